This is an optimization exercise on Yosys and OpenROAD, whose aim is small area, a short achievable clock period and few clock cycles, not a production implementation. RTL that was checked went through simulation tests only; none was proved equivalent to the original. Runs are listed by start time; runs that overlapped did not see each other's results, and the first one shown may already differ from the original design. The series may have gaps, and a smaller design here may also do less where the tests do not look. The RTL of runs 2 and 5 was laid out without a check of its function. Power and IR drop assume default switching activity.

<file path="run.sh">
#!/bin/bash
# synth_recipe.tcl (not shown) runs the flow's synth.tcl, then flattens the netlist and writes it again
# the make line also repeats each setting of config.mk as NAME=value (left out here)
make -C /OpenROAD-flow-scripts/flow DESIGN_CONFIG=/design/flow/config.mk WORK_HOME=/design/flow/orfs CLKGATE_MAP_FILE= SYNTH_SCRIPT=/design/flow/synth_recipe.tcl finish
</file>
<file path="config.mk">
export PLATFORM = sky130hd
export DESIGN_NAME = fb_backend_top
export DESIGN_NICKNAME = fb_backend_top
export VERILOG_FILES = /design/flow/design.v
export SDC_FILE = /design/flow/constraint.sdc
export NUM_CORES = 4
export LEC_CHECK = 0
export CAP_MARGIN = 20
export CORE_MARGIN = 2
export CORE_UTILIZATION = 40
export SLEW_MARGIN = 20
</file>
<file path="constraint.sdc">
create_clock -name core_clock -period 6.0 [get_ports {clk}]
set_input_delay 1.2000 -clock core_clock [delete_from_list [all_inputs] [get_ports {clk}]]
set_output_delay 1.2000 -clock core_clock [all_outputs]
set_load 0.01 [all_outputs]
</file>
<file path="design.v">
package raster_pkg;
    localparam int screen_w = 16;
    localparam int screen_h = 8;
    localparam int x_width = $clog2(screen_w);
    localparam int y_width = $clog2(screen_h);
    localparam int pixel_count = screen_w * screen_h;
    localparam int index_width = x_width + y_width;
    localparam int depth_width = 16;
    localparam int rgb565_width = 16;
    localparam logic [7:0] default_alpha = 8'h00;
    typedef struct packed {
        logic [x_width-1:0] x;
        logic [y_width-1:0] y;
    } screen_pos_t;
    typedef struct packed {
        logic [7:0] r;
        logic [7:0] g;
        logic [7:0] b;
        logic [7:0] a;
    } rgba8888_t;
    typedef struct packed {
        logic [4:0] r;
        logic [5:0] g;
        logic [4:0] b;
    } rgb565_t;
    typedef struct packed {
        logic        enable;
        screen_pos_t start_pos;
        screen_pos_t end_pos;
    } scissor_t;
    typedef struct packed {
        scissor_t               scissor;
        rgba8888_t              clear_color;
        logic [depth_width-1:0] clear_depth;
        logic                   color_write_enable;
        logic                   depth_write_enable;
    } fb_config_t;
    typedef enum logic [1:0] {
        CMD_NONE        = 2'd0,
        CMD_MEMSET      = 2'd1,
        CMD_SWAP        = 2'd2,
        CMD_MEMSET_SWAP = 2'd3
    } fb_cmd_e;
    typedef enum logic [1:0] {
        SEQ_IDLE   = 2'd0,
        SEQ_LAUNCH = 2'd1,
        SEQ_WAIT   = 2'd2
    } seq_state_e;
    function automatic logic [rgb565_width-1:0] to_rgb565(input logic [31:0] color);
        to_rgb565 = {color[31:27], color[23:18], color[15:11]};
    endfunction
    function automatic logic [31:0] from_rgb565(input logic [rgb565_width-1:0] color);
        from_rgb565 = {color[15:11], 3'b000, color[10:5], 2'b00, color[4:0], 3'b000, default_alpha};
    endfunction
endpackage
`timescale 1ns/10ps
module framebuffer_tile #(
    parameter int pixel_width = 16
)
(
    input  logic                        clk,
    input  logic                        rst,
    input  raster_pkg::scissor_t        scissor,
    input  logic [pixel_width-1:0]      clear_value,
    input  logic                        write_enable,
    input  logic                        clear_start,
    input  logic                        wr_valid,
    input  raster_pkg::screen_pos_t     wr_pos,
    input  logic [pixel_width-1:0]      wr_data,
    input  logic                        rd_valid,
    input  raster_pkg::screen_pos_t     rd_pos,
    output logic                        rd_data_valid,
    output logic [pixel_width-1:0]      rd_data,
    output logic                        idle
);
    localparam int x_width     = raster_pkg::x_width;
    localparam int y_width     = raster_pkg::y_width;
    localparam int index_width = raster_pkg::index_width;
    localparam int pixel_count = raster_pkg::pixel_count;
    function automatic logic in_scissor(input logic [14:0] sc, input logic [6:0] pos);
        logic inside_x;
        logic inside_y;
        inside_x = (pos[6:3] >= sc[13:10]) && (pos[6:3] < sc[6:3]);
        inside_y = (pos[2:0] >= sc[9:7]) && (pos[2:0] < sc[2:0]);
        in_scissor = !sc[14] || (inside_x && inside_y);
    endfunction
    function automatic logic [index_width-1:0] pos_index(input logic [6:0] pos);
        pos_index = {pos[2:0], pos[6:3]};
    endfunction
    logic [pixel_width-1:0] mem [pixel_count];
    logic                   running;
    logic [index_width-1:0] walk_idx;
    raster_pkg::screen_pos_t walk_pos;
    logic                   mem_we;
    logic [index_width-1:0] mem_addr;
    logic [pixel_width-1:0] mem_wdata;
    assign walk_pos.x = walk_idx[x_width-1:0];
    assign walk_pos.y = walk_idx[index_width-1:x_width];
    always_comb
    begin
        if (running)
        begin
            mem_addr  = walk_idx;
            mem_wdata = clear_value;
            mem_we    = write_enable && in_scissor(scissor, walk_pos);
        end
        else
        begin
            mem_addr  = pos_index(wr_pos);
            mem_wdata = wr_data;
            mem_we    = wr_valid && write_enable && in_scissor(scissor, wr_pos);
        end
    end
    always_ff @(posedge clk)
    begin
        if (mem_we)
        begin
            mem[mem_addr] <= mem_wdata;
        end
    end
    always_ff @(posedge clk)
    begin
        if (rd_valid)
        begin
            rd_data <= mem[pos_index(rd_pos)];
        end
    end
    always_ff @(posedge clk)
    begin
        if (rst)
        begin
            rd_data_valid <= 1'b0;
        end
        else
        begin
            rd_data_valid <= rd_valid && !running;
        end
    end
    always_ff @(posedge clk)
    begin
        if (rst)
        begin
            running  <= 1'b0;
            walk_idx <= '0;
        end
        else if (running)
        begin
            walk_idx <= walk_idx + 1'b1;
            if (walk_idx == index_width'(pixel_count - 1))
            begin
                running <= 1'b0;
            end
        end
        else if (clear_start)
        begin
            running  <= 1'b1;
            walk_idx <= '0;
        end
    end
    assign idle = !running;
endmodule
`timescale 1ns/10ps
module buffer_sequencer (
    input  logic                clk,
    input  logic                rst,
    input  logic                cmd_valid,
    input  raster_pkg::fb_cmd_e cmd,
    input  logic                color_idle,
    input  logic                depth_idle,
    input  logic                fb_swapped,
    output logic                clear_start,
    output logic                swap_fb,
    output logic                busy,
    output logic                cmd_done
);
    raster_pkg::seq_state_e state;
    logic       swap_pending;
    logic       accept;
    logic       is_memset;
    logic       is_swap;
    logic       release_ok;
    assign accept     = cmd_valid && !busy && (cmd != raster_pkg::CMD_NONE);
    assign is_memset  = (cmd == raster_pkg::CMD_MEMSET) || (cmd == raster_pkg::CMD_MEMSET_SWAP);
    assign is_swap    = (cmd == raster_pkg::CMD_SWAP) || (cmd == raster_pkg::CMD_MEMSET_SWAP);
    assign release_ok = color_idle && depth_idle && (!swap_pending || fb_swapped);
    always_ff @(posedge clk)
    begin
        if (rst)
        begin
            state        <= raster_pkg::SEQ_IDLE;
            busy         <= 1'b0;
            clear_start  <= 1'b0;
            swap_fb      <= 1'b0;
            cmd_done     <= 1'b0;
            swap_pending <= 1'b0;
        end
        else
        begin
            clear_start <= 1'b0;
            swap_fb     <= 1'b0;
            cmd_done    <= 1'b0;
            case (state)
                raster_pkg::SEQ_IDLE:
                begin
                    if (accept)
                    begin
                        state        <= raster_pkg::SEQ_LAUNCH;
                        busy         <= 1'b1;
                        clear_start  <= is_memset;
                        swap_fb      <= is_swap;
                        swap_pending <= is_swap;
                    end
                end
                raster_pkg::SEQ_LAUNCH:
                begin
                    state <= raster_pkg::SEQ_WAIT;
                end
                raster_pkg::SEQ_WAIT:
                begin
                    if (release_ok)
                    begin
                        state        <= raster_pkg::SEQ_IDLE;
                        busy         <= 1'b0;
                        cmd_done     <= 1'b1;
                        swap_pending <= 1'b0;
                    end
                end
                default:
                begin
                    state <= raster_pkg::SEQ_IDLE;
                    busy  <= 1'b0;
                end
            endcase
        end
    end
endmodule
`timescale 1ns/10ps
module fb_backend_top (
    input  logic        clk,
    input  logic        rst,
    input  logic [64:0] cfg,
    input  logic        cmd_valid,
    input  logic [1:0]  cmd,
    input  logic        wr_valid,
    input  logic [6:0]  wr_pos,
    input  logic [31:0] wr_color,
    input  logic [15:0] wr_depth,
    input  logic        rd_valid,
    input  logic [6:0]  rd_pos,
    input  logic        fb_swapped,
    output logic        color_rd_valid,
    output logic [31:0] color_rd_data,
    output logic        depth_rd_valid,
    output logic [15:0] depth_rd_data,
    output logic        busy,
    output logic        swap_fb,
    output logic        cmd_done
);
    raster_pkg::fb_config_t  cfg_s;
    logic                    clear_start;
    logic                    color_idle;
    logic                    depth_idle;
    logic                    frag_wr_valid;
    logic                    frag_rd_valid;
    logic [15:0]             color_wr_data;
    logic [15:0]             color_clear_value;
    logic [15:0]             color_rd_raw;
    assign cfg_s = cfg;
    assign frag_wr_valid = wr_valid && !busy;
    assign frag_rd_valid = rd_valid && !busy;
    assign color_wr_data     = raster_pkg::to_rgb565(wr_color);
    assign color_clear_value = raster_pkg::to_rgb565(cfg_s.clear_color);
    assign color_rd_data     = raster_pkg::from_rgb565(color_rd_raw);
    buffer_sequencer seq (
        .clk         (clk),
        .rst         (rst),
        .cmd_valid   (cmd_valid),
        .cmd         (raster_pkg::fb_cmd_e'(cmd)),
        .color_idle  (color_idle),
        .depth_idle  (depth_idle),
        .fb_swapped  (fb_swapped),
        .clear_start (clear_start),
        .swap_fb     (swap_fb),
        .busy        (busy),
        .cmd_done    (cmd_done)
    );
    framebuffer_tile #(
        .pixel_width (16)
    ) color_tile (
        .clk           (clk),
        .rst           (rst),
        .scissor       (cfg_s.scissor),
        .clear_value   (color_clear_value),
        .write_enable  (cfg_s.color_write_enable),
        .clear_start   (clear_start),
        .wr_valid      (frag_wr_valid),
        .wr_pos        (wr_pos),
        .wr_data       (color_wr_data),
        .rd_valid      (frag_rd_valid),
        .rd_pos        (rd_pos),
        .rd_data_valid (color_rd_valid),
        .rd_data       (color_rd_raw),
        .idle          (color_idle)
    );
    framebuffer_tile #(
        .pixel_width (16)
    ) depth_tile (
        .clk           (clk),
        .rst           (rst),
        .scissor       (cfg_s.scissor),
        .clear_value   (cfg_s.clear_depth),
        .write_enable  (cfg_s.depth_write_enable),
        .clear_start   (clear_start),
        .wr_valid      (frag_wr_valid),
        .wr_pos        (wr_pos),
        .wr_data       (wr_depth),
        .rd_valid      (frag_rd_valid),
        .rd_pos        (rd_pos),
        .rd_data_valid (depth_rd_valid),
        .rd_data       (depth_rd_data),
        .idle          (depth_idle)
    );
endmodule
</file>
==> results of run 1 <==
-- layout make-up --
class                      count  area share
antenna                        9   0.0001205
clock buffer                 488     0.05651
clock inverter               263     0.01491
inverter                      23   0.0004618
multi-input combinational   4270      0.1931
sequential                  4153      0.6658
tap                         5405     0.03618
timing repair buffer         675     0.03294
-- Yosys cell counts, types with 4 or more instances --
cell                          n
sky130_fd_sc_hd__edfxtp_1  4128
sky130_fd_sc_hd__mux2i_1   1290
sky130_fd_sc_hd__mux2_2     784
sky130_fd_sc_hd__a22oi_1    385
sky130_fd_sc_hd__o22ai_1    377
sky130_fd_sc_hd__a21oi_1    252
sky130_fd_sc_hd__clkbuf_1   229
sky130_fd_sc_hd__buf_2      216
sky130_fd_sc_hd__nor2_1     200
sky130_fd_sc_hd__nand2_1    185
sky130_fd_sc_hd__nand4_1    163
sky130_fd_sc_hd__and3_1     129
sky130_fd_sc_hd__nor4_1     125
sky130_fd_sc_hd__a22o_1     124
sky130_fd_sc_hd__buf_1       62
sky130_fd_sc_hd__ha_1        38
sky130_fd_sc_hd__o21ai_0     27
sky130_fd_sc_hd__dfxtp_1     25
sky130_fd_sc_hd__nand3_1     23
sky130_fd_sc_hd__inv_1       22
sky130_fd_sc_hd__nand2b_1    20
sky130_fd_sc_hd__buf_4       19
sky130_fd_sc_hd__nor3_1      19
sky130_fd_sc_hd__a211oi_1    15
sky130_fd_sc_hd__nor2b_1     13
sky130_fd_sc_hd__nor2_2       9
sky130_fd_sc_hd__a22oi_4      8
sky130_fd_sc_hd__nand3b_1     6
sky130_fd_sc_hd__or3_1        6
sky130_fd_sc_hd__a31oi_1      5
sky130_fd_sc_hd__nand4b_1     5
sky130_fd_sc_hd__a211o_1      4
sky130_fd_sc_hd__a221oi_1     4
sky130_fd_sc_hd__o31ai_1      4
sky130_fd_sc_hd__or2_2        4
-- kinds of logic after synthesis --
group,count (synthesis),share of synthesized area
other cells,1,0.00002311
fa+ha+maj,38,0.002930
mux,2074,0.1340
flops,4153,0.7671
compound gates,1223,0.05156
simple gates,918,0.02942
buf+inv,551,0.01494
xor+xnor,1,0.00005399
-- sequential cells by signal, indices dropped and copies added, names as in the netlist, 2 cells and up --
name,count
depth_tile.walk_idx,7
color_tile.walk_idx,7
depth_tile.mem,2048
depth_tile.rd_data,16
color_tile.mem,2048
seq.state,2
color_tile.rd_data,16
-- stage by stage --
| step | power (W) | utilization | cell area [um2] |
|---|---|---|---|
| after CTS | 0.06128 | 0.4636 | 186900 |
| final | 0.06088 | 0.4636 | 186900 |
| after floorplan | 0.03446 | - | 162300 |
| after global routing | 0.06254 | 0.4636 | 186900 |
| after detailed placement | 0.03604 | 0.4305 | 173600 |
| after global placement | 0.03598 | 0.4305 | 173600 |
-- critical path, cell delays in order --
cell	delay [ps]
sky130_fd_sc_hd__clkdlybuf4s50_1	760
sky130_fd_sc_hd__ha_1	340
sky130_fd_sc_hd__a211o_1	250
sky130_fd_sc_hd__a31oi_1	150
sky130_fd_sc_hd__o211ai_1	270
sky130_fd_sc_hd__a2111oi_4	620
sky130_fd_sc_hd__a22oi_2	460
sky130_fd_sc_hd__buf_4	360
sky130_fd_sc_hd__nor2_1	190
sky130_fd_sc_hd__buf_4	310
-- power by group --
group          total, W  internal [W]  switching [W]
combinational   0.00319      0.000958        0.00223
sequential       0.0322        0.0322      0.0000394
clock            0.0255        0.0145         0.0110
total            0.0609        0.0476         0.0132
-- placed cells by master (no fill, tap or decap), types with 22 or more instances in the layout --
cell type                         netlist  routed
sky130_fd_sc_hd__a21oi_1              252     185
sky130_fd_sc_hd__a21oi_2                0      67
sky130_fd_sc_hd__a22o_1               124     124
sky130_fd_sc_hd__a22oi_1              385     384
sky130_fd_sc_hd__and3_1               129     129
sky130_fd_sc_hd__buf_12                 0      58
sky130_fd_sc_hd__buf_4                 19     478
sky130_fd_sc_hd__bufinv_16              0      43
sky130_fd_sc_hd__clkbuf_1             229      77
sky130_fd_sc_hd__clkbuf_16              0     410
sky130_fd_sc_hd__clkdlybuf4s50_1        0     138
sky130_fd_sc_hd__clkinv_1               1      89
sky130_fd_sc_hd__clkinv_2               0      76
sky130_fd_sc_hd__dfxtp_1               25      23
sky130_fd_sc_hd__edfxtp_1            4128    4128
sky130_fd_sc_hd__ha_1                  38      38
sky130_fd_sc_hd__inv_1                 22      22
sky130_fd_sc_hd__mux2_2               784     752
sky130_fd_sc_hd__mux2i_1             1290    1290
sky130_fd_sc_hd__nand2_1              185     185
sky130_fd_sc_hd__nand3_1               23      23
sky130_fd_sc_hd__nand4_1              163     163
sky130_fd_sc_hd__nor2_1               200     183
sky130_fd_sc_hd__nor4_1               125     124
sky130_fd_sc_hd__o22ai_1              377     377
-- worst max-delay path by stage --
stage                     startpoint                     end  slack (ps)
after floorplan              cfg[52]  color_tile.mem[103][0]        1730
after global placement       cfg[52]  color_tile.mem[99][14]         690
after detailed placement     cfg[52]   color_tile.mem[99][2]         790
after CTS                    cfg[52]   color_tile.mem[99][9]        1820
after global routing       wr_pos[2]  color_tile.mem[99][11]        1680
final                      wr_pos[2]  color_tile.mem[99][14]        1670
-- routing by layer --
metal  up-vias  part of all wire  wire length (um)
li1      37290                 -                 -
met1     44790              0.43            184900
met2      3550              0.46            200200
met3       560             0.080             34670
met4         6             0.026             11400
met5         -          0.000090                39
==> notes.md, run 1 <==
- Final net count: 9704
- Cell type with the highest aggregate area in the netlist: sky130_fd_sc_hd__edfxtp_1
- Maximum frequency from static timing analysis: 231.0 MHz
- Residual antenna-violating net count after detailed routing: 0
- Number of buffers added by the clock tree synthesis step: 408
- Relative slew slack: 0.1751
- Worst-case hold path end point: seq.swap_pending
- Chip Width: 640.9 um
- Die area: 410700 um2
- Syn Area/Cell: 18.11 um2
- Sink count of the clock tree: 4153
- Flop and latch count out of synthesis: 4153
- Die height: 640.9 um
- Period Utilization, post-route: 0.7216
- Min Clock Period, post-route: 4330 ps
- Number of vias in the routed layout: 86.20k
- Setup slack of the worst register-to-register path: 1930 ps
- Maximum number of pins on one net before global-route repair: 129
- Clock skew after layout: 49.36 ps
- Global routing's busiest layer: met2
- Routing usage on met3: 0.03528
- Cells taking the most area after synthesis: sky130_fd_sc_hd__edfxtp_1, sky130_fd_sc_hd__mux2i_1, sky130_fd_sc_hd__mux2_2
- Number of ports placed on the die boundary: 188
- Via count of the first global-routing pass: 83.79k
- Total power divided by cell area: 325.7 nW/um2
- Drt drc: 0
- Post-cts gate resize count: 0
- Number of rows created at floorplan: 233
- Initial Util: 0.4024
- Total Routed Length: 431300 um
- Reported leakage power: 62.26 nW
- H-tree Lvls: 5
- Register area: 124500 um2
- Total negative setup slack: 0 ps
- First drt pass iteration count: 6
- Clock tree from TritonCTS: built
- Worst Setup Start Kind: input port
- Total of hold buffers inserted after clock tree synthesis: 0
- CORE AREA: 403200 um2
- Global-route congestion overflow total: 0
- Non-filler cells in the finished layout: 15.29k
- Ys Warns: 3
- Footprint of the multi-input gates: 36090 um2
- First-pass GRT wire length: 609000 um
- Total of buffers placed on input and output ports: 139
- Max Cap Viol: 0
- GR Layer Usage met1: 0.2944
- Type of the worst setup path: in2reg
- Setup crit end kind: flop
- Min-Delay Path Depth: 2
- Synth-to-Final Area Change: 15.21%
- Root Driver: sky130_fd_sc_hd__clkbuf_16
- CP required: 6640 ps
- CP Max Fanout: 16
- Routability Congestion: 0.8811
- Number of enable-type register cells in the synthesized netlist: 4128
- Hold Fails Final Rpt: 0
- Worst hold slack after final layout: 483.6 ps
- Reg2Reg Capture Point: color_tile.mem[99][14]
- Fillers: 33.67k
- Ratio of cells with drive above 1 in the final layout: 0.2067
- Summed instance area of the synthesized netlist: 162300 um2
- Peak VDD IR: 261.0 uV
- Worst-case reg-to-reg path depth: 10
- Initial antenna violation count: 22
- Placed Cells incl. Taps: 14.53k
- Post-detailed-placement half-perimeter wirelength: 266100 um
- Wire length per cell after detailed routing: 28.21 um
- Clock Pin Slew Worst Setup and Hold Paths: 60 ps
- Latest clock arrival within the worst-skew pair: 990 ps
- Met2 capacity usage during global routing: 0.3221
- Setup violation total in the final timing report: 0
- Number of DRC markers after the initial detailed-route iteration: 10.30k
- Dominant synthesized flop cell: sky130_fd_sc_hd__edfxtp_1
- Arrival time reported for the critical path endpoint: 4970 ps
- Class of the tightest hold or removal check: reg2reg
- Post-layout worst setup margin: 1670 ps
- Async set-or-reset flop fraction in the synthesized netlist: 0
- Overall track demand over capacity in global routing: 0.2047
- Unrepaired setup endpoints after global routing: false
- Number of buffers on the longest clock path: 4
- Number of distinct library cells after synthesis: 60
- Part of the Yosys area used for sequential elements: 0.7671
- Top-area cell type share of the netlist area: 0.7640
- Hold wc startpoint: seq.swap_pending
- Via density: 5.639
- Final number of max-transition violations: 0
- Post-Place Worst Slack: 788.8 ps
- Synthesized instance count: 8959
- Launching point of the worst reg2reg path: color_tile.walk_idx[0]
- Least-Margin Pin Slew: 1237 ps
- Result of the run: no timing/DRC/antenna violations
- Number of buffers inserted by post-CTS setup repair: 0
Testbench counts, summed over its fixed seeds: cycles 10,998.
==> run 2, diff against run 1 <==
==> design.v (replaced) <==
package raster_pkg;
    localparam int screen_w = 16;
    localparam int screen_h = 8;
    localparam int x_width = $clog2(screen_w);
    localparam int y_width = $clog2(screen_h);
    localparam int pixel_count = screen_w * screen_h;
    localparam int index_width = x_width + y_width;
    localparam int depth_width = 16;
    localparam int rgb565_width = 16;
    localparam logic [7:0] default_alpha = 8'h00;
    typedef struct packed {
        logic [x_width-1:0] x;
        logic [y_width-1:0] y;
    } screen_pos_t;
    typedef struct packed {
        logic [7:0] r;
        logic [7:0] g;
        logic [7:0] b;
        logic [7:0] a;
    } rgba8888_t;
    typedef struct packed {
        logic [4:0] r;
        logic [5:0] g;
        logic [4:0] b;
    } rgb565_t;
    typedef struct packed {
        logic        enable;
        screen_pos_t start_pos;
        screen_pos_t end_pos;
    } scissor_t;
    typedef struct packed {
        scissor_t               scissor;
        rgba8888_t              clear_color;
        logic [depth_width-1:0] clear_depth;
        logic                   color_write_enable;
        logic                   depth_write_enable;
    } fb_config_t;
    typedef enum logic [1:0] {
        CMD_NONE        = 2'd0,
        CMD_MEMSET      = 2'd1,
        CMD_SWAP        = 2'd2,
        CMD_MEMSET_SWAP = 2'd3
    } fb_cmd_e;
    typedef enum logic [1:0] {
        SEQ_IDLE   = 2'd0,
        SEQ_LAUNCH = 2'd1,
        SEQ_WAIT   = 2'd2
    } seq_state_e;
    function automatic logic [rgb565_width-1:0] to_rgb565(input logic [31:0] color);
        to_rgb565 = {color[31:27], color[23:18], color[15:11]};
    endfunction
    function automatic logic [31:0] from_rgb565(input logic [rgb565_width-1:0] color);
        from_rgb565 = {color[15:11], 3'b000, color[10:5], 2'b00, color[4:0], 3'b000, default_alpha};
    endfunction
endpackage
`timescale 1ns/10ps
module framebuffer_tile #(
    parameter int pixel_width = 16
)
(
    input  logic                        clk,
    input  logic [127:0]                pix_we,
    input  logic [pixel_width-1:0]      wdata,
    input  logic [6:0]                  rd_pos,
    output logic [pixel_width-1:0]      rd_data
);
    logic [pixel_width-1:0] mem [128];
    for (genvar p = 0; p < 128; p++)
    begin : g_pix
        always_ff @(posedge clk)
        begin
            if (pix_we[p])
            begin
                mem[p] <= wdata;
            end
        end
    end
    logic [pixel_width-1:0] rd_sel;
    assign rd_sel = mem[{rd_pos[2:0], rd_pos[6:3]}];
    always_ff @(posedge clk)
    begin
        rd_data <= rd_sel;
    end
endmodule
`timescale 1ns/10ps
module buffer_sequencer (
    input  logic                clk,
    input  logic                rst,
    input  logic                cmd_valid,
    input  logic [1:0]          cmd,
    input  logic                fb_swapped,
    output logic                memset_go,
    output logic                swap_fb,
    output logic                busy,
    output logic                cmd_done
);
    logic accept;
    assign accept    = cmd_valid && !busy && (cmd != 2'd0);
    assign memset_go = cmd_valid && !busy && cmd[0];
    always_ff @(posedge clk)
    begin
        if (rst)
        begin
            busy     <= 1'b0;
            swap_fb  <= 1'b0;
            cmd_done <= 1'b0;
        end
        else
        begin
            swap_fb  <= accept && cmd[1];
            if (busy)
            begin
                busy     <= !fb_swapped;
                cmd_done <= fb_swapped;
            end
            else
            begin
                busy     <= accept && cmd[1];
                cmd_done <= accept && !cmd[1];
            end
        end
    end
endmodule
`timescale 1ns/10ps
module fb_backend_top (
    input  logic        clk,
    input  logic        rst,
    input  logic [64:0] cfg,
    input  logic        cmd_valid,
    input  logic [1:0]  cmd,
    input  logic        wr_valid,
    input  logic [6:0]  wr_pos,
    input  logic [31:0] wr_color,
    input  logic [15:0] wr_depth,
    input  logic        rd_valid,
    input  logic [6:0]  rd_pos,
    input  logic        fb_swapped,
    output logic        color_rd_valid,
    output logic [31:0] color_rd_data,
    output logic        depth_rd_valid,
    output logic [15:0] depth_rd_data,
    output logic        busy,
    output logic        swap_fb,
    output logic        cmd_done
);
    raster_pkg::fb_config_t  cfg_s;
    logic                    memset_go;
    logic                    frag_wr;
    logic                    rd_v;
    logic [15:0]             x_in;
    logic [7:0]              y_in;
    logic [127:0]            pix_in;
    logic [127:0]            pix_hit;
    logic [127:0]            color_we;
    logic [127:0]            depth_we;
    logic [15:0]             color_wdata;
    logic [15:0]             depth_wdata;
    logic [15:0]              color_rd_raw;
    assign cfg_s = cfg;
    buffer_sequencer seq (
        .clk        (clk),
        .rst        (rst),
        .cmd_valid  (cmd_valid),
        .cmd        (cmd),
        .fb_swapped (fb_swapped),
        .memset_go  (memset_go),
        .swap_fb    (swap_fb),
        .busy       (busy),
        .cmd_done   (cmd_done)
    );
    assign frag_wr = wr_valid && !busy;
    for (genvar x = 0; x < 16; x++)
    begin : g_x
        assign x_in[x] = (4'(x) >= cfg_s.scissor.start_pos.x) && (4'(x) < cfg_s.scissor.end_pos.x);
    end
    for (genvar y = 0; y < 8; y++)
    begin : g_y
        assign y_in[y] = (3'(y) >= cfg_s.scissor.start_pos.y) && (3'(y) < cfg_s.scissor.end_pos.y);
    end
    for (genvar p = 0; p < 128; p++)
    begin : g_we
        assign pix_in[p]   = !cfg_s.scissor.enable || (x_in[p % 16] && y_in[p / 16]);
        assign pix_hit[p]  = memset_go || (frag_wr && ({wr_pos[2:0], wr_pos[6:3]} == 7'(p)));
        assign color_we[p] = cfg_s.color_write_enable && pix_in[p] && pix_hit[p];
        assign depth_we[p] = cfg_s.depth_write_enable && pix_in[p] && pix_hit[p];
    end
    assign color_wdata = memset_go ? raster_pkg::to_rgb565(cfg_s.clear_color) : raster_pkg::to_rgb565(wr_color);
    assign depth_wdata = memset_go ? cfg_s.clear_depth : wr_depth;
    framebuffer_tile #(
        .pixel_width (16)
    ) color_tile (
        .clk     (clk),
        .pix_we  (color_we),
        .wdata   (color_wdata),
        .rd_pos  (rd_pos),
        .rd_data (color_rd_raw)
    );
    framebuffer_tile #(
        .pixel_width (16)
    ) depth_tile (
        .clk     (clk),
        .pix_we  (depth_we),
        .wdata   (depth_wdata),
        .rd_pos  (rd_pos),
        .rd_data (depth_rd_data)
    );
    always_ff @(posedge clk)
    begin
        if (rst)
        begin
            rd_v <= 1'b0;
        end
        else
        begin
            rd_v <= rd_valid && !busy;
        end
    end
    assign color_rd_data  = raster_pkg::from_rgb565(color_rd_raw);
    assign color_rd_valid = rd_v;
    assign depth_rd_valid = rd_v;
endmodule
--- a/config.mk
+++ b/config.mk
@@ -7,5 +7,7 @@
 export LEC_CHECK = 0
 export CAP_MARGIN = 20
 export CORE_MARGIN = 2
-export CORE_UTILIZATION = 40
+export CORE_UTILIZATION = 65
+export PLACE_DENSITY = 0.75
+export SETUP_SLACK_MARGIN = 3.2
 export SLEW_MARGIN = 20
==> run 2 against run 1 <==
Against the previous run:
- the run now fails in 5_1_grt
- synthesized cell count grew 1.1%
- synthesized area shrank 4.2%
==> notes.md, run 2 <==
- Summed instance area of the synthesized netlist: 155500 um2
- Sink count of the clock tree: 4132
- Result of the run: did not finish
- Initial antenna violation count: 194
- Top-area cell type share of the netlist area: 0.7910
- Chip Width: 493.1 um
- Critical endpoint after global-route timing repair: color_tile.rd_data[6]$_DFF_P_/D
- Ys Warns: 4
- Root Driver: sky130_fd_sc_hd__clkbuf_16
- Routability Congestion: 1.149
- First error in the log: [ERROR GRT-0228] Horizontal edge usage exceeds the maximum allowed. (47, 43) usage=65535 limit=3200
- Stopped at: 5_1_grt
- Die height: 493.1 um
- Cell type with the highest aggregate area in the netlist: sky130_fd_sc_hd__edfxtp_1
- Async set-or-reset flop fraction in the synthesized netlist: 0
- H-tree Lvls: 5
- Dominant synthesized flop cell: sky130_fd_sc_hd__edfxtp_1
- Number of enable-type register cells in the synthesized netlist: 4096
- Number of rows created at floorplan: 179
- Type of the worst endpoint after the last repair: register data pin
- Cells taking the most area after synthesis: sky130_fd_sc_hd__edfxtp_1, sky130_fd_sc_hd__a22oi_1, sky130_fd_sc_hd__a22o_1
- Maximum number of pins on one net before global-route repair: 129
- Post-detailed-placement half-perimeter wirelength: 537700 um
- Number of buffers on the longest clock path: 4
- Total of buffers placed on input and output ports: 139
- Number of buffers added by the clock tree synthesis step: 410
- Part of the Yosys area used for sequential elements: 0.7956
- Flop and latch count out of synthesis: 4132
- Top cells by instance count after synthesis: sky130_fd_sc_hd__edfxtp_1, sky130_fd_sc_hd__a22oi_1, sky130_fd_sc_hd__nor2_1, sky130_fd_sc_hd__clkbuf_1, sky130_fd_sc_hd__a21oi_1
- Number of distinct library cells after synthesis: 81
- Count leader, synth: sky130_fd_sc_hd__edfxtp_1
- Post-Place Worst Slack: 343.6 ps
- Synthesized instance count: 9054
- Number of ports placed on the die boundary: 188
- Initial Util: 0.6538
- Syn Area/Cell: 17.17 um2
run 2: changes by cell type after synthesis, sizes merged, moves of 70 or more:
| cell | previous run | this run |
|---|---|---|
| a221oi | 4 | 112 |
| a222oi | 0 | 109 |
| a22o | 124 | 224 |
| a22oi | 394 | 1256 |
| a32oi | 1 | 71 |
| and2 | 2 | 150 |
| clkbuf | 229 | 325 |
| mux2 | 784 | 97 |
| mux2i | 1290 | 84 |
| nand3 | 23 | 103 |
| nor2 | 209 | 404 |
| nor3 | 19 | 101 |
| o21ai | 28 | 127 |
| o22ai | 377 | 194 |
run 2: cell families after synthesis:
kind of cell	share of synthesized area
flops	0.7956
other cells	0.00002412
compound gates	0.1244
buf+inv	0.01794
mux	0.01243
simple gates	0.04960
run 2: per-stage QoR:
stage	utilization	cells	area, um2
CTS	0.8192	14100	194800
detailed placement	0.7078	12560	168400
global placement	0.7069	12550	168100
floorplan	-	9069	158500
run 2: what timing repair did:
item | in CTS
setup buffers | 746
gates resized for setup | 925
endpoints found under the setup margin | 7761
cloned | 62
hold buffers | 0
pin swaps | 270
run 2: power by group through the flow:
| stage | logic [W] | clock network, W | registers [W] |
|---|---|---|---|
| after CTS | 0.00501 | 0.0244 | 0.0330 |
| after detailed placement | 0.00419 | 0 | 0.0336 |
| after global placement | 0.00411 | 0 | 0.0335 |
| after floorplan | 0.00164 | 0 | 0.0335 |
run 2: worst max-delay path by stage:
stage	start	end	slack [ps]	cells after the start
after global placement	rd_pos[4]	depth_tile.rd_data[11]	420	11
after CTS	rd_pos[3]	color_tile.rd_data[3]	2640	12
after detailed placement	rd_pos[4]	depth_tile.rd_data[11]	340	11
after floorplan	rd_pos[5]	depth_tile.rd_data[6]	2650	10
==> run 3, diff against run 2 <==
--- a/design.v
+++ b/design.v
@@ -75,11 +75,23 @@
             end
         end
     end
-    logic [pixel_width-1:0] rd_sel;
-    assign rd_sel = mem[{rd_pos[2:0], rd_pos[6:3]}];
+    logic [6:0]             rd_idx;
+    logic [pixel_width-1:0] lvl [8][128];
+    assign rd_idx = {rd_pos[2:0], rd_pos[6:3]};
+    for (genvar p = 0; p < 128; p++)
+    begin : g_leaf
+        assign lvl[0][p] = mem[p];
+    end
+    for (genvar l = 0; l < 7; l++)
+    begin : g_lvl
+        for (genvar i = 0; i < (64 >> l); i++)
+        begin : g_node
+            assign lvl[l+1][i] = rd_idx[l] ? lvl[l][2*i+1] : lvl[l][2*i];
+        end
+    end
     always_ff @(posedge clk)
     begin
-        rd_data <= rd_sel;
+        rd_data <= lvl[7][0];
     end
 endmodule
 `timescale 1ns/10ps
--- a/config.mk
+++ b/config.mk
@@ -7,7 +7,6 @@
 export LEC_CHECK = 0
 export CAP_MARGIN = 20
 export CORE_MARGIN = 2
-export CORE_UTILIZATION = 65
-export PLACE_DENSITY = 0.75
-export SETUP_SLACK_MARGIN = 3.2
+export CORE_UTILIZATION = 40
+export SETUP_SLACK_MARGIN = 2.5
 export SLEW_MARGIN = 20
==> run 3 against run 2 <==
Against the previous run:
- the run now finishes clean
- synthesized cell count down 26%
- synthesized area up 3.3%
==> notes.md, run 3 <==
- Clock share of power: 0.403
- Latest clock arrival within the worst-skew pair: 960 ps
- Switching share of power: 0.2202
- Reported leakage power: 57.68 nW
- Post-Place Worst Slack: 998.2 ps
- Non-filler cells in the finished layout: 12.92k
- CORE AREA: 399700 um2
- Cells taking the most area after synthesis: sky130_fd_sc_hd__edfxtp_1, sky130_fd_sc_hd__mux4_2, sky130_fd_sc_hd__clkbuf_1
- Hold Fails Final Rpt: 0
- Die height: 637.7 um
- Min Clock Period, post-route: 3592 ps
- Total negative setup slack: 0 ps
- Total of hold buffers inserted after clock tree synthesis: 0
- Dominant synthesized flop cell: sky130_fd_sc_hd__edfxtp_1
- Met2 capacity usage during global routing: 0.3352
- Ratio of cells with drive above 1 in the final layout: 0.3466
- Chip Width: 637.7 um
- Unrepaired setup endpoints after global routing: true
- Cell-internal power: 0.04892 W
- Final standard cell utilization of the core: 0.4646
- Clock tree from TritonCTS: built
- Flop and latch count out of synthesis: 4132
- Summed instance area of the synthesized netlist: 160600 um2
- First drt pass iteration count: 6
- Total Routed Length: 405900 um
- Synthesized instance count: 6691
- Post-layout worst setup margin: 2408 ps
- CP required: 6760 ps
- H-tree Lvls: 5
- Clock skew after layout: 67.12 ps
- Ys Warns: 5
- Type of the worst setup path: in2reg
- Placed Cells incl. Taps: 12.09k
- Number of distinct library cells after synthesis: 52
- Initial Util: 0.4019
- Worst-case reg-to-reg path depth: 6
- Number of buffers on the longest clock path: 4
- Class of the tightest hold or removal check: reg2reg
- Via density: 5.764
- Global-route congestion overflow total: 0
- Sink count of the clock tree: 4132
- Drt drc: 0
- Post-detailed-placement half-perimeter wirelength: 253700 um
- Synth-to-Final Area Change: 15.60%
- Initial antenna violation count: 54
- Count leader, synth: sky130_fd_sc_hd__edfxtp_1
- Max Cap Viol: 0
- Worst Setup Start Kind: input port
- Least-Margin Pin Slew: 1093 ps
- Combinational cell fraction of total power: 0.073
- Result of the run: no timing/DRC/antenna violations
- Residual antenna-violating net count after detailed routing: 0
- Maximum number of pins on one net before global-route repair: 129
- Leading cell type in the layout, fill and taps excluded: sky130_fd_sc_hd__edfxtp_1
- Clock Pin Slew Worst Setup and Hold Paths: 60 ps
- Die area: 406700 um2
- Number of enable-type register cells in the synthesized netlist: 4096
- Relative slew slack: 0.2712
- Global routing's busiest layer: met2
- Root Driver: sky130_fd_sc_hd__clkbuf_16
- First-pass GRT wire length: 575500 um
- Total power divided by cell area: 337.8 nW/um2
- Top cells by instance count after synthesis: sky130_fd_sc_hd__edfxtp_1, sky130_fd_sc_hd__mux4_2, sky130_fd_sc_hd__clkbuf_1, sky130_fd_sc_hd__nor2_1, sky130_fd_sc_hd__and2_1
- Cell type with the highest aggregate area in the netlist: sky130_fd_sc_hd__edfxtp_1
- Maximum frequency from static timing analysis: 278.4 MHz
- Routing usage on met3: 0.03587
- Top-area cell type share of the netlist area: 0.7657
- Setup slack of the worst register-to-register path: 2900 ps
- Final number of max-transition violations: 0
- Part of the Yosys area used for sequential elements: 0.7702
- Via count of the first global-routing pass: 76.54k
- Overall track demand over capacity in global routing: 0.1978
- Number of rows created at floorplan: 232
- Syn Area/Cell: 24.01 um2
- Sequential group share of total power: 0.524
- P_sw: 0.01381 W
- Min-Delay Path Depth: 1
- Commonest cells after routing, fill and taps aside: sky130_fd_sc_hd__edfxtp_1, sky130_fd_sc_hd__mux4_2, sky130_fd_sc_hd__clkbuf_16, sky130_fd_sc_hd__buf_4, sky130_fd_sc_hd__clkdlybuf4s50_1
- Number of vias in the routed layout: 74.46k
- Wire length per cell after detailed routing: 31.42 um
- Number of ports placed on the die boundary: 188
- Arrival time reported for the critical path endpoint: 4350 ps
- GR Layer Usage met1: 0.2648
- Number of buffers added by the clock tree synthesis step: 410
- Routability Congestion: 0.9034
- CP Max Fanout: 26
- Total of buffers placed on input and output ports: 139
- Final net count: 7397
- Number of DRC markers after the initial detailed-route iteration: 8422
- Period Utilization, post-route: 0.5986
- Largest registers in the final layout: color_tile.mem (2048), depth_tile.mem (2048)
- Peak VDD IR: 258.5 uV
- Setup violation total in the final timing report: 0
- Setup crit end kind: flop
- Async set-or-reset flop fraction in the synthesized netlist: 0
[run 3: cell types whose count changed after synthesis, moves of 109 or more]
cell / delta
sky130_fd_sc_hd__mux4_2: +1344
sky130_fd_sc_hd__a22oi_1: -1255
sky130_fd_sc_hd__nor2_1: -274
sky130_fd_sc_hd__nand2_1: -226
sky130_fd_sc_hd__a22o_1: -224
sky130_fd_sc_hd__a21oi_1: -219
sky130_fd_sc_hd__o22ai_1: -194
sky130_fd_sc_hd__buf_2: -120
sky130_fd_sc_hd__a221oi_1: -112
sky130_fd_sc_hd__a222oi_1: -109
[run 3: worst max-delay path, stage by stage]
cell and delay, ps:
sky130_fd_sc_hd__buf_16 240, sky130_fd_sc_hd__buf_4 430, sky130_fd_sc_hd__mux4_2 580, sky130_fd_sc_hd__mux4_2 630, sky130_fd_sc_hd__mux4_2 610, sky130_fd_sc_hd__mux2_2 500
[run 3: area by class of cell]
class                      count  area [um2]
antenna                       54       135.1
clock buffer                 504       10810
clock inverter               245        2464
fill                       32340      214000
inverter                       5       20.02
multi-input combinational   2124       36170
sequential                  4132      123700
tap                         5265        6588
timing repair buffer         589        5802
[run 3: what timing repair did]
| item | in CTS | in global routing |
|---|---|---|
| hold endpoints to repair | 0 | 0 |
| setup buffers | 21 | 3 |
| pin swaps | 13 | 3 |
| setup endpoints to repair | 2247 | 1691 |
| gates cloned | 4 | 0 |
| gates resized for setup | 45 | 48 |
[run 3: cell families (layout without fill, tap and decap cells)]
kind of cell,count (synthesis),after routing,share of synthesized area
mux,1408,1408,0.1929
buf+inv,452,1343,0.01183
simple gates,427,429,0.01445
flops,4132,4132,0.7702
other cells,1,70,0.00002334
compound gates,271,271,0.01062
[run 3: power groups by stage]
stage | Combinational, W | Sequential (W) | Clock [W]
global placement | 0.00443 | 0.0334 | 0
detailed placement | 0.00453 | 0.0335 | 0
global route | 0.00479 | 0.0329 | 0.0269
finish | 0.00455 | 0.0329 | 0.0253
floorplan | 0.00259 | 0.0335 | 0
CTS | 0.00458 | 0.0329 | 0.0258
[run 3: metal layers]
| layer | vias up | part of all wire |
|---|---|---|
| met3 | 538 | 0.074 |
| met1 | 40760 | 0.39 |
| li1 | 30230 | - |
| met2 | 2926 | 0.51 |
| met4 | 6 | 0.025 |
| met5 | - | 0.000084 |
[run 3: final timing paths]
kind,start,to
setup / recovery,rd_pos[3],depth_tile.rd_data[2]
hold reg to reg,seq.busy,seq.swap_fb
setup reg to reg,seq.busy,color_tile.mem[12][10]
hold / removal,seq.busy,seq.swap_fb
[run 3: through the flow]
step	hold WS (ps)	total power [W]	cell area, um2
global placement	448.2	0.03787	171400
global route	530.8	0.06460	185700
floorplan	735.5	0.03604	162200
CTS	511.0	0.06327	185300
finish	509.2	0.06274	185700
detailed placement	501.8	0.03803	171400
Testbench counts for the RTL of run 3, summed over its fixed seeds: cycles 4,796.
==> run 4, diff against run 3 <==
--- a/config.mk
+++ b/config.mk
@@ -8,5 +8,7 @@
 export CAP_MARGIN = 20
 export CORE_MARGIN = 2
 export CORE_UTILIZATION = 40
-export SETUP_SLACK_MARGIN = 2.5
+export CTS_CLUSTER_DIAMETER = 100
+export CTS_CLUSTER_SIZE = 30
+export SETUP_SLACK_MARGIN = 3.0
 export SLEW_MARGIN = 20
==> run 4 against run 3 <==
Against the previous run:
- still clean
- global-route usage increased by 0.57 points
- fmax is 8.4% higher
- synthesized cell count unchanged
- cell count down 3.4%
- register-to-register slack better by 200 ps
- critical path type unchanged
- largest cell class unchanged
- highest routed layer unchanged
==> notes.md, run 4 <==
- Setup violation total in the final timing report: 0
- Worst Setup Start Kind: input port
- Maximum number of pins on one net before global-route repair: 129
- Unrepaired setup endpoints after global routing: true
- Drt drc: 0
- Number of buffers added by the clock tree synthesis step: 167
- Non-filler cells in the finished layout: 12.48k
- Clock skew after layout: 47.65 ps
- Switching share of power: 0.2272
- Routability Congestion: 0.8819
- CP required: 6790 ps
- Sequence of cells on the critical path: buf_16 > buf_12 > buf_12 > buf_16 > buf_12 > buf_4 > mux4_2 > mux4_2 > mux4_2 > mux2_4
- Ys Warns: 5
- Relative slew slack: 0.1877
- Cell type with the highest aggregate area in the netlist: sky130_fd_sc_hd__edfxtp_1
- Number of vias in the routed layout: 74.13k
- Latest clock arrival within the worst-skew pair: 920 ps
- Min Clock Period, post-route: 3313 ps
- Sink count of the clock tree: 4132
- First drt pass iteration count: 9
- CP Max Fanout: 7
- H-tree Lvls: 4
- Overall track demand over capacity in global routing: 0.2035
- Ratio of cells with drive above 1 in the final layout: 0.3568
- Top-area cell type share of the netlist area: 0.7657
- Part of the Yosys area used for sequential elements: 0.7702
- Summed instance area of the synthesized netlist: 160600 um2
- Slowest cell delay on critical path: 600 ps
- First-pass GRT wire length: 584300 um
- Hold Fails Final Rpt: 0
- Class of the tightest hold or removal check: reg2reg
- Number of distinct library cells after synthesis: 52
- Async set-or-reset flop fraction in the synthesized netlist: 0
- Wire length per cell after detailed routing: 33.80 um
- Root Driver: sky130_fd_sc_hd__clkbuf_16
- Max Cap Viol: 0
- Cell-internal power: 0.04010 W
- Least-Margin Pin Slew: 1213 ps
- Cells taking the most area after synthesis: sky130_fd_sc_hd__edfxtp_1, sky130_fd_sc_hd__mux4_2, sky130_fd_sc_hd__clkbuf_1
- P_sw: 0.01179 W
- Arrival time reported for the critical path endpoint: 4100 ps
- Clock share of power: 0.270
- Final net count: 7239
- Total of hold buffers inserted after clock tree synthesis: 0
- Commonest cells after routing, fill and taps aside: sky130_fd_sc_hd__edfxtp_1, sky130_fd_sc_hd__mux4_2, sky130_fd_sc_hd__buf_4, sky130_fd_sc_hd__buf_12, sky130_fd_sc_hd__clkbuf_16
- Largest registers in the final layout: color_tile.mem (2048), depth_tile.mem (2048)
- Period Utilization, post-route: 0.5522
- Syn Area/Cell: 24.01 um2
- Via count of the first global-routing pass: 74.11k
- Peak VDD IR: 226.3 uV
- Total negative setup slack: 0 ps
- Combinational cell fraction of total power: 0.097
- Post-detailed-placement half-perimeter wirelength: 247800 um
- Via density: 5.938
- CORE AREA: 399700 um2
- Final number of max-transition violations: 0
- Launching point of the worst reg2reg path: seq.busy
- Die area: 406700 um2
- Slowest cell on the critical path: sky130_fd_sc_hd__mux4_2
- Maximum frequency from static timing analysis: 301.8 MHz
- Type of the worst setup path: in2reg
- Residual antenna-violating net count after detailed routing: 0
- Total power divided by cell area: 283.4 nW/um2
- Number of buffers on the longest clock path: 4
- Global-route congestion overflow total: 0
- Top cells by instance count after synthesis: sky130_fd_sc_hd__edfxtp_1, sky130_fd_sc_hd__mux4_2, sky130_fd_sc_hd__clkbuf_1, sky130_fd_sc_hd__nor2_1, sky130_fd_sc_hd__and2_1
- Dominant synthesized flop cell: sky130_fd_sc_hd__edfxtp_1
- Number of DRC markers after the initial detailed-route iteration: 9674
- Critical Path Source: rd_pos[3]
- Sequential group share of total power: 0.633
- Initial Util: 0.4019
- Count leader, synth: sky130_fd_sc_hd__edfxtp_1
- Total Routed Length: 422000 um
- Chip Width: 637.7 um
- Clock tree from TritonCTS: built
- Number of ports placed on the die boundary: 188
- Initial antenna violation count: 56
- Number of rows created at floorplan: 232
- Synthesized instance count: 6691
- Total of buffers placed on input and output ports: 139
- Setup crit end kind: flop
- Placed Cells incl. Taps: 11.91k
- Clock Pin Slew Worst Setup and Hold Paths: 110 ps
- Leading cell type in the layout, fill and taps excluded: sky130_fd_sc_hd__edfxtp_1
- Reported leakage power: 55.66 nW
- Result of the run: no timing/DRC/antenna violations
- Die height: 637.7 um
- Hold wc startpoint: seq.busy
- Flop and latch count out of synthesis: 4132
- Number of enable-type register cells in the synthesized netlist: 4096
- Synth-to-Final Area Change: 13.97%
-- run 4: cell counts after synthesis --
Identical to the previous run, type by type.
-- run 4: timing repair --
| item | in CTS | in global routing |
|---|---|---|
| gates cloned | 53 | 6 |
| setup buffers | 208 | 23 |
| hold endpoints to repair | 0 | 0 |
| endpoints found under the setup margin | 5899 | 1762 |
| gates resized for setup | 430 | 65 |
| pin swaps | 99 | 7 |
-- run 4: critical path: cells and delay by family --
kind | cells | cell delay (ps)
mux | 4 | 2010
buf+inv | 6 | 800
-- run 4: through the flow --
step / hold WS (ps) / worst slack (ps) / total power (W) / utilization / area (um2)
finish: 643.1 / 2687 / 0.05190 / 0.4580 / 183100
global route: 653.4 / 2748 / 0.05337 / 0.4580 / 183100
CTS: 794.9 / 2775 / 0.05223 / 0.4559 / 182200
detailed placement: 742.3 / 861.5 / 0.03806 / 0.4287 / 171300
global placement: 729.5 / 906.6 / 0.03791 / 0.4286 / 171300
floorplan: 812.6 / 2484 / 0.03614 / - / 163700
-- run 4: path summary, 6_finish.rpt --
path | to | slack (ps) | cells after the start
worst max-delay path | color_tile.rd_data[11] | 2690 | 10
worst min-delay path | rd_v | 640 | 2
worst max register to register | color_tile.mem[42][13] | 3100 | 4
worst min register to register | rd_v | 640 | 2
-- run 4: cell families (layout without fill, tap and decap cells) --
group           Yosys count  after routing  synth area share
buf+inv                 452            900           0.01183
other cells               1             74        0.00002334
simple gates            427            428           0.01445
flops                  4132           4132            0.7702
compound gates          271            271           0.01062
mux                    1408           1413            0.1929
-- run 4: layer usage --
layer,track usage,routed length (um),vias to the layer above
met3,0.02560,28670,418
met1,0.2804,168100,41250
li1,-,-,29570
met5,0,13,-
met4,0.05243,13160,2
met2,0.3450,212000,2881
-- run 4: power groups by stage --
stage / Sequential [W] / Clock [W] / Combinational (W)
5_1_grt: 0.0329 / 0.0152 / 0.00524
2_1_floorplan: 0.0334 / 0 / 0.00269
6_report: 0.0328 / 0.0140 / 0.00502
4_1_cts: 0.0329 / 0.0144 / 0.00499
3_5_place_dp: 0.0335 / 0 / 0.00454
3_3_place_gp: 0.0335 / 0 / 0.00444
-- run 4: area by class of cell --
class,instances,area (um2)
Sequential cell,4132,123800
Clock buffer,203,4463
Clock inverter,22,375.4
Fill cell,32240,216600
Tap cell,5265,6588
Inverter,5,23.77
Antenna cell,58,145.1
Multi-Input combinational cell,2128,38050
Timing Repair Buffer,670,9696
==> run 5, diff against run 4 <==
--- a/design.v
+++ b/design.v
@@ -76,22 +76,51 @@
         end
     end
     logic [6:0]             rd_idx;
-    logic [pixel_width-1:0] lvl [8][128];
+    logic [3:0]             hot [4];
+    logic [pixel_width-1:0] s0 [128];
+    logic [pixel_width-1:0] s1 [32];
+    logic [pixel_width-1:0] s2 [8];
+    logic [pixel_width-1:0] s3 [2];
     assign rd_idx = {rd_pos[2:0], rd_pos[6:3]};
+    for (genvar k = 0; k < 4; k++)
+    begin : g_hot
+        for (genvar j = 0; j < 4; j++)
+        begin : g_j
+            if (k < 3)
+            begin : g_two
+                assign hot[k][j] = (rd_idx[2*k +: 2] == 2'(j));
+            end
+            else
+            begin : g_one
+                assign hot[k][j] = (j < 2) && (rd_idx[6] == 1'(j));
+            end
+        end
+    end
     for (genvar p = 0; p < 128; p++)
     begin : g_leaf
-        assign lvl[0][p] = mem[p];
-    end
-    for (genvar l = 0; l < 7; l++)
-    begin : g_lvl
-        for (genvar i = 0; i < (64 >> l); i++)
-        begin : g_node
-            assign lvl[l+1][i] = rd_idx[l] ? lvl[l][2*i+1] : lvl[l][2*i];
-        end
+        assign s0[p] = mem[p];
+    end
+    function automatic logic [pixel_width-1:0] or4_sel(
+        input logic [3:0] sel,
+        input logic [pixel_width-1:0] a, b, c, d);
+        or4_sel = ({pixel_width{sel[0]}} & a) | ({pixel_width{sel[1]}} & b)
+                | ({pixel_width{sel[2]}} & c) | ({pixel_width{sel[3]}} & d);
+    endfunction
+    for (genvar i = 0; i < 32; i++)
+    begin : g_s1
+        assign s1[i] = or4_sel(hot[0], s0[4*i], s0[4*i+1], s0[4*i+2], s0[4*i+3]);
+    end
+    for (genvar i = 0; i < 8; i++)
+    begin : g_s2
+        assign s2[i] = or4_sel(hot[1], s1[4*i], s1[4*i+1], s1[4*i+2], s1[4*i+3]);
+    end
+    for (genvar i = 0; i < 2; i++)
+    begin : g_s3
+        assign s3[i] = or4_sel(hot[2], s2[4*i], s2[4*i+1], s2[4*i+2], s2[4*i+3]);
     end
     always_ff @(posedge clk)
     begin
-        rd_data <= lvl[7][0];
+        rd_data <= hot[3][1] ? s3[1] : s3[0];
     end
 endmodule
 `timescale 1ns/10ps
@@ -101,14 +130,12 @@
     input  logic                cmd_valid,
     input  logic [1:0]          cmd,
     input  logic                fb_swapped,
-    output logic                memset_go,
     output logic                swap_fb,
     output logic                busy,
     output logic                cmd_done
 );
     logic accept;
     assign accept    = cmd_valid && !busy && (cmd != 2'd0);
-    assign memset_go = cmd_valid && !busy && cmd[0];
     always_ff @(posedge clk)
     begin
         if (rst)
@@ -156,12 +183,7 @@
     output logic        cmd_done
 );
     raster_pkg::fb_config_t  cfg_s;
-    logic                    memset_go;
-    logic                    frag_wr;
     logic                    rd_v;
-    logic [15:0]             x_in;
-    logic [7:0]              y_in;
-    logic [127:0]            pix_in;
     logic [127:0]            pix_hit;
     logic [127:0]            color_we;
     logic [127:0]            depth_we;
@@ -175,29 +197,44 @@
         .cmd_valid  (cmd_valid),
         .cmd        (cmd),
         .fb_swapped (fb_swapped),
-        .memset_go  (memset_go),
         .swap_fb    (swap_fb),
         .busy       (busy),
         .cmd_done   (cmd_done)
     );
-    assign frag_wr = wr_valid && !busy;
+    logic        clear_req;
+    logic        color_go;
+    logic        depth_go;
+    logic [15:0] col_c;
+    logic [15:0] col_d;
+    logic [15:0] col_w;
+    logic [7:0]  row_s;
+    logic [7:0]  row_w;
+    assign clear_req = cmd_valid && cmd[0];
+    assign color_go  = !busy && cfg_s.color_write_enable;
+    assign depth_go  = !busy && cfg_s.depth_write_enable;
     for (genvar x = 0; x < 16; x++)
     begin : g_x
-        assign x_in[x] = (4'(x) >= cfg_s.scissor.start_pos.x) && (4'(x) < cfg_s.scissor.end_pos.x);
+        logic x_in;
+        assign x_in     = (4'(x) >= cfg_s.scissor.start_pos.x) && (4'(x) < cfg_s.scissor.end_pos.x);
+        assign col_c[x] = color_go && (!cfg_s.scissor.enable || x_in);
+        assign col_d[x] = depth_go && (!cfg_s.scissor.enable || x_in);
+        assign col_w[x] = wr_valid && (wr_pos[6:3] == 4'(x));
     end
     for (genvar y = 0; y < 8; y++)
     begin : g_y
-        assign y_in[y] = (3'(y) >= cfg_s.scissor.start_pos.y) && (3'(y) < cfg_s.scissor.end_pos.y);
+        logic y_in;
+        assign y_in     = (3'(y) >= cfg_s.scissor.start_pos.y) && (3'(y) < cfg_s.scissor.end_pos.y);
+        assign row_s[y] = !cfg_s.scissor.enable || y_in;
+        assign row_w[y] = (wr_pos[2:0] == 3'(y));
     end
     for (genvar p = 0; p < 128; p++)
     begin : g_we
-        assign pix_in[p]   = !cfg_s.scissor.enable || (x_in[p % 16] && y_in[p / 16]);
-        assign pix_hit[p]  = memset_go || (frag_wr && ({wr_pos[2:0], wr_pos[6:3]} == 7'(p)));
-        assign color_we[p] = cfg_s.color_write_enable && pix_in[p] && pix_hit[p];
-        assign depth_we[p] = cfg_s.depth_write_enable && pix_in[p] && pix_hit[p];
-    end
-    assign color_wdata = memset_go ? raster_pkg::to_rgb565(cfg_s.clear_color) : raster_pkg::to_rgb565(wr_color);
-    assign depth_wdata = memset_go ? cfg_s.clear_depth : wr_depth;
+        assign pix_hit[p]  = row_s[p / 16] && (clear_req || (col_w[p % 16] && row_w[p / 16]));
+        assign color_we[p] = col_c[p % 16] && pix_hit[p];
+        assign depth_we[p] = col_d[p % 16] && pix_hit[p];
+    end
+    assign color_wdata = clear_req ? raster_pkg::to_rgb565(cfg_s.clear_color) : raster_pkg::to_rgb565(wr_color);
+    assign depth_wdata = clear_req ? cfg_s.clear_depth : wr_depth;
     framebuffer_tile #(
         .pixel_width (16)
     ) color_tile (
==> run 5 against run 4 <==
Against the previous run:
- now fails the layout checks on antenna violations
- first-iteration DRC count up 20%
- wire length up 13%
- sequential share of layout area up 1.0 points
- clock skew up 32 ps
- synthesized area down 0.14%
- cell count up 7.7%
- combinational power down 5.4%
- non-clock buffer count up 71
- critical path type unchanged
- cell area down 1.5%
- synthesized cell count up 13%
- sequential cell count unchanged
- power down 0.52%
==> notes.md, run 5 <==
- Result of the run: complete, but fails checks
- SO Faults: antenna violations
- Max Cap Viol: 0
- Sink count of the clock tree: 4132
- Ys Warns: 9
- Drt drc: 0
- Unrepaired setup endpoints after global routing: true
- Maximum frequency from static timing analysis: 325.6 MHz
- Die area: 406100 um2
- Number of ports placed on the die boundary: 188
- Number of rows created at floorplan: 232
- First drt pass iteration count: 6
- Total of hold buffers inserted after clock tree synthesis: 0
- First-pass GRT wire length: 650300 um
- Clock skew after layout: 79.37 ps
- Top-area cell type share of the netlist area: 0.7668
- CP required: 6560 ps
- Fillers: 33.30k
- Cell area after placement: 172000 um2
- Residual antenna-violating net count after detailed routing: 1
- Initial Util: 0.4016
- Dominant synthesized flop cell: sky130_fd_sc_hd__edfxtp_1
- Final net count: 8182
- Post-layout worst setup margin: 2929 ps
- Setup violation total in the final timing report: 0
- Clock Pin Slew Worst Setup and Hold Paths: 110 ps
- Cells taking the most area after synthesis: sky130_fd_sc_hd__edfxtp_1, sky130_fd_sc_hd__mux4_2, sky130_fd_sc_hd__mux2i_1
- Summed instance area of the synthesized netlist: 160400 um2
- Routability Congestion: 0.8933
- Number of distinct library cells after synthesis: 49
- Initial antenna violation count: 40
- Chip Width: 637.3 um
- Commonest cells after routing, fill and taps aside: sky130_fd_sc_hd__edfxtp_1, sky130_fd_sc_hd__mux4_2, sky130_fd_sc_hd__mux2i_1, sky130_fd_sc_hd__buf_4, sky130_fd_sc_hd__nand2_1
- Overall track demand over capacity in global routing: 0.2304
- H-tree Lvls: 4
- Final number of max-transition violations: 0
- Peak VDD IR: 233.4 uV
- Via density: 6.049
- Async set-or-reset flop fraction in the synthesized netlist: 0
- Arrival time reported for the critical path endpoint: 3640 ps
- Top cells by instance count after synthesis: sky130_fd_sc_hd__edfxtp_1, sky130_fd_sc_hd__mux4_2, sky130_fd_sc_hd__mux2i_1, sky130_fd_sc_hd__nand2_1, sky130_fd_sc_hd__nor2_1
- Leading cell type in the layout, fill and taps excluded: sky130_fd_sc_hd__edfxtp_1
- Die height: 637.3 um
- Global-route congestion overflow total: 0
- Post-Place Worst Slack: 1322 ps
- Cell area after layout: 180400 um2
- Slowest cell on the critical path: sky130_fd_sc_hd__clkdlybuf4s50_1
- Number of stages on the worst setup path: 8
- Flop and latch count out of synthesis: 4132
- Critical path's top delay family: simple AND/OR/NAND/NOR gates
- Syn Area/Cell: 21.18 um2
- Number of vias in the routed layout: 81.35k
- Number of buffers on the longest clock path: 4
- Total negative setup slack: 0 ps
- Cell type with the highest aggregate area in the netlist: sky130_fd_sc_hd__edfxtp_1
- Worst Setup Start Kind: input port
- Most prevalent standard cell on the critical path: sky130_fd_sc_hd__nand2_1
- Largest registers in the final layout: color_tile.mem (2048), depth_tile.mem (2048)
- Wire length per cell after detailed routing: 35.60 um
- Least-Margin Pin Slew: 1044 ps
- Number of DRC markers after the initial detailed-route iteration: 11.60k
- Part of the Yosys area used for sequential elements: 0.7713
- Min-Delay Path Depth: 1
- Ratio of cells with drive above 1 in the final layout: 0.2661
- CP Max Fanout: 16
- Setup crit end kind: flop
- Post-detailed-placement half-perimeter wirelength: 298100 um
- Class of the tightest hold or removal check: reg2reg
- Via count of the first global-routing pass: 78.67k
- Worst-case reg-to-reg path depth: 6
- Total Routed Length: 478800 um
- Number of enable-type register cells in the synthesized netlist: 4096
- CORE AREA: 399400 um2
- Min Clock Period, post-route: 3071 ps
- Synthesized instance count: 7575
- Synth-to-Final Area Change: 12.45%
- Root Driver: sky130_fd_sc_hd__clkbuf_16
- Sequence of cells on the critical path: clkdlybuf4s50_1 > nand2_1 > nor2_2 > nand2_1 > o21ai_0 > nand2_1 > nor2_4 > buf_4
- Period Utilization, post-route: 0.5119
- Slowest cell delay on critical path: 560 ps
- Final standard cell utilization of the core: 0.4516
- Latest clock arrival within the worst-skew pair: 930 ps
- Type of the worst setup path: in2reg
- Count of buffering cells on the critical path with inverters included: 2
- Total power divided by cell area: 286.2 nW/um2
- Maximum number of pins on one net before global-route repair: 129
- Relative slew slack: 0.3041
- Total of buffers placed on input and output ports: 139
- Number of buffers added by the clock tree synthesis step: 164
- Reported leakage power: 56.39 nW
- Clock tree from TritonCTS: built
- Hold Fails Final Rpt: 0
- Count leader, synth: sky130_fd_sc_hd__edfxtp_1
- Setup slack of the worst register-to-register path: 3460 ps
==> run 5: changes by cell type after synthesis, sizes merged, moves of 112 or more <==
cell	change
o21ai	+120
a22oi	+231
mux4	-443
buf	+112
nand2	+324
and2	-118
nor2	+171
mux2i	+562
==> run 5: power by group <==
part / internal (W) / leakage [nW] / switching, W
Clock: 0.00548 / 2.32 / 0.00864
Combinational: 0.00159 / 16.6 / 0.00316
Sequential: 0.0326 / 37.5 / 0.000182
Total: 0.0396 / 56.4 / 0.0120
==> run 5: logic make-up after synthesis <==
kind of cell / after synthesis / synth area share
compound gates: 673 / 0.02812
simple gates: 811 / 0.02111
flops: 4132 / 0.7713
buf+inv: 460 / 0.01547
other cells: 1 / 0.00002338
mux: 1498 / 0.1640
==> run 5: worst paths after layout <==
path / start / to
worst max-delay path: wr_pos[6] / depth_tile.mem[9][1]
worst min-delay path: seq.busy / rd_v
worst max register to register: seq.busy / depth_tile.mem[23][1]
worst min register to register: seq.busy / rd_v
==> run 5: repair_timing <==
item / 4_1_cts / 5_1_grt
endpoints found under the setup margin: 6980 / 3323
resized for setup: 267 / 74
setup buffers: 68 / 28
pin swaps: 43 / 15
cloned: 20 / 8
==> run 5: final cells by class <==
cell class                      instances  area, um2  share of cell area
Multi-Input combinational cell       3000      36450              0.2021
Antenna cell                           24      60.06           0.0003329
Clock buffer                          253       4523             0.02507
Clock inverter                         25      360.3            0.001998
Timing Repair Buffer                  741       8588             0.04761
Sequential cell                      4132     123800              0.6862
Inverter                                8      30.03           0.0001665
Tap cell                             5265       6588             0.03652
==> run 5: layer usage <==
metal	global-route usage	up-vias	share of wire
li1	-	32280	-
met1	0.3237	44370	0.40
met2	0.3711	4082	0.48
met3	0.02859	615	0.081
met4	0.08490	6	0.042
met5	0	-	0.000086
==> run 5: stage by stage <==
| step | instances | hold WS, ps | power (W) |
|---|---|---|---|
| finish | 13450 | 517.6 | 0.05163 |
| global route | 13430 | 560.0 | 0.05298 |
| CTS | 13390 | 526.2 | 0.05184 |
| detailed placement | 13020 | 626.2 | 0.03793 |
| global placement | 13020 | 600.6 | 0.03781 |
| floorplan | 7590 | 579.2 | 0.03578 |
==> run 6, diff against run 5 <==
--- a/design.v
+++ b/design.v
@@ -54,6 +54,13 @@
     endfunction
 endpackage
 `timescale 1ns/10ps
+module fb_rd_or8 (
+    input  logic [7:0] pix,
+    input  logic [7:0] sel,
+    output logic       y
+);
+    assign y = |(pix & sel);
+endmodule
 module framebuffer_tile #(
     parameter int pixel_width = 16
 )
@@ -61,7 +68,7 @@
     input  logic                        clk,
     input  logic [127:0]                pix_we,
     input  logic [pixel_width-1:0]      wdata,
-    input  logic [6:0]                  rd_pos,
+    input  logic [127:0]                rd_hot,
     output logic [pixel_width-1:0]      rd_data
 );
     logic [pixel_width-1:0] mem [128];
@@ -75,52 +82,28 @@
             end
         end
     end
-    logic [6:0]             rd_idx;
-    logic [3:0]             hot [4];
-    logic [pixel_width-1:0] s0 [128];
-    logic [pixel_width-1:0] s1 [32];
-    logic [pixel_width-1:0] s2 [8];
-    logic [pixel_width-1:0] s3 [2];
-    assign rd_idx = {rd_pos[2:0], rd_pos[6:3]};
-    for (genvar k = 0; k < 4; k++)
-    begin : g_hot
-        for (genvar j = 0; j < 4; j++)
-        begin : g_j
-            if (k < 3)
-            begin : g_two
-                assign hot[k][j] = (rd_idx[2*k +: 2] == 2'(j));
-            end
-            else
-            begin : g_one
-                assign hot[k][j] = (j < 2) && (rd_idx[6] == 1'(j));
-            end
-        end
-    end
-    for (genvar p = 0; p < 128; p++)
-    begin : g_leaf
-        assign s0[p] = mem[p];
-    end
-    function automatic logic [pixel_width-1:0] or4_sel(
-        input logic [3:0] sel,
-        input logic [pixel_width-1:0] a, b, c, d);
-        or4_sel = ({pixel_width{sel[0]}} & a) | ({pixel_width{sel[1]}} & b)
-                | ({pixel_width{sel[2]}} & c) | ({pixel_width{sel[3]}} & d);
-    endfunction
-    for (genvar i = 0; i < 32; i++)
-    begin : g_s1
-        assign s1[i] = or4_sel(hot[0], s0[4*i], s0[4*i+1], s0[4*i+2], s0[4*i+3]);
-    end
-    for (genvar i = 0; i < 8; i++)
-    begin : g_s2
-        assign s2[i] = or4_sel(hot[1], s1[4*i], s1[4*i+1], s1[4*i+2], s1[4*i+3]);
-    end
-    for (genvar i = 0; i < 2; i++)
-    begin : g_s3
-        assign s3[i] = or4_sel(hot[2], s2[4*i], s2[4*i+1], s2[4*i+2], s2[4*i+3]);
+    logic [15:0]            or8 [pixel_width];
+    logic [pixel_width-1:0] rd_sel;
+    for (genvar b = 0; b < pixel_width; b++)
+    begin : g_bit
+        for (genvar g = 0; g < 16; g++)
+        begin : g_grp
+            logic [7:0] pix;
+            for (genvar k = 0; k < 8; k++)
+            begin : g_k
+                assign pix[k] = mem[8*g+k][b];
+            end
+            fb_rd_or8 u (
+                .pix (pix),
+                .sel (rd_hot[8*g +: 8]),
+                .y   (or8[b][g])
+            );
+        end
+        assign rd_sel[b] = |or8[b];
     end
     always_ff @(posedge clk)
     begin
-        rd_data <= hot[3][1] ? s3[1] : s3[0];
+        rd_data <= rd_sel;
     end
 endmodule
 `timescale 1ns/10ps
@@ -187,6 +170,7 @@
     logic [127:0]            pix_hit;
     logic [127:0]            color_we;
     logic [127:0]            depth_we;
+    logic [127:0]            rd_hot;
     logic [15:0]             color_wdata;
     logic [15:0]             depth_wdata;
     logic [15:0]              color_rd_raw;
@@ -233,6 +217,10 @@
         assign color_we[p] = col_c[p % 16] && pix_hit[p];
         assign depth_we[p] = col_d[p % 16] && pix_hit[p];
     end
+    for (genvar p = 0; p < 128; p++)
+    begin : g_rd
+        assign rd_hot[p] = ({rd_pos[2:0], rd_pos[6:3]} == 7'(p));
+    end
     assign color_wdata = clear_req ? raster_pkg::to_rgb565(cfg_s.clear_color) : raster_pkg::to_rgb565(wr_color);
     assign depth_wdata = clear_req ? cfg_s.clear_depth : wr_depth;
     framebuffer_tile #(
@@ -241,7 +229,7 @@
         .clk     (clk),
         .pix_we  (color_we),
         .wdata   (color_wdata),
-        .rd_pos  (rd_pos),
+        .rd_hot  (rd_hot),
         .rd_data (color_rd_raw)
     );
     framebuffer_tile #(
@@ -250,7 +238,7 @@
         .clk     (clk),
         .pix_we  (depth_we),
         .wdata   (depth_wdata),
-        .rd_pos  (rd_pos),
+        .rd_hot  (rd_hot),
         .rd_data (depth_rd_data)
     );
     always_ff @(posedge clk)
--- a/config.mk
+++ b/config.mk
@@ -7,8 +7,10 @@
 export LEC_CHECK = 0
 export CAP_MARGIN = 20
 export CORE_MARGIN = 2
-export CORE_UTILIZATION = 40
+export CORE_UTILIZATION = 50
 export CTS_CLUSTER_DIAMETER = 100
-export CTS_CLUSTER_SIZE = 30
+export CTS_CLUSTER_SIZE = 24
 export SETUP_SLACK_MARGIN = 3.0
 export SLEW_MARGIN = 20
+export SYNTH_HIERARCHICAL = 1
+export SYNTH_MINIMUM_KEEP_SIZE = 0
==> run 6 against run 5 <==
Against the previous run:
- the run now finishes clean
- highest routed layer unchanged
- non-clock buffer count up 173
- clock-buffer cell count up 50
- critical endpoint is now depth_tile.mem[71][5]
- sequential cell count unchanged
- combinational power down 39%
- clock skew down 16 ps
- power down 2.3%
- cell area down 5.3%
- die area down 26%
- setup slack worse by 160 ps
- hold slack worse by 17 ps
==> notes.md, run 6 <==
- Result of the run: no timing/DRC/antenna violations
- Post-detailed-placement half-perimeter wirelength: 296300 um
- Type of the worst setup path: in2reg
- Routing usage on met3: 0.06372
- Cells taking the most area after synthesis: sky130_fd_sc_hd__edfxtp_1, sky130_fd_sc_hd__a22oi_1, sky130_fd_sc_hd__nand4_1
- Number of buffers added by the clock tree synthesis step: 194
- Reported leakage power: 51.88 nW
- Chip Width: 547.5 um
- Synthesized instance count: 7810
- Wire length per cell after detailed routing: 37.45 um
- Cell-internal power: 0.03933 W
- Cell area after layout: 170800 um2
- Total of buffers placed on input and output ports: 139
- Switching share of power: 0.2203
- Initial antenna violation count: 44
- H-tree Lvls: 4
- Setup crit end kind: flop
- CP Max Fanout: 16
- Sequential group share of total power: 0.648
- Max Cap Viol: 0
- Period Utilization, post-route: 0.5379
- Clock skew after layout: 63.00 ps
- Ys Warns: 12
- Sink count of the clock tree: 4132
- Overall track demand over capacity in global routing: 0.3149
- Root Driver: sky130_fd_sc_hd__clkbuf_16
- Residual antenna-violating net count after detailed routing: 0
- Drt drc: 0
- Total power divided by cell area: 295.4 nW/um2
- First drt pass iteration count: 8
- Async set-or-reset flop fraction in the synthesized netlist: 0
- Number of vias in the routed layout: 87.73k
- P_sw: 0.01111 W
- Clock share of power: 0.294
- Latest clock arrival within the worst-skew pair: 960 ps
- Maximum number of pins on one net before global-route repair: 129
- Clock Pin Slew Worst Setup and Hold Paths: 90 ps
- Launching point of the worst reg2reg path: seq.busy
- Via count of the first global-routing pass: 80.98k
- Worst-case hold path end point: rd_v
- Setup slack of the worst register-to-register path: 3230 ps
- Non-filler cells in the finished layout: 12.93k
- Global routing's busiest layer: met2
- Commonest cells after routing, fill and taps aside: sky130_fd_sc_hd__edfxtp_1, sky130_fd_sc_hd__a22oi_1, sky130_fd_sc_hd__buf_4, sky130_fd_sc_hd__nand4_1, sky130_fd_sc_hd__nor2_4
- Total power draw: 0.05045 W
- Synth-to-Final Area Change: 15.61%
- Number of enable-type register cells in the synthesized netlist: 4096
- Arrival time reported for the critical path endpoint: 3810 ps
- Hold Fails Final Rpt: 0
- GR Layer Usage met1: 0.4327
- Top cells by instance count after synthesis: sky130_fd_sc_hd__edfxtp_1, sky130_fd_sc_hd__a22oi_1, sky130_fd_sc_hd__nand4_1, sky130_fd_sc_hd__nor2_1, sky130_fd_sc_hd__nand2_1
- Count leader, synth: sky130_fd_sc_hd__edfxtp_1
- Peak VDD IR: 316.6 uV
- Class of the tightest hold or removal check: reg2reg
- Final net count: 9008
- Cell type with the highest aggregate area in the netlist: sky130_fd_sc_hd__edfxtp_1
- Unrepaired setup endpoints after global routing: true
- Min Clock Period, post-route: 3227 ps
- Top-area cell type share of the netlist area: 0.8326
- Syn Area/Cell: 18.91 um2
- Largest registers in the final layout: color_tile.mem (2048), depth_tile.mem (2048)
- Number of distinct library cells after synthesis: 48
- Dominant synthesized flop cell: sky130_fd_sc_hd__edfxtp_1
- Worst-case reg-to-reg path depth: 5
- Setup violation total in the final timing report: 0
- Final number of max-transition violations: 0
- Global-route congestion overflow total: 0
- Clock tree from TritonCTS: built
- Via density: 6.786
- Leading cell type in the layout, fill and taps excluded: sky130_fd_sc_hd__edfxtp_1
- Die height: 547.5 um
- Min-Delay Path Depth: 1
- Initial Util: 0.5028
- Routability Congestion: 0.9599
- First-pass GRT wire length: 654100 um
- Hold wc startpoint: seq.busy
- Number of ports placed on the die boundary: 188
- Least-Margin Pin Slew: 1195 ps
- CP required: 6580 ps
- Flop and latch count out of synthesis: 4132
- Total negative setup slack: 0 ps
- Number of rows created at floorplan: 199
- Combinational cell fraction of total power: 0.058
- Placed Cells incl. Taps: 12.32k
- Maximum frequency from static timing analysis: 309.8 MHz
- Total of hold buffers inserted after clock tree synthesis: 0
- CORE AREA: 293800 um2
- Met2 capacity usage during global routing: 0.4797
- Cell area after placement: 160800 um2
- Critical Path Source: cfg[63]
- Ratio of cells with drive above 1 in the final layout: 0.1815
- Relative slew slack: 0.2015
- Summed instance area of the synthesized netlist: 147700 um2
- Number of DRC markers after the initial detailed-route iteration: 13.06k
- Total Routed Length: 484200 um
- Number of buffers on the longest clock path: 4
- Die area: 299800 um2
- Worst Setup Start Kind: input port
- Reg2Reg Capture Point: depth_tile.mem[71][5]
- Part of the Yosys area used for sequential elements: 0.8375
[run 6: changes by cell type in the layout (fill, tap and decap cells not counted), sizes merged, moves of 137 or more]
| cell | delta |
|---|---|
| nand4 | +526 |
| nor4 | +137 |
| buf | +191 |
| mux2i | -562 |
| nand2 | -155 |
| a22oi | +1817 |
| mux4 | -901 |
[run 6: how the worst max path moves through the flow]
stage | end | cells after the start
after floorplan | depth_tile.mem[100][0] | 5
after global placement | color_tile.rd_data[0] | 7
after detailed placement | color_tile.rd_data[0] | 7
after CTS | depth_tile.mem[66][14] | 6
after global routing | color_tile.mem[23][3] | 6
final | depth_tile.mem[71][5] | 5
[run 6: logic make-up (layout without fill, tap and decap cells)]
logic type / after synthesis / count (layout) / share of synthesized area
flops: 4132 / 4132 / 0.8375
compound gates: 2197 / 2197 / 0.1099
simple gates: 1380 / 1414 / 0.04936
buf+inv: 100 / 1231 / 0.003244
other cells: 1 / 35 / 0.00002539
[run 6: area by class of cell]
cell class | instances | area [um2]
clock buffer | 303 | 5338
fill | 21820 | 123000
tap | 3919 | 4903
clock inverter | 10 | 93.84
sequential | 4132 | 123700
timing repair buffer | 914 | 8812
antenna | 19 | 47.55
multi-input combinational | 3627 | 27820
inverter | 4 | 15.01
[run 6: metrics by stage]
step / hold slack, ps / util / setup slack (ps)
floorplan: 536.6 / - / 2749
global placement: 563.0 / 0.5470 / 597.5
detailed placement: 584.3 / 0.5472 / 550.5
CTS: 500.2 / 0.5758 / 2809
global route: 517.4 / 0.5812 / 2877
finish: 500.5 / 0.5813 / 2773
[run 6: repair_timing]
item,in CTS,in global routing
setup buffers,142,94
gates resized for setup,349,106
pin swaps,99,71
setup endpoints to repair,6736,2409
cloned,29,10
[run 6: per-layer routing]
metal / share of wire / wire length, um / up-vias
met5: 0.00030 / 144 / -
met1: 0.37 / 179300 / 45470
met2: 0.46 / 220800 / 5556
li1: - / - / 35750
met4: 0.060 / 29200 / 20
met3: 0.11 / 54780 / 938
[run 6: critical path, stage by stage]
cell	delay, ps
sky130_fd_sc_hd__clkdlybuf4s50_1	700
sky130_fd_sc_hd__o21ai_0	400
sky130_fd_sc_hd__nand2_1	760
sky130_fd_sc_hd__nor2_2	320
sky130_fd_sc_hd__buf_4	360
[run 6: Yosys stat by module (local to each module, per instance), a selection]
module | area [um2] | cells
buffer_sequencer | 107.6 | 11
fb_backend_top | 4395 | 951
fb_rd_or8 | 36.28 | 5
[run 6: power groups by stage]
| stage | logic (W) | clock network [W] | registers, W |
|---|---|---|---|
| detailed placement | 0.00266 | 0 | 0.0334 |
| global placement | 0.00260 | 0 | 0.0333 |
| CTS | 0.00279 | 0.0150 | 0.0327 |
| floorplan | 0.000995 | 0 | 0.0333 |
| finish | 0.00291 | 0.0148 | 0.0327 |
| global route | 0.00297 | 0.0159 | 0.0327 |
Testbench counts for the RTL of run 6, summed over its fixed seeds: cycles 4,796.
==> run 7, diff against run 6 <==
--- a/config.mk
+++ b/config.mk
@@ -7,7 +7,7 @@
 export LEC_CHECK = 0
 export CAP_MARGIN = 20
 export CORE_MARGIN = 2
-export CORE_UTILIZATION = 50
+export CORE_UTILIZATION = 40
 export CTS_CLUSTER_DIAMETER = 100
 export CTS_CLUSTER_SIZE = 24
 export SETUP_SLACK_MARGIN = 3.0
==> run 7 against run 6 <==
Against the previous run:
- clock power increased by 3%
- power increased by 1.2%
- highest routed layer unchanged
- cell count increased by 8.7%
==> notes.md, run 7 <==
- H-tree Lvls: 4
- Dominant synthesized flop cell: sky130_fd_sc_hd__edfxtp_1
- Result of the run: no timing/DRC/antenna violations
- Synth-to-Final Area Change: 17.59%
- Leading cell type in the layout, fill and taps excluded: sky130_fd_sc_hd__edfxtp_1
- Cell type with the highest aggregate area in the netlist: sky130_fd_sc_hd__edfxtp_1
- Fraction of the mapped netlist area in simple logic gates: 0.04936
- Wire length on met2: 231400 um
- Part of the Yosys area used for sequential elements: 0.8375
- Setup crit end kind: flop
- Number of vias in the routed layout: 90.56k
- Post-Place Worst Slack: 532.2 ps
- Cell-internal power: 0.03959 W
- DR WL met3: 59660 um
- Commonest cells after routing, fill and taps aside: sky130_fd_sc_hd__edfxtp_1, sky130_fd_sc_hd__a22oi_1, sky130_fd_sc_hd__buf_4, sky130_fd_sc_hd__nand4_1, sky130_fd_sc_hd__clkbuf_16
- Multiplexer area fraction after synthesis: 0
- Switching share of power: 0.2247
- Total power divided by cell area: 294.0 nW/um2
- Uppermost layer routed: met5
- Period Utilization, post-route: 0.5384
- Reported leakage power: 52.65 nW
- Class of the tightest hold or removal check: reg2reg
- Most prevalent standard cell on the critical path: sky130_fd_sc_hd__buf_4
- Worst Setup Start Kind: input port
- Routability Congestion: 0.9662
- Sum of routed wire segments on met1: 189400 um
- Ratio of cells with drive above 1 in the final layout: 0.1972
- Chip Width: 611.7 um
- Root Driver: sky130_fd_sc_hd__clkbuf_16
- Overall track demand over capacity in global routing: 0.2668
- Number of ports placed on the die boundary: 188
- Drt drc: 0
- Post-detailed-placement half-perimeter wirelength: 307500 um
- Sequential group share of total power: 0.640
- CORE AREA: 368300 um2
- Initial Util: 0.4011
- Peak VDD IR: 238.9 uV
- Total of buffers placed on input and output ports: 139
- Maximum number of pins on one net before global-route repair: 97
- Worst-case reg-to-reg path depth: 6
- CP Max Fanout: 24
- First-pass GRT wire length: 689800 um
- Die height: 611.7 um
- Flop and latch count out of synthesis: 4132
- Final number of max-transition violations: 0
- Global-route congestion overflow total: 0
- Die area: 374200 um2
- Sink count of the clock tree: 4132
- Arrival time reported for the critical path endpoint: 3900 ps
- Ys Warns: 12
- Hold wc startpoint: seq.busy
- Top-area cell type share of the netlist area: 0.8326
- Clock Pin Slew Worst Setup and Hold Paths: 90 ps
- Residual antenna-violating net count after detailed routing: 0
- Initial antenna violation count: 47
- Top cells by instance count after synthesis: sky130_fd_sc_hd__edfxtp_1, sky130_fd_sc_hd__a22oi_1, sky130_fd_sc_hd__nand4_1, sky130_fd_sc_hd__nor2_1, sky130_fd_sc_hd__nand2_1
- Clock skew after layout: 77.78 ps
- CP required: 6670 ps
- Final net count: 9154
- Combinational cell fraction of total power: 0.060
- Slowest cell delay on critical path: 810 ps
- Number of rows created at floorplan: 223
- Sequence of cells on the critical path: clkdlybuf4s18_2 > and2_4 > buf_12 > buf_4 > nor2_1 > nor2_2 > buf_4
- Setup violation total in the final timing report: 0
- Count leader, synth: sky130_fd_sc_hd__edfxtp_1
- Total Routed Length: 516400 um
- Number of DRC markers after the initial detailed-route iteration: 15.29k
- Clock share of power: 0.299
- Via count of the first global-routing pass: 82.87k
- Min-Delay Path Depth: 2
- Synthesized instance count: 7810
- Latest clock arrival within the worst-skew pair: 1000 ps
- Critical path's top delay family: simple AND/OR/NAND/NOR gates
- Number of buffers added by the clock tree synthesis step: 199
- Cells taking the most area after synthesis: sky130_fd_sc_hd__edfxtp_1, sky130_fd_sc_hd__a22oi_1, sky130_fd_sc_hd__nand4_1
- First drt pass iteration count: 7
- Worst-case hold path end point: seq.busy
- Number of enable-type register cells in the synthesized netlist: 4096
- Largest registers in the final layout: color_tile.mem (2048), depth_tile.mem (2048)
- Total negative setup slack: 0 ps
- Type of the worst setup path: in2reg
- Hold Fails Final Rpt: 0
- Number of buffers on the longest clock path: 4
- Setup slack of the worst register-to-register path: 3460 ps
- P_sw: 0.01148 W
- Reg2Reg Capture Point: color_tile.mem[101][3]
- Clock tree from TritonCTS: built
- Number of distinct library cells after synthesis: 48
- Synthesized-area fraction occupied by adder cells: 0
- Unrepaired setup endpoints after global routing: true
- Relative slew slack: 0.2458
- Summed instance area of the synthesized netlist: 147700 um2
- Async set-or-reset flop fraction in the synthesized netlist: 0
- Launching point of the worst reg2reg path: seq.busy
- Count of buffering cells on the critical path with inverters included: 4
- Least-Margin Pin Slew: 1130 ps
- Post-layout worst setup margin: 2770 ps
- Max Cap Viol: 0
- Min Clock Period, post-route: 3230 ps
- Wire length per cell after detailed routing: 36.76 um
- Compound-Gate Fraction of Synth Area: 0.1099
- Maximum frequency from static timing analysis: 309.6 MHz
- Via density: 6.446
- Slowest cell on the critical path: sky130_fd_sc_hd__nor2_1
- Combinational family with the most area after synthesis: compound AO/OA/AOI/OAI gates
- Syn Area/Cell: 18.91 um2
- Xor/xnor cell area share of the yosys netlist: 0
- Total of hold buffers inserted after clock tree synthesis: 0
## run 7: changes by cell type in the layout (fill, tap and decap cells not counted), moves of 19 or more
cell	previous run	this run
sky130_fd_sc_hd__nor4_2	53	72
sky130_fd_sc_hd__buf_6	32	53
sky130_fd_sc_hd__buf_4	626	708
sky130_fd_sc_hd__nor2_4	205	186
sky130_fd_sc_hd__diode_2	19	74
sky130_fd_sc_hd__nor2_2	165	205
## run 7: stage by stage
stage / hold WS (ps) / instances / util / instance area [um2] / total power [W]
after floorplan: 536.6 / 7825 / - / 150000 / 0.03430
after global placement: 576.8 / 13290 / 0.4401 / 162100 / 0.03601
after detailed placement: 603.2 / 13290 / 0.4405 / 162200 / 0.03611
after CTS: 556.1 / 13880 / 0.4668 / 171900 / 0.05101
after global routing: 592.7 / 14030 / 0.4715 / 173700 / 0.05211
final: 557.9 / 14050 / 0.4716 / 173700 / 0.05107
## run 7: area by class of cell
class	count	area (um2)
diodes	74	185.2
clock buffers	304	5469
clock inverters	16	256.5
fillers	30530	194600
inverters	4	15.01
multi-input cells	3647	27910
flip-flops and latches	4132	123800
well taps	4837	6052
repair buffers	1035	10060
## run 7: worst max path at each step
| stage | startpoint | to | slack, ps | depth (start not counted) |
|---|---|---|---|---|
| 2_1_floorplan | wr_pos[3] | depth_tile.mem[100][0] | 2750 | 5 |
| 3_3_place_gp | rd_pos[4] | color_tile.rd_data[11] | 610 | 10 |
| 3_5_place_dp | rd_pos[4] | color_tile.rd_data[11] | 530 | 10 |
| 4_1_cts | cfg[62] | color_tile.mem[24][8] | 2520 | 6 |
| 5_1_grt | cfg[54] | depth_tile.mem[57][7] | 2850 | 6 |
| 6_report | cmd_valid | depth_tile.mem[63][7] | 2770 | 7 |
## run 7: what timing repair did
action / CTS / global route
resized for setup: 386 / 132
cloned: 54 / 7
setup endpoints to repair: 5718 / 2350
pin swaps: 142 / 58
setup buffers: 207 / 92
## run 7: logic make-up after synthesis
| group | Yosys count |
|---|---|
| buffers and inverters | 100 |
| AOI/OAI and AO/OA | 2197 |
| other | 1 |
| and+or+nand+nor | 1380 |
| DFF | 4132 |
## run 7: power groups by stage
| stage | registers, W | logic [W] | clock network, W |
|---|---|---|---|
| after floorplan | 0.0333 | 0.000995 | 0 |
| after global routing | 0.0327 | 0.00311 | 0.0163 |
| after global placement | 0.0333 | 0.00268 | 0 |
| after detailed placement | 0.0334 | 0.00275 | 0 |
| after CTS | 0.0327 | 0.00292 | 0.0154 |
| final | 0.0327 | 0.00308 | 0.0153 |
## run 7: tightest hold or removal path, stage by stage (launching register included)
cell                       delay [ps]
sky130_fd_sc_hd__dfxtp_4          380
sky130_fd_sc_hd__nand2b_1          80
sky130_fd_sc_hd__a21oi_1           60
## run 7: per-module statistics from Yosys, one instance, submodules excluded, excerpt
module,cells inside,times used,flip-flops and latches,cell area (um2)
buffer_sequencer,11,1,3,107.6
fb_backend_top,951,1,1,4395
fb_rd_or8,5,512,0,36.28
## run 7: routing by layer
layer | vias up | GRT usage
met4 | 19 | 0.1594
li1 | 36110 | -
met3 | 1085 | 0.05279
met2 | 6269 | 0.4026
met1 | 47080 | 0.3588
met5 | - | 0.001679
==> run 8, diff against run 7 <==
==> flow/run.sh (new file) <==
#!/bin/bash
# The standard layout, with the port buffers that buffer_ports inserts made
# plain buffers (buf_4) instead of the delay cell it picks on its own; the
# resizer then sizes them like any other buffer.
set -euo pipefail
export BUFFER_PORTS_ARGS="-buffer_cell sky130_fd_sc_hd__buf_4"
bash standard.sh finish > standard.log 2>&1
==> standard.sh (new file) <==
#!/bin/bash
# synth_recipe.tcl (not shown) runs the flow's synth.tcl, then flattens the netlist and writes it again
# the make line also repeats each setting of config.mk as NAME=value (left out here)
make -C /OpenROAD-flow-scripts/flow DESIGN_CONFIG=/design/flow/config.mk WORK_HOME=/design/flow/orfs CLKGATE_MAP_FILE= SYNTH_SCRIPT=/design/flow/synth_recipe.tcl "${@:-finish}"
removed: run.sh
==> run 8 against run 7 <==
Against the previous run:
- clock skew down 9.0 ps
- setup slack better by 100 ps
- die area unchanged
- clock power about the same
- sequential power about the same
- first-iteration DRC count down 7.4%
- non-clock buffer count down 123
- clock-buffer cell count up 5
- fmax up 3.2%
- synthesized area unchanged
- utilization down 0.27 points
==> notes.md, run 8 <==
- Result of the run: no timing/DRC/antenna violations
- Count leader, synth: sky130_fd_sc_hd__edfxtp_1
- Cell area after placement: 160800 um2
- Residual antenna-violating net count after detailed routing: 0
- First-pass GRT wire length: 673100 um
- Part of the Yosys area used for sequential elements: 0.8375
- CP required: 6770 ps
- Number of buffers on the longest clock path: 4
- Peak VDD IR: 293.0 uV
- Cell area after layout: 172700 um2
- Period Utilization, post-route: 0.5216
- Latest clock arrival within the worst-skew pair: 950 ps
- Clock tree from TritonCTS: built
- Final number of max-transition violations: 0
- Number of enable-type register cells in the synthesized netlist: 4096
- Largest registers in the final layout: color_tile.mem (2048), depth_tile.mem (2048)
- Leading cell type in the layout, fill and taps excluded: sky130_fd_sc_hd__edfxtp_1
- Setup violation total in the final timing report: 0
- Via density: 6.355
- H-tree Lvls: 4
- Min Clock Period, post-route: 3130 ps
- Number of vias in the routed layout: 88.50k
- Sink count of the clock tree: 4132
- Total Routed Length: 503700 um
- Global-route congestion overflow total: 0
- Number of DRC markers after the initial detailed-route iteration: 14.16k
- Top-area cell type share of the netlist area: 0.8326
- Setup slack of the worst register-to-register path: 3000 ps
- Commonest cells after routing, fill and taps aside: sky130_fd_sc_hd__edfxtp_1, sky130_fd_sc_hd__a22oi_1, sky130_fd_sc_hd__buf_4, sky130_fd_sc_hd__nand4_1, sky130_fd_sc_hd__nor2_4
- Unrepaired setup endpoints after global routing: true
- Total of buffers placed on input and output ports: 139
- Maximum number of pins on one net before global-route repair: 129
- Syn Area/Cell: 18.91 um2
- Ys Warns: 12
- Die area: 374200 um2
- Type of the worst setup path: in2reg
- Reg2Reg Capture Point: color_tile.mem[43][2]
- Number of rows created at floorplan: 223
- Max Cap Viol: 0
- CP Max Fanout: 9
- Worst-case hold path end point: seq.busy
- Total negative setup slack: 0 ps
- Clock skew after layout: 68.82 ps
- Initial Util: 0.4011
- Async set-or-reset flop fraction in the synthesized netlist: 0
- Total power divided by cell area: 294.0 nW/um2
- Cells taking the most area after synthesis: sky130_fd_sc_hd__edfxtp_1, sky130_fd_sc_hd__a22oi_1, sky130_fd_sc_hd__nand4_1
- Via count of the first global-routing pass: 81.33k
- Number of ports placed on the die boundary: 188
- Worst Setup Start Kind: input port
- Final standard cell utilization of the core: 0.4690
- Maximum frequency from static timing analysis: 319.5 MHz
- Class of the tightest hold or removal check: in2reg
- Routability Congestion: 0.9353
- Die height: 611.7 um
- Top cells by instance count after synthesis: sky130_fd_sc_hd__edfxtp_1, sky130_fd_sc_hd__a22oi_1, sky130_fd_sc_hd__nand4_1, sky130_fd_sc_hd__nor2_1, sky130_fd_sc_hd__nand2_1
- Launching point of the worst reg2reg path: seq.busy
- Number of distinct library cells after synthesis: 48
- Setup crit end kind: flop
- CORE AREA: 368300 um2
- Synthesized instance count: 7810
- Summed instance area of the synthesized netlist: 147700 um2
- Reported leakage power: 52.05 nW
- Arrival time reported for the critical path endpoint: 3900 ps
- Chip Width: 611.7 um
- Total of hold buffers inserted after clock tree synthesis: 0
- Relative slew slack: 0.1246
- Ratio of cells with drive above 1 in the final layout: 0.1951
- Root Driver: sky130_fd_sc_hd__clkbuf_16
- Flop and latch count out of synthesis: 4132
- Wire length per cell after detailed routing: 36.17 um
- Register area: 123700 um2
- Number of buffers added by the clock tree synthesis step: 197
- Hold wc startpoint: rst
- Fillers: 30.52k
- First drt pass iteration count: 6
- Footprint of the multi-input gates: 27940 um2
- Hold Fails Final Rpt: 0
- Clock Pin Slew Worst Setup and Hold Paths: 90 ps
- Least-Margin Pin Slew: 1310 ps
- Final net count: 9021
- Dominant synthesized flop cell: sky130_fd_sc_hd__edfxtp_1
- Worst-case reg-to-reg path depth: 5
- Cell type with the highest aggregate area in the netlist: sky130_fd_sc_hd__edfxtp_1
- Drt drc: 0
- Critical Path Source: rd_pos[0]
- Total power draw: 0.05078 W
- Initial antenna violation count: 62
- Synth-to-Final Area Change: 16.93%
- Post-detailed-placement half-perimeter wirelength: 304100 um
- Overall track demand over capacity in global routing: 0.2596
- Min-Delay Path Depth: 2
## run 8: cell counts after synthesis
Identical to the previous run, type by type.
## run 8: worst max path at each step
stage	end	slack [ps]
after global placement	depth_tile.rd_data[9]	820
after CTS	depth_tile.mem[96][1]	2740
after detailed placement	color_tile.rd_data[11]	980
after global routing	color_tile.rd_data[12]	2920
final	color_tile.rd_data[8]	2870
after floorplan	depth_tile.mem[100][0]	2750
## run 8: area by class of cell
type	instances	area share
Sequential cell	4132	0.7163
Multi-Input combinational cell	3639	0.1617
Timing Repair Buffer	912	0.05333
Tap cell	4837	0.03504
Clock buffer	309	0.03103
Clock inverter	18	0.001391
Antenna cell	75	0.001087
Inverter	4	0.00008693
## run 8: cell families after synthesis
group | after synthesis | share of synthesized area
and+or+nand+nor | 1380 | 0.04936
other | 1 | 0.00002539
buffers and inverters | 100 | 0.003244
DFF | 4132 | 0.8375
AOI/OAI and AO/OA | 2197 | 0.1099
## run 8: layer usage
metal / up-vias / global-route usage / share of wire
met2: 5775 / 0.3977 / 0.46
met3: 1007 / 0.05651 / 0.12
li1: 35850 / - / -
met4: 28 / 0.1473 / 0.064
met1: 45840 / 0.3437 / 0.37
met5: - / 0 / 0.00046
## run 8: metrics by stage
step	std cells	worst slack, ps	hold WS (ps)
2_1_floorplan	7825	2749	536.6
3_3_place_gp	13130	818.8	574.9
3_5_place_dp	13130	979.9	589.2
4_1_cts	13720	2740	393.0
5_1_grt	13910	2923	437.1
6_report	13930	2870	450.3
## run 8: worst max-delay path, stage by stage
cell and delay [ps]:
sky130_fd_sc_hd__buf_6 180, sky130_fd_sc_hd__or3b_4 210, sky130_fd_sc_hd__buf_12 140, sky130_fd_sc_hd__buf_16 150, sky130_fd_sc_hd__nor2_4 90, sky130_fd_sc_hd__buf_12 150
sky130_fd_sc_hd__a22oi_2 190, sky130_fd_sc_hd__nand4_1 370, sky130_fd_sc_hd__nor4_4 1040, sky130_fd_sc_hd__nand4_1 150
## run 8: modules after synthesis, one instance, submodules excluded, a selection
| module | flip-flops and latches | area [um2] | times used | cells |
|---|---|---|---|---|
| fb_backend_top | 1 | 4395 | 1 | 951 |
| fb_rd_or8 | 0 | 36.28 | 512 | 5 |
| buffer_sequencer | 3 | 107.6 | 1 | 11 |
## run 8: what timing repair did
item | in CTS | in global routing
setup buffers | 216 | 114
pin swaps | 140 | 95
gates cloned | 42 | 9
gates resized for setup | 231 | 120
setup endpoints to repair | 1881 | 1622
## run 8: power breakdown
part | switching, W | internal (W) | total (W) | leakage [nW]
combinational | 0.00235 | 0.000606 | 0.00295 | 11.9
clock | 0.00884 | 0.00626 | 0.0151 | 2.68
sequential | 0.000195 | 0.0325 | 0.0327 | 37.5
total | 0.0114 | 0.0394 | 0.0508 | 52.0
==> run 9, diff against run 8 <==
--- a/config.mk
+++ b/config.mk
@@ -10,7 +10,7 @@
 export CORE_UTILIZATION = 40
 export CTS_CLUSTER_DIAMETER = 100
 export CTS_CLUSTER_SIZE = 24
-export SETUP_SLACK_MARGIN = 3.0
+export SETUP_SLACK_MARGIN = 3.2
 export SLEW_MARGIN = 20
 export SYNTH_HIERARCHICAL = 1
 export SYNTH_MINIMUM_KEEP_SIZE = 0
==> run 9 against run 8 <==
Against the previous run:
- still clean
- critical path depth rose by 2
- via count grew 1.1%
- first-iteration DRC count increased by 0.71%
- clock-buffer cell count decreased by 31
- sequential cell count stayed put
- power is essentially flat
- clock power hardly changed
- cell count about the same
- setup slack gained 37 ps
- fmax rose by 1.2%
- critical endpoint is now color_tile.rd_data[4]
- largest cell class unchanged
==> notes.md, run 9 <==
- Result of the run: no timing/DRC/antenna violations
- Synthesized instance count: 7810
- Number of buffers on the longest clock path: 4
- Maximum frequency from static timing analysis: 323.4 MHz
- Hold wc startpoint: rst
- First drt pass iteration count: 7
- Die height: 611.7 um
- Ratio of cells with drive above 1 in the final layout: 0.2170
- Setup crit end kind: flop
- Final standard cell utilization of the core: 0.4757
- Hold Fails Final Rpt: 0
- Chip Width: 611.7 um
- Min Clock Period, post-route: 3093 ps
- Post-detailed-placement half-perimeter wirelength: 290800 um
- Number of vias in the routed layout: 89.49k
- Period Utilization, post-route: 0.5154
- Flop and latch count out of synthesis: 4132
- Unrepaired setup endpoints after global routing: true
- Largest registers in the final layout: color_tile.mem (2048), depth_tile.mem (2048)
- Least-Margin Pin Slew: 1081 ps
- Total negative setup slack: 0 ps
- Arrival time reported for the critical path endpoint: 3750 ps
- Overall track demand over capacity in global routing: 0.2626
- Total power divided by cell area: 289.6 nW/um2
- Min-Delay Path Depth: 2
- Dominant synthesized flop cell: sky130_fd_sc_hd__edfxtp_1
- Cell area after placement: 160700 um2
- Final net count: 9110
- Relative slew slack: 0.2793
- Cell area after layout: 175200 um2
- Drt drc: 0
- Total Routed Length: 513600 um
- Total of buffers placed on input and output ports: 139
- Critical Path Source: rd_pos[6]
- Die area: 374200 um2
- Sink count of the clock tree: 4132
- Routability Congestion: 0.9754
- Total of hold buffers inserted after clock tree synthesis: 0
- Post-Place Worst Slack: 1374 ps
- Top-area cell type share of the netlist area: 0.8326
- Via density: 6.425
- Clock tree from TritonCTS: built
- Clock Pin Slew Worst Setup and Hold Paths: 90 ps
- Top cells by instance count after synthesis: sky130_fd_sc_hd__edfxtp_1, sky130_fd_sc_hd__a22oi_1, sky130_fd_sc_hd__nand4_1, sky130_fd_sc_hd__nor2_1, sky130_fd_sc_hd__nand2_1
- Post-layout worst setup margin: 2907 ps
- Launching point of the worst reg2reg path: seq.busy
- Ys Warns: 12
- Reported leakage power: 52.93 nW
- Async set-or-reset flop fraction in the synthesized netlist: 0
- Worst-case reg-to-reg path depth: 5
- Residual antenna-violating net count after detailed routing: 0
- Count leader, synth: sky130_fd_sc_hd__edfxtp_1
- Cell type with the highest aggregate area in the netlist: sky130_fd_sc_hd__edfxtp_1
- Max Cap Viol: 0
- Initial Util: 0.4011
- Maximum number of pins on one net before global-route repair: 129
- Peak VDD IR: 249.3 uV
- Type of the worst setup path: in2reg
- Part of the Yosys area used for sequential elements: 0.8375
- Synth-to-Final Area Change: 18.61%
- Via count of the first global-routing pass: 82.17k
- CORE AREA: 368300 um2
- Number of buffers added by the clock tree synthesis step: 196
- Worst-case hold path end point: seq.cmd_done
- H-tree Lvls: 4
- Number of ports placed on the die boundary: 188
- Clock skew after layout: 58.95 ps
- CP Max Fanout: 14
- Class of the tightest hold or removal check: in2reg
- Commonest cells after routing, fill and taps aside: sky130_fd_sc_hd__edfxtp_1, sky130_fd_sc_hd__a22oi_1, sky130_fd_sc_hd__buf_4, sky130_fd_sc_hd__nand4_1, sky130_fd_sc_hd__nor2_4
- Summed instance area of the synthesized netlist: 147700 um2
- Number of DRC markers after the initial detailed-route iteration: 14.26k
- Root Driver: sky130_fd_sc_hd__clkbuf_16
- Leading cell type in the layout, fill and taps excluded: sky130_fd_sc_hd__edfxtp_1
- Syn Area/Cell: 18.91 um2
- Latest clock arrival within the worst-skew pair: 950 ps
- Final number of max-transition violations: 0
- Worst Setup Start Kind: input port
- Setup slack of the worst register-to-register path: 3130 ps
- Wire length per cell after detailed routing: 36.88 um
- Reg2Reg Capture Point: color_tile.mem[63][10]
- Worst hold slack after final layout: 429.3 ps
- Global-route congestion overflow total: 0
- First-pass GRT wire length: 678600 um
- Number of enable-type register cells in the synthesized netlist: 4096
- Number of distinct library cells after synthesis: 48
- CP required: 6660 ps
- Cells taking the most area after synthesis: sky130_fd_sc_hd__edfxtp_1, sky130_fd_sc_hd__a22oi_1, sky130_fd_sc_hd__nand4_1
- Initial antenna violation count: 34
- Number of rows created at floorplan: 223
- Setup violation total in the final timing report: 0
run 9: cell types whose count changed in the layout (fill, tap and decap cells not counted), moves of 44 or more:
cell | previous run | this run
sky130_fd_sc_hd__nor2_2 | 164 | 75
sky130_fd_sc_hd__nor2_4 | 219 | 301
sky130_fd_sc_hd__diode_2 | 75 | 24
sky130_fd_sc_hd__buf_12 | 156 | 204
sky130_fd_sc_hd__a22oi_1 | 2031 | 1987
sky130_fd_sc_hd__a22oi_2 | 18 | 62
run 9: cell families (layout without fill, tap and decap cells):
logic type / Yosys count / after routing / synth area share
flops: 4132 / 4132 / 0.8375
compound gates: 2197 / 2197 / 0.1099
simple gates: 1380 / 1444 / 0.04936
buf+inv: 100 / 1277 / 0.003244
other cells: 1 / 40 / 0.00002539
run 9: area by class of cell:
cell class	count	area [um2]
sequential	4132	123800
clock inverter	11	173.9
tap	4837	6052
clock buffer	278	5318
inverter	4	18.77
multi-input combinational	3657	29310
fill	30230	193100
antenna	24	60.06
timing repair buffer	984	10500
run 9: modules after synthesis, one instance, submodules excluded, excerpt:
module | cells | copies in the design | flip-flops and latches | cell area, um2
fb_backend_top | 951 | 1 | 1 | 4395
buffer_sequencer | 11 | 1 | 3 | 107.6
fb_rd_or8 | 5 | 512 | 0 | 36.28
run 9: critical path, cell delays in order:
cell and delay [ps]:
sky130_fd_sc_hd__buf_12 120, sky130_fd_sc_hd__nor2b_4 170, sky130_fd_sc_hd__nand2_4 120, sky130_fd_sc_hd__buf_12 120, sky130_fd_sc_hd__buf_16 160, sky130_fd_sc_hd__nor2_4 50, sky130_fd_sc_hd__buf_12 160, sky130_fd_sc_hd__a22oi_1 170
sky130_fd_sc_hd__nand4_1 360, sky130_fd_sc_hd__nor4_4 540, sky130_fd_sc_hd__buf_6 220, sky130_fd_sc_hd__nand4_1 320
run 9: through the flow:
step	std cells	total power (W)
4_1_cts	13750	0.05066
5_1_grt	13920	0.05185
3_3_place_gp	13060	0.03590
2_1_floorplan	7825	0.03439
6_report	13930	0.05075
3_5_place_dp	13070	0.03599
run 9: what timing repair did:
item / 4_1_cts / 5_1_grt
setup buffers: 332 / 142
cloned: 57 / 14
pin swaps: 223 / 188
endpoints found under the setup margin: 5688 / 2938
resized for setup: 323 / 175
run 9: report_power, final:
group          internal (W)  total, W  switching (W)
Sequential           0.0326    0.0328       0.000221
Combinational      0.000633   0.00307        0.00243
Clock               0.00623    0.0149        0.00867
run 9: worst max path at each step:
stage                                  end
finish               color_tile.rd_data[4]
global route          depth_tile.mem[5][2]
CTS                  color_tile.rd_data[4]
detailed placement   depth_tile.rd_data[8]
global placement    depth_tile.rd_data[14]
floorplan            color_tile.mem[16][0]
run 9: per-layer routing:
metal	track usage	wire length, um	vias to the layer above	share of wire
met5	0.002454	78	-	0.00015
met4	0.1522	37200	10	0.072
met3	0.05943	60820	1037	0.12
met2	0.3982	229800	5932	0.45
met1	0.3485	185700	46530	0.36
li1	-	-	35970	-
==> run 10, diff against run 9 <==
==> run.sh (new file) <==
#!/bin/bash
# synth_recipe.tcl (not shown) runs the flow's synth.tcl, then flattens the netlist and writes it again
# the make line also repeats each setting of config.mk as NAME=value (left out here)
make -C /OpenROAD-flow-scripts/flow DESIGN_CONFIG=/design/flow/config.mk WORK_HOME=/design/flow/orfs CLKGATE_MAP_FILE= SYNTH_SCRIPT=/design/flow/synth_recipe.tcl finish
removed: flow/run.sh
removed: standard.sh
==> run 10 against run 9 <==
Against the previous run:
- non-clock buffer count rose by 80
- clock skew fell by 2.2 ps
- critical path depth fell by 7
- cell area rose by 0.64%
- utilization rose by 0.30 points
- setup slack improved by 130 ps
- critical endpoint is now color_tile.mem[9][3]
- largest cell class unchanged
==> notes.md, run 10 <==
- Xor/xnor cell area share of the yosys netlist: 0
- Fillers: 30.20k
- Chip Width: 611.7 um
- Top cells by instance count after synthesis: sky130_fd_sc_hd__edfxtp_1, sky130_fd_sc_hd__a22oi_1, sky130_fd_sc_hd__nand4_1, sky130_fd_sc_hd__nor2_1, sky130_fd_sc_hd__nand2_1
- Number of distinct library cells after synthesis: 48
- Min-Delay Path Depth: 2
- CP required: 6580 ps
- Worst-case reg-to-reg path depth: 6
- Result of the run: no timing/DRC/antenna violations
- Max Cap Viol: 0
- Count leader, synth: sky130_fd_sc_hd__edfxtp_1
- Number of ports placed on the die boundary: 188
- Critical path's top delay family: simple AND/OR/NAND/NOR gates
- Relative slew slack: 0.1904
- Sink count of the clock tree: 4132
- Part of the Yosys area used for sequential elements: 0.8375
- First-pass GRT wire length: 674600 um
- Global-route congestion overflow total: 0
- Multiplexer area fraction after synthesis: 0
- Slowest cell on the critical path: sky130_fd_sc_hd__nand2_8
- Slowest cell delay on critical path: 590 ps
- Synth-to-Final Area Change: 19.36%
- Reported leakage power: 53.37 nW
- Initial antenna violation count: 42
- Via count of the first global-routing pass: 82.50k
- Final standard cell utilization of the core: 0.4787
- Compound-Gate Fraction of Synth Area: 0.1099
- Flop and latch count out of synthesis: 4132
- Total power draw: 0.05099 W
- Total power divided by cell area: 289.2 nW/um2
- Ys Warns: 12
- Class of the tightest hold or removal check: reg2reg
- Total of buffers placed on input and output ports: 139
- Maximum number of pins on one net before global-route repair: 129
- Number of stages on the worst setup path: 5
- Unrepaired setup endpoints after global routing: true
- Via density: 6.389
- Initial Util: 0.4011
- Peak VDD IR: 236.2 uV
- Drt drc: 0
- Final number of max-transition violations: 0
- Final net count: 9201
- First drt pass iteration count: 8
- Period Utilization, post-route: 0.4939
- Routability Congestion: 1.049
- Synthesized-area fraction occupied by adder cells: 0
- Sequence of cells on the critical path: buf_2 > and2_4 > buf_16 > nand2_1 > nand2_8
- Commonest cells after routing, fill and taps aside: sky130_fd_sc_hd__edfxtp_1, sky130_fd_sc_hd__a22oi_1, sky130_fd_sc_hd__buf_4, sky130_fd_sc_hd__nand4_1, sky130_fd_sc_hd__nor2_4
- Dominant synthesized flop cell: sky130_fd_sc_hd__edfxtp_1
- Summed instance area of the synthesized netlist: 147700 um2
- H-tree Lvls: 4
- Clock tree from TritonCTS: built
- Maximum frequency from static timing analysis: 337.5 MHz
- Number of enable-type register cells in the synthesized netlist: 4096
- Syn Area/Cell: 18.91 um2
- Hold Fails Final Rpt: 0
- Synthesized instance count: 7810
- Post-layout worst setup margin: 3037 ps
- Min Clock Period, post-route: 2963 ps
- Fraction of the mapped netlist area in simple logic gates: 0.04936
- Cell type with the highest aggregate area in the netlist: sky130_fd_sc_hd__edfxtp_1
- Setup crit end kind: flop
- Number of rows created at floorplan: 223
- Count of buffering cells on the critical path with inverters included: 2
- Clock Pin Slew Worst Setup and Hold Paths: 90 ps
- Async set-or-reset flop fraction in the synthesized netlist: 0
- Number of buffers added by the clock tree synthesis step: 196
- Total Routed Length: 512700 um
- Cells taking the most area after synthesis: sky130_fd_sc_hd__edfxtp_1, sky130_fd_sc_hd__a22oi_1, sky130_fd_sc_hd__nand4_1
- Latest clock arrival within the worst-skew pair: 970 ps
- Die height: 611.7 um
- Leading cell type in the layout, fill and taps excluded: sky130_fd_sc_hd__edfxtp_1
- CORE AREA: 368300 um2
- Post-Place Worst Slack: 689.7 ps
- Wire length per cell after detailed routing: 36.54 um
- Total negative setup slack: 0 ps
- Top-area cell type share of the netlist area: 0.8326
- Least-Margin Pin Slew: 1213 ps
- Number of buffers on the longest clock path: 4
- Largest registers in the final layout: color_tile.mem (2048), depth_tile.mem (2048)
- Type of the worst setup path: in2reg
- Worst Setup Start Kind: input port
- CP Max Fanout: 129
- Root Driver: sky130_fd_sc_hd__clkbuf_16
- Residual antenna-violating net count after detailed routing: 0
- Ratio of cells with drive above 1 in the final layout: 0.2112
- Arrival time reported for the critical path endpoint: 3540 ps
- Die area: 374200 um2
- Number of vias in the routed layout: 89.63k
- Combinational family with the most area after synthesis: compound AO/OA/AOI/OAI gates
- Post-detailed-placement half-perimeter wirelength: 297800 um
- Number of DRC markers after the initial detailed-route iteration: 14.46k
- Clock skew after layout: 56.74 ps
- Setup violation total in the final timing report: 0
- Overall track demand over capacity in global routing: 0.2604
run 10: changes by cell type in the layout (fill, tap and decap cells not counted), moves of 32 or more:
cell	before	now
sky130_fd_sc_hd__a22oi_1	1987	2036
sky130_fd_sc_hd__nor2_2	75	107
sky130_fd_sc_hd__buf_12	204	256
sky130_fd_sc_hd__clkdlybuf4s50_1	0	79
sky130_fd_sc_hd__a22oi_2	62	13
sky130_fd_sc_hd__buf_4	695	615
run 10: worst min-delay path, stage by stage, from the launching register on:
cell and delay, ps:
sky130_fd_sc_hd__dfxtp_4 370, sky130_fd_sc_hd__buf_4 120, sky130_fd_sc_hd__nor3b_1 40
run 10: final cells by class:
cell class	count	area [um2]	share of cell area
Clock inverter	16	227.7	0.001291
Timing Repair Buffer	1064	11710	0.06641
Inverter	4	18.77	0.0001064
Clock buffer	291	5314	0.03014
Tap cell	4837	6052	0.03432
Antenna cell	17	42.54	0.0002413
Sequential cell	4132	123800	0.7023
Multi-Input combinational cell	3668	29120	0.1652
run 10: per-module statistics from Yosys (local to each module, per instance), a selection:
| module | copies in the design | cells | cell area [um2] | flops+latches |
|---|---|---|---|---|
| buffer_sequencer | 1 | 11 | 107.6 | 3 |
| fb_backend_top | 1 | 951 | 4395 | 1 |
| fb_rd_or8 | 512 | 5 | 36.28 | 0 |
run 10: cell families after synthesis:
family                 Yosys count
AO/OA/AOI/OAI                 2197
buffers and inverters          100
flip-flops                    4132
other                            1
AND/OR/NAND/NOR               1380
run 10: power breakdown:
group,switching [W],internal (W),total (W)
combinational,0.00246,0.000710,0.00317
clock,0.00879,0.00623,0.0150
sequential,0.000235,0.0326,0.0328
total,0.0115,0.0395,0.0510
run 10: worst paths after layout:
path,start,endpoint,slack (ps)
hold / removal,seq.busy,rd_v,570
setup / recovery,cmd_valid,color_tile.mem[9][3],3040
hold reg to reg,seq.busy,rd_v,570
setup reg to reg,seq.busy,color_tile.mem[101][4],3480
run 10: metrics by stage:
| step | cell area [um2] | hold slack [ps] | std cells |
|---|---|---|---|
| 6_report | 176300 | 569.7 | 14030 |
| 5_1_grt | 176300 | 587.3 | 14020 |
| 4_1_cts | 174500 | 564.1 | 13910 |
| 3_5_place_dp | 161900 | 581.7 | 13180 |
| 3_3_place_gp | 161900 | 576.3 | 13180 |
| 2_1_floorplan | 151200 | 536.6 | 7825 |
run 10: metal layers:
metal,GRT usage,part of all wire,routed length (um)
met1,0.3600,0.37,191500
met2,0.3976,0.45,230000
met3,0.04702,0.11,56920
met4,0.1292,0.067,34210
met5,0,0.000062,32
run 10: timing repair:
action,CTS,global route
setup endpoints to repair,7848,4296
pin swaps,281,78
hold buffers,0,0
gates resized for setup,533,143
setup buffers,368,81
gates cloned,56,20
==> run 11, diff against run 10 <==
--- a/config.mk
+++ b/config.mk
@@ -9,7 +9,7 @@
 export CORE_MARGIN = 2
 export CORE_UTILIZATION = 40
 export CTS_CLUSTER_DIAMETER = 100
-export CTS_CLUSTER_SIZE = 24
+export CTS_CLUSTER_SIZE = 28
 export SETUP_SLACK_MARGIN = 3.2
 export SLEW_MARGIN = 20
 export SYNTH_HIERARCHICAL = 1
==> run 11 against run 10 <==
Against the previous run:
- clock power is 7% lower
- cell area grew 0.17%
- wire length up 0.96%
- sequential cell count stayed put
- non-clock buffer count rose by 58
- fmax down 7.2%
- cell count is 0.14% higher
- largest power group unchanged
==> notes.md, run 11 <==
- Die area: 374200 um2
- Result of the run: no timing/DRC/antenna violations
- Arrival time reported for the critical path endpoint: 3710 ps
- Summed instance area of the synthesized netlist: 147700 um2
- Setup violation total in the final timing report: 0
- Final number of max-transition violations: 0
- CP Max Fanout: 129
- Overall track demand over capacity in global routing: 0.2664
- Routability Congestion: 1.049
- Top cells by instance count after synthesis: sky130_fd_sc_hd__edfxtp_1, sky130_fd_sc_hd__a22oi_1, sky130_fd_sc_hd__nand4_1, sky130_fd_sc_hd__nor2_1, sky130_fd_sc_hd__nand2_1
- Via density: 6.414
- Clock skew after layout: 51.72 ps
- Min Clock Period, post-route: 3192 ps
- Latest clock arrival within the worst-skew pair: 940 ps
- Relative slew slack: 0.1226
- Drt drc: 0
- Leading cell type in the layout, fill and taps excluded: sky130_fd_sc_hd__edfxtp_1
- Number of vias in the routed layout: 90.11k
- Count of buffering cells on the critical path with inverters included: 2
- Critical Path Source: cmd_valid
- Total negative setup slack: 0 ps
- Largest registers in the final layout: color_tile.mem (2048), depth_tile.mem (2048)
- Wire length per cell after detailed routing: 36.84 um
- Initial Util: 0.4011
- Maximum number of pins on one net before global-route repair: 129
- Reg2Reg Capture Point: color_tile.mem[47][6]
- Hold Fails Final Rpt: 0
- Ratio of cells with drive above 1 in the final layout: 0.2165
- Root Driver: sky130_fd_sc_hd__clkbuf_16
- Launching point of the worst reg2reg path: seq.busy
- Type of the worst setup path: in2reg
- First drt pass iteration count: 6
- Flop and latch count out of synthesis: 4132
- Number of buffers added by the clock tree synthesis step: 171
- Reported leakage power: 53.50 nW
- Ys Warns: 12
- Worst-case reg-to-reg path depth: 9
- Dominant synthesized flop cell: sky130_fd_sc_hd__edfxtp_1
- Total Routed Length: 517600 um
- Min-Delay Path Depth: 2
- Number of ports placed on the die boundary: 188
- Chip Width: 611.7 um
- Via count of the first global-routing pass: 82.16k
- Max Cap Viol: 0
- Number of DRC markers after the initial detailed-route iteration: 15.05k
- Residual antenna-violating net count after detailed routing: 0
- Part of the Yosys area used for sequential elements: 0.8375
- Number of stages on the worst setup path: 5
- Total of buffers placed on input and output ports: 139
- Number of enable-type register cells in the synthesized netlist: 4096
- First-pass GRT wire length: 685700 um
- Register area: 123800 um2
- Total power divided by cell area: 283.0 nW/um2
- Footprint of the multi-input gates: 29360 um2
- Syn Area/Cell: 18.91 um2
- Maximum frequency from static timing analysis: 313.3 MHz
- Slowest cell delay on critical path: 520 ps
- Synth-to-Final Area Change: 19.57%
- Class of the tightest hold or removal check: reg2reg
- Initial antenna violation count: 46
- Setup slack of the worst register-to-register path: 3550 ps
- Worst setup path endpoint: depth_tile.mem[3][4]
- Commonest cells after routing, fill and taps aside: sky130_fd_sc_hd__edfxtp_1, sky130_fd_sc_hd__a22oi_1, sky130_fd_sc_hd__buf_4, sky130_fd_sc_hd__nand4_1, sky130_fd_sc_hd__nor2_4
- Number of distinct library cells after synthesis: 48
- Async set-or-reset flop fraction in the synthesized netlist: 0
- CORE AREA: 368300 um2
- Peak VDD IR: 237.1 uV
- Unrepaired setup endpoints after global routing: true
- Slowest cell on the critical path: sky130_fd_sc_hd__nand2_8
- Critical path's top delay family: simple AND/OR/NAND/NOR gates
- Worst hold slack after final layout: 621.5 ps
- Number of buffers on the longest clock path: 4
- Global-route congestion overflow total: 0
- Period Utilization, post-route: 0.5320
- Synthesized instance count: 7810
- Count leader, synth: sky130_fd_sc_hd__edfxtp_1
- Setup crit end kind: flop
- Die height: 611.7 um
- Fillers: 30.22k
- Least-Margin Pin Slew: 1316 ps
- Worst Setup Start Kind: input port
- Post-detailed-placement half-perimeter wirelength: 297800 um
- H-tree Lvls: 4
- Sequence of cells on the critical path: buf_2 > and2_4 > buf_16 > nand2_1 > nand2_8
- CP required: 6520 ps
- Sink count of the clock tree: 4132
- Final net count: 9239
- Number of rows created at floorplan: 223
- Clock tree from TritonCTS: built
- Top-area cell type share of the netlist area: 0.8326
- Cells taking the most area after synthesis: sky130_fd_sc_hd__edfxtp_1, sky130_fd_sc_hd__a22oi_1, sky130_fd_sc_hd__nand4_1
- Cell type with the highest aggregate area in the netlist: sky130_fd_sc_hd__edfxtp_1
- Clock Pin Slew Worst Setup and Hold Paths: 100 ps
-- run 11: cell counts after synthesis --
Identical to the previous run, type by type.
-- run 11: metal layers --
metal  part of all wire  global-route usage  vias up
met1               0.37              0.3646    46770
met4              0.069              0.1514       10
met5            0.00014                   0        -
li1                   -                   -    36240
met2               0.45              0.4022     6117
met3               0.11             0.04811      979
-- run 11: area by class of cell --
| class | count | area share |
|---|---|---|
| Multi-Input combinational cell | 3673 | 0.1662 |
| Inverter | 4 | 0.0001063 |
| Antenna cell | 26 | 0.0003684 |
| Clock inverter | 16 | 0.001056 |
| Tap cell | 4837 | 0.03427 |
| Timing Repair Buffer | 1122 | 0.07105 |
| Clock buffer | 239 | 0.02579 |
| Sequential cell | 4132 | 0.7011 |
-- run 11: what timing repair did --
item | 4_1_cts | 5_1_grt
setup buffers | 359 | 141
setup endpoints to repair | 7917 | 3134
gates cloned | 72 | 17
hold buffers | 0 | 0
resized for setup | 556 | 174
pin swaps | 262 | 111
-- run 11: tightest hold or removal path, stage by stage, from the launching register on --
cell and delay, ps:
sky130_fd_sc_hd__dfxtp_4 360, sky130_fd_sc_hd__buf_4 160, sky130_fd_sc_hd__nor3b_1 60
-- run 11: cell families after synthesis --
logic type      after synthesis  synth area share
other cells                   1        0.00002539
buf+inv                     100          0.003244
compound gates             2197            0.1099
simple gates               1380           0.04936
flops                      4132            0.8375
-- run 11: power by group --
group          leakage [nW]  internal [W]  switching (W)
Combinational          13.7      0.000727        0.00250
Sequential             37.5        0.0326       0.000233
Clock                  2.29       0.00542        0.00854
-- run 11: metrics by stage --
stage | utilization | instances | worst slack [ps] | total power [W] | area [um2]
final | 0.4796 | 14050 | 2808 | 0.04998 | 176600
after CTS | 0.4724 | 13870 | 3141 | 0.04992 | 174000
after global placement | 0.4396 | 13180 | 723.0 | 0.03597 | 161900
after global routing | 0.4795 | 14040 | 3023 | 0.05107 | 176600
after detailed placement | 0.4397 | 13180 | 689.7 | 0.03606 | 161900
after floorplan | - | 7825 | 2850 | 0.03439 | 151200
-- run 11: per-module statistics from Yosys, one instance, submodules excluded, excerpt --
module            area (um2)  flops+latches
fb_rd_or8              36.28              0
fb_backend_top          4395              1
buffer_sequencer       107.6              3
-- run 11: worst min path at each step --
stage                                startpoint                    end
after floorplan           color_tile.mem[22][0]  color_tile.rd_data[0]
after global placement                 seq.busy           seq.cmd_done
after detailed placement               seq.busy           seq.cmd_done
after CTS                              seq.busy                   rd_v
after global routing                   seq.busy            seq.swap_fb
final                                  seq.busy                   rd_v
==> run 12, diff against run 11 <==
--- a/config.mk
+++ b/config.mk
@@ -9,7 +9,8 @@
 export CORE_MARGIN = 2
 export CORE_UTILIZATION = 40
 export CTS_CLUSTER_DIAMETER = 100
-export CTS_CLUSTER_SIZE = 28
+export CTS_CLUSTER_SIZE = 24
+export GPL_ROUTABILITY_DRIVEN = 0
 export SETUP_SLACK_MARGIN = 3.2
 export SLEW_MARGIN = 20
 export SYNTH_HIERARCHICAL = 1
==> run 12 against run 11 <==
Against the previous run:
- critical path depth grew 6
- cell count shrank 0.29%
- sequential cell count did not move
- first-iteration DRC count rose by 2.9%
- cell area hardly changed
- clock power up 6%
- critical path type unchanged
- critical endpoint is now depth_tile.rd_data[0]
==> notes.md, run 12 <==
- CORE AREA: 368300 um2
- Reg2Reg Capture Point: color_tile.mem[69][8]
- Flop and latch count out of synthesis: 4132
- P_sw: 0.01164 W
- Via count of the first global-routing pass: 82.97k
- First-pass GRT wire length: 695800 um
- First drt pass iteration count: 6
- Clock share of power: 0.292
- CP required: 6800 ps
- Global-route congestion overflow total: 0
- Combinational cell fraction of total power: 0.067
- Total of hold buffers inserted after clock tree synthesis: 0
- Cells taking the most area after synthesis: sky130_fd_sc_hd__edfxtp_1, sky130_fd_sc_hd__a22oi_1, sky130_fd_sc_hd__nand4_1
- Period Utilization, post-route: 0.5107
- Slowest cell on the critical path: sky130_fd_sc_hd__nand4_1
- Hold Fails Final Rpt: 0
- Synthesized instance count: 7810
- Setup slack of the worst register-to-register path: 3610 ps
- Relative slew slack: 0.2570
- Number of DRC markers after the initial detailed-route iteration: 15.49k
- CP Max Fanout: 8
- Most prevalent standard cell on the critical path: sky130_fd_sc_hd__buf_4
- Initial antenna violation count: 45
- Result of the run: no timing/DRC/antenna violations
- Least-Margin Pin Slew: 1113 ps
- Die height: 611.7 um
- Dominant synthesized flop cell: sky130_fd_sc_hd__edfxtp_1
- Async set-or-reset flop fraction in the synthesized netlist: 0
- Type of the worst setup path: in2reg
- Post-layout worst setup margin: 2936 ps
- Sequence of cells on the critical path: buf_4 > nor2b_4 > nand2_4 > buf_12 > buf_4 > nor2_4 > a22oi_2 > nand4_1 > nor4_1 > buf_4 > nand4_1
- Fillers: 29.92k
- Total of buffers placed on input and output ports: 139
- Reported leakage power: 53.43 nW
- Total Routed Length: 533400 um
- Critical path's top delay family: simple AND/OR/NAND/NOR gates
- Clock tree from TritonCTS: built
- Number of vias in the routed layout: 90.76k
- Drt drc: 0
- Commonest cells after routing, fill and taps aside: sky130_fd_sc_hd__edfxtp_1, sky130_fd_sc_hd__a22oi_1, sky130_fd_sc_hd__buf_4, sky130_fd_sc_hd__nand4_1, sky130_fd_sc_hd__nor2_4
- Final net count: 9181
- Count of buffering cells on the critical path with inverters included: 4
- Slowest cell delay on critical path: 820 ps
- Max Cap Viol: 0
- Summed instance area of the synthesized netlist: 147700 um2
- Ys Warns: 12
- Latest clock arrival within the worst-skew pair: 990 ps
- Number of enable-type register cells in the synthesized netlist: 4096
- Switching share of power: 0.2278
- Launching point of the worst reg2reg path: seq.busy
- Sequential group share of total power: 0.642
- Setup crit end kind: flop
- Overall track demand over capacity in global routing: 0.2708
- Hold wc startpoint: seq.busy
- Maximum number of pins on one net before global-route repair: 129
- Peak VDD IR: 301.4 uV
- Syn Area/Cell: 18.91 um2
- H-tree Lvls: 4
- Chip Width: 611.7 um
- Via density: 6.479
- Number of buffers added by the clock tree synthesis step: 195
- Post-detailed-placement half-perimeter wirelength: 289900 um
- Final number of max-transition violations: 0
- Clock skew after layout: 71.07 ps
- Total power draw: 0.05109 W
- Clock Pin Slew Worst Setup and Hold Paths: 90 ps
- Sink count of the clock tree: 4132
- Synth-to-Final Area Change: 19.64%
- Number of buffers on the longest clock path: 4
- Worst-case reg-to-reg path depth: 7
- Maximum frequency from static timing analysis: 326.3 MHz
- Root Driver: sky130_fd_sc_hd__clkbuf_16
- Top-area cell type share of the netlist area: 0.8326
- Part of the Yosys area used for sequential elements: 0.8375
- Post-Place Worst Slack: 712.3 ps
- Residual antenna-violating net count after detailed routing: 0
- Total power divided by cell area: 289.1 nW/um2
- Cell type with the highest aggregate area in the netlist: sky130_fd_sc_hd__edfxtp_1
- Worst hold slack after final layout: 596.7 ps
- Initial Util: 0.4011
- Worst-case hold path end point: rd_v
- Worst Setup Start Kind: input port
- Total negative setup slack: 0 ps
- Die area: 374200 um2
- Number of distinct library cells after synthesis: 48
- Cell-internal power: 0.03945 W
- Wire length per cell after detailed routing: 38.08 um
- Number of rows created at floorplan: 223
- Setup violation total in the final timing report: 0
- Class of the tightest hold or removal check: reg2reg
- Number of ports placed on the die boundary: 188
- Largest registers in the final layout: color_tile.mem (2048), depth_tile.mem (2048)
- Count leader, synth: sky130_fd_sc_hd__edfxtp_1
- Leading cell type in the layout, fill and taps excluded: sky130_fd_sc_hd__edfxtp_1
- Top cells by instance count after synthesis: sky130_fd_sc_hd__edfxtp_1, sky130_fd_sc_hd__a22oi_1, sky130_fd_sc_hd__nand4_1, sky130_fd_sc_hd__nor2_1, sky130_fd_sc_hd__nand2_1
- Arrival time reported for the critical path endpoint: 3860 ps
- Unrepaired setup endpoints after global routing: true
- Ratio of cells with drive above 1 in the final layout: 0.2118
- Min Clock Period, post-route: 3064 ps
- Min-Delay Path Depth: 2
[run 12: cell counts after synthesis]
Identical to the previous run, type by type.
[run 12: what timing repair did]
item                        CTS  global route
setup buffers               315           123
resized for setup           572           207
setup endpoints to repair  8001          4051
pin swaps                   262           107
cloned                       78            27
[run 12: logic make-up (layout without fill, tap and decap cells)]
kind of cell    count (synthesis)  count (layout)  share of synthesized area
buf+inv                       100            1321                   0.003244
simple gates                 1380            1480                    0.04936
flops                        4132            4132                     0.8375
compound gates               2197            2197                     0.1099
other cells                     1              41                 0.00002539
[run 12: metrics by stage]
stage                     utilization  cell area (um2)  std cells
after floorplan                     -           151200       7825
after global placement         0.4388           161600      13140
after detailed placement       0.4389           161600      13140
after CTS                      0.4729           174200      13830
after global routing           0.4798           176700      14000
final                          0.4798           176700      14010
[run 12: routing by layer]
metal | part of all wire | global-route usage | wire, um | up-vias
met5 | 0.00015 | 0.0005166 | 82 | -
met4 | 0.080 | 0.1706 | 42660 | 8
met3 | 0.13 | 0.06450 | 66860 | 1231
met2 | 0.44 | 0.4043 | 233700 | 6610
met1 | 0.36 | 0.3573 | 190100 | 46730
li1 | - | - | - | 36190
[run 12: worst max-delay path by stage]
stage / endpoint / slack (ps) / start / cells past startpoint
floorplan: color_tile.mem[16][0] / 2850 / cfg[61] / 4
detailed placement: depth_tile.rd_data[14] / 710 / rd_pos[4] / 11
finish: depth_tile.rd_data[0] / 2940 / rd_pos[5] / 11
CTS: depth_tile.mem[86][6] / 3080 / cmd_valid / 5
global placement: color_tile.rd_data[5] / 790 / rd_pos[1] / 10
global route: color_tile.mem[124][13] / 3030 / wr_valid / 8
[run 12: power by group through the flow]
| stage | Clock, W | Sequential (W) | Combinational, W |
|---|---|---|---|
| finish | 0.0149 | 0.0328 | 0.00340 |
| global route | 0.0159 | 0.0328 | 0.00342 |
| CTS | 0.0150 | 0.0328 | 0.00311 |
| detailed placement | 0 | 0.0334 | 0.00259 |
| global placement | 0 | 0.0334 | 0.00252 |
| floorplan | 0 | 0.0333 | 0.00109 |
[run 12: layout make-up]
class	count	area [um2]	area share
Sequential cell	4132	123800	0.7007
Clock buffer	286	5285	0.02991
Clock inverter	11	178.9	0.001012
Timing Repair Buffer	1020	11390	0.06443
Antenna cell	25	62.56	0.0003540
Inverter	4	18.77	0.0001062
Multi-Input combinational cell	3693	29910	0.1692
Tap cell	4837	6052	0.03425
[run 12: Yosys stat by module (local to each module, per instance), excerpt]
module / flops+latches / copies in the design / cells inside / cell area, um2
fb_backend_top: 1 / 1 / 951 / 4395
fb_rd_or8: 0 / 512 / 5 / 36.28
buffer_sequencer: 3 / 1 / 11 / 107.6
[run 12: tightest hold or removal path, delay by kind of cell (launching register included)]
kind,cells,cell delay [ps]
buffers and inverters,1,130
DFF,1,390
and+or+nand+nor,1,40
==> run 13, diff against run 12 <==
--- a/config.mk
+++ b/config.mk
@@ -10,7 +10,7 @@
 export CORE_UTILIZATION = 40
 export CTS_CLUSTER_DIAMETER = 100
 export CTS_CLUSTER_SIZE = 24
-export GPL_ROUTABILITY_DRIVEN = 0
+export PLACE_DENSITY = 0.66
 export SETUP_SLACK_MARGIN = 3.2
 export SLEW_MARGIN = 20
 export SYNTH_HIERARCHICAL = 1
==> run 13 against run 12 <==
Against the previous run:
- hold slack improved by 19 ps
- sequential cell count unchanged
- largest power group unchanged
- non-clock buffer count increased by 53
- setup slack improved by 66 ps
==> notes.md, run 13 <==
- Number of DRC markers after the initial detailed-route iteration: 14.70k
- Cell area after placement: 161400 um2
- Dominant synthesized flop cell: sky130_fd_sc_hd__edfxtp_1
- Die height: 611.7 um
- Syn Area/Cell: 18.91 um2
- Post-detailed-placement half-perimeter wirelength: 285800 um
- Async set-or-reset flop fraction in the synthesized netlist: 0
- Synthesized instance count: 7810
- Maximum frequency from static timing analysis: 333.6 MHz
- Leading cell type in the layout, fill and taps excluded: sky130_fd_sc_hd__edfxtp_1
- Chip Width: 611.7 um
- Flop and latch count out of synthesis: 4132
- Least-Margin Pin Slew: 1271 ps
- Number of rows created at floorplan: 223
- Root Driver: sky130_fd_sc_hd__clkbuf_16
- Number of enable-type register cells in the synthesized netlist: 4096
- Unrepaired setup endpoints after global routing: true
- Number of buffers added by the clock tree synthesis step: 197
- First-pass GRT wire length: 693800 um
- Commonest cells after routing, fill and taps aside: sky130_fd_sc_hd__edfxtp_1, sky130_fd_sc_hd__a22oi_1, sky130_fd_sc_hd__buf_4, sky130_fd_sc_hd__nand4_1, sky130_fd_sc_hd__nor2_4
- Top cells by instance count after synthesis: sky130_fd_sc_hd__edfxtp_1, sky130_fd_sc_hd__a22oi_1, sky130_fd_sc_hd__nand4_1, sky130_fd_sc_hd__nor2_1, sky130_fd_sc_hd__nand2_1
- Cell area after layout: 177900 um2
- Initial antenna violation count: 43
- Hold Fails Final Rpt: 0
- Final net count: 9242
- Number of buffers on the longest clock path: 4
- H-tree Lvls: 4
- Reported leakage power: 54.02 nW
- Min Clock Period, post-route: 2998 ps
- Total negative setup slack: 0 ps
- Clock skew after layout: 59.87 ps
- Overall track demand over capacity in global routing: 0.2691
- Residual antenna-violating net count after detailed routing: 0
- Total of hold buffers inserted after clock tree synthesis: 0
- Slowest cell on the critical path: sky130_fd_sc_hd__nor4_4
- Clock tree from TritonCTS: built
- Die area: 374200 um2
- Count of buffering cells on the critical path with inverters included: 3
- Largest registers in the final layout: color_tile.mem (2048), depth_tile.mem (2048)
- Number of vias in the routed layout: 91.46k
- Top-area cell type share of the netlist area: 0.8326
- Relative slew slack: 0.1528
- Total of buffers placed on input and output ports: 139
- Total power draw: 0.05102 W
- Setup violation total in the final timing report: 0
- Cell type with the highest aggregate area in the netlist: sky130_fd_sc_hd__edfxtp_1
- Routability Congestion: 1.013
- Summed instance area of the synthesized netlist: 147700 um2
- Synth-to-Final Area Change: 20.44%
- Final number of max-transition violations: 0
- First drt pass iteration count: 6
- Via count of the first global-routing pass: 84.48k
- Slowest cell delay on critical path: 790 ps
- Xor/xnor cell area share of the yosys netlist: 0
- Wire length per cell after detailed routing: 38.02 um
- Number of ports placed on the die boundary: 188
- Worst Setup Start Kind: input port
- Arrival time reported for the critical path endpoint: 3700 ps
- Cells taking the most area after synthesis: sky130_fd_sc_hd__edfxtp_1, sky130_fd_sc_hd__a22oi_1, sky130_fd_sc_hd__nand4_1
- Critical path's top delay family: simple AND/OR/NAND/NOR gates
- Setup crit end kind: flop
- Ys Warns: 12
- Sequence of cells on the critical path: buf_6 > nor2b_4 > nand2_2 > buf_12 > nor2_4 > buf_6 > a22oi_1 > nand4_1 > nor4_4 > nand4_1
- Fillers: 29.56k
- Class of the tightest hold or removal check: reg2reg
- Type of the worst setup path: in2reg
- CORE AREA: 368300 um2
- CP required: 6710 ps
- Compound-Gate Fraction of Synth Area: 0.1099
- Ratio of cells with drive above 1 in the final layout: 0.2191
- Synthesized-area fraction occupied by adder cells: 0
- Total power divided by cell area: 286.8 nW/um2
- Via density: 6.503
- Max Cap Viol: 0
- Latest clock arrival within the worst-skew pair: 960 ps
- CP Max Fanout: 17
- Fraction of the mapped netlist area in simple logic gates: 0.04936
- Multiplexer area fraction after synthesis: 0
- Drt drc: 0
- Sink count of the clock tree: 4132
- Peak VDD IR: 277.8 uV
- Part of the Yosys area used for sequential elements: 0.8375
- Number of distinct library cells after synthesis: 48
- Global-route congestion overflow total: 0
- Maximum number of pins on one net before global-route repair: 129
- Count leader, synth: sky130_fd_sc_hd__edfxtp_1
- Clock Pin Slew Worst Setup and Hold Paths: 90 ps
- Combinational family with the most area after synthesis: compound AO/OA/AOI/OAI gates
- Result of the run: no timing/DRC/antenna violations
- Total Routed Length: 534800 um
- Period Utilization, post-route: 0.4996
- Initial Util: 0.4011
==> run 13: cell count changes in the layout (fill, tap and decap cells not counted), sizes merged <==
cell,delta
buf,+45
clkbuf,-19
diode,+12
nor2,+11
inv,+8
nand2,-6
clkdlybuf4s50,-4
dlymetal6s2s,+4
bufbuf,+3
clkdlybuf4s15,+3
clkinv,-2
dlygate4sd2,+2
clkinvlp,-1
or3b,+1
==> run 13: kinds of logic (layout without fill, tap and decap cells) <==
logic type,after synthesis,in the layout
AND/OR/NAND/NOR,1380,1486
buffers and inverters,100,1360
other,1,53
AO/OA/AOI/OAI,2197,2197
flip-flops,4132,4132
==> run 13: worst paths after layout <==
check,start,to,slack (ps),cells after the start
max,rd_pos[5],depth_tile.rd_data[4],3000,10
min reg2reg,seq.busy,seq.swap_fb,620,2
max reg2reg,seq.busy,depth_tile.mem[21][8],3450,6
min,seq.busy,seq.swap_fb,620,2
==> run 13: metrics by stage <==
stage / setup slack, ps / hold slack [ps] / utilization / std cells
floorplan: 2850 / 536.6 / - / 7825
global placement: 776.5 / 560.4 / 0.4378 / 13110
detailed placement: 665.9 / 586.7 / 0.4383 / 13110
CTS: 3050 / 612.1 / 0.4751 / 13860
global route: 3006 / 638.2 / 0.4830 / 14050
finish: 3002 / 615.8 / 0.4831 / 14070
==> run 13: repair_timing <==
action | in CTS | in global routing
gates resized for setup | 635 | 200
setup endpoints to repair | 7724 | 3724
cloned | 88 | 30
pin swaps | 271 | 125
setup buffers | 371 | 142
==> run 13: modules after synthesis, one instance, submodules excluded, excerpt <==
module	cell area, um2	cells inside	flops+latches	times used
buffer_sequencer	107.6	11	3	1
fb_backend_top	4395	951	1	1
fb_rd_or8	36.28	5	0	512
==> run 13: metal layers <==
metal	vias up	global-route usage	share of wire
met3	1255	0.06920	0.14
met4	2	0.1861	0.084
li1	36290	-	-
met1	46720	0.3445	0.34
met5	-	0	0.000021
met2	7196	0.4024	0.44
==> run 13: final cells by class <==
type / count / area, um2 / share of cell area
inverter: 4 / 15.01 / 0.00008439
tap: 4837 / 6052 / 0.03402
clock inverter: 16 / 239.0 / 0.001343
timing repair buffer: 1073 / 12380 / 0.06956
antenna: 37 / 92.59 / 0.0005204
sequential: 4132 / 123800 / 0.6960
multi-input combinational: 3699 / 30080 / 0.1691
clock buffer: 267 / 5235 / 0.02942
==> run 13: worst min-delay path, stage by stage, from the launching register on <==
cell and delay (ps):
sky130_fd_sc_hd__dfxtp_4 350, sky130_fd_sc_hd__buf_4 160, sky130_fd_sc_hd__nor3_1 70
==> run 13: where the power goes <==
part	internal [W]	leakage, nW	switching [W]	total [W]
clock network	0.00618	2.64	0.00864	0.0148
logic	0.000744	13.9	0.00266	0.00341
registers	0.0325	37.5	0.000238	0.0328
total	0.0395	54.0	0.0115	0.0510

## re-timing with driven ports
No port has a modelled driver above. Below, the same layouts with a new extraction and two added sets of constraints.
Step 1 sets driving cells, clkbuf_16 on the clock port and buf_2 on the other inputs (assumed; they add their load-dependent delay and slew).
Step 2 times the ports against the registers' clock, not the clock port: input delays grow and output delays shrink by t, the midpoint of the rising clock arrivals with the driver on.
Slacks: ideal ports / drivers / drivers and shift; pairs: ideal ports / drivers.
run | t, ns | slack for setup (ns) | worst hold slack (ns) | latest minus earliest clock arrival (ns) | worst data-port slew with drivers (ns)
run 1 | 1.054 | 1.670 / 1.738 / 0.685 | 0.484 / 0.484 / 0.484 | 0.055 / 0.055 | 0.12
run 3 | 1.039 | 2.408 / 2.395 / 1.356 | 0.509 / 0.509 / 0.509 | 0.078 / 0.078 | 0.24
run 4 | 1.000 | 2.687 / 2.397 / 1.397 | 0.643 / 0.643 / 0.643 | 0.061 / 0.061 | 0.46
run 5 | 1.018 | 2.929 / 2.741 / 1.723 | 0.518 / 0.518 / 0.518 | 0.086 / 0.085 | 0.35
run 6 | 1.020 | 2.773 / 2.788 / 1.768 | 0.501 / 0.501 / 0.501 | 0.075 / 0.075 | 0.18
run 7 | 1.042 | 2.770 / 2.771 / 1.730 | 0.558 / 0.558 / 0.558 | 0.103 / 0.103 | 0.31
run 8 | 1.015 | 2.870 / 2.786 / 1.771 | 0.450 / 0.384 / 0.611 | 0.075 / 0.075 | 0.24
run 9 | 1.040 | 2.907 / 2.924 / 1.884 | 0.429 / 0.344 / 0.532 | 0.065 / 0.065 | 0.22
run 10 | 1.060 | 3.037 / 3.093 / 2.032 | 0.570 / 0.570 / 0.570 | 0.075 / 0.075 | 0.20
run 11 | 1.038 | 2.808 / 2.895 / 1.856 | 0.621 / 0.621 / 0.621 | 0.066 / 0.065 | 0.20
run 12 | 1.038 | 2.936 / 2.899 / 1.861 | 0.597 / 0.597 / 0.597 | 0.105 / 0.104 | 0.20
run 13 | 1.029 | 3.002 / 2.891 / 1.862 | 0.616 / 0.585 / 0.616 | 0.081 / 0.080 | 0.29
The setup slack of run 4, which loses most, moves by -0.290 ns with the drivers and by -1.290 ns with both steps.
